From an optimization exercise on the open Yosys and OpenROAD flow, aimed at small area, a short achievable clock period and few clock cycles; shortcuts taken in it are not production practice.
RTL that was checked went through simulation tests only; none was proved equivalent to the original.
The runs stand in the order in which they began. Some may have run side by side, so a run need not build on the results above it, and the first need not be the original design.
Not every run is shown, and edits may drop behaviour that the tests do not exercise.
For run 3, only the layout was checked, not whether the RTL still works.
Power is estimated from default activity; no workload was simulated.

### flow/config.mk
export PLATFORM = sky130hd
export DESIGN_NAME = idea_dec_keygen
export DESIGN_NICKNAME = idea_dec_keygen
export VERILOG_FILES = /design/flow/design.v
export SDC_FILE = /design/flow/constraint.sdc
export NUM_CORES = 4
export LEC_CHECK = 0
export CAP_MARGIN = 20
export CORE_MARGIN = 2
export CORE_UTILIZATION = 40
export SLEW_MARGIN = 20
### flow/constraint.sdc
create_clock -name core_clock -period 12.0 [get_ports {clk}]
set_input_delay 2.4000 -clock core_clock [delete_from_list [all_inputs] [get_ports {clk}]]
set_output_delay 2.4000 -clock core_clock [all_outputs]
set_load 0.01 [all_outputs]
### flow/design.v
module idea_dec_keygen (
  input  logic         clk,
  input  logic         rst,
  input  logic         start,
  input  logic [127:0] key_in,
  output logic         busy,
  output logic         done,
  output logic         key_valid,
  input  logic [5:0]   rd_addr,
  output logic [15:0]  rd_data
);
  localparam int unsigned WORD_W    = 16;
  localparam int unsigned KEY_W     = 128;
  localparam int unsigned NUM_KEYS  = 52;
  localparam int unsigned ADDR_W    = 6;
  localparam int unsigned ROT       = 25;
  localparam int unsigned MUL_STEPS = 30;
  typedef enum logic [1:0] {S_IDLE, S_EXPAND, S_CONVERT, S_DONE} state_t;
  function automatic logic [WORD_W-1:0] idea_mul(input logic [WORD_W-1:0] a,
                                                 input logic [WORD_W-1:0] b);
    logic [2*WORD_W-1:0] p;
    logic [WORD_W-1:0]   lo;
    logic [WORD_W-1:0]   hi;
    p  = 32'(a) * 32'(b);
    lo = p[WORD_W-1:0];
    hi = p[2*WORD_W-1:WORD_W];
    if (a == '0)      idea_mul = 16'(16'd1 - b);
    else if (b == '0) idea_mul = 16'(16'd1 - a);
    else              idea_mul = 16'(lo - hi + {15'd0, lo < hi});
  endfunction
  logic [WORD_W-1:0] z_mem [NUM_KEYS];
  logic [WORD_W-1:0] d_mem [NUM_KEYS];
  state_t            state_q, state_d;
  logic [KEY_W-1:0]  key_q, key_d;
  logic [ADDR_W-1:0] idx_q, idx_d;
  logic [3:0]        grp_q, grp_d;
  logic [2:0]        pos_q, pos_d;
  logic [ADDR_W-1:0] base_q, base_d;
  logic [4:0]        step_q, step_d;
  logic [WORD_W-1:0] r_q, r_d;
  logic [WORD_W-1:0] x_q, x_d;
  logic              busy_q, busy_d;
  logic              done_q, done_d;
  logic              key_valid_q, key_valid_d;
  logic [WORD_W-1:0] rd_data_q, rd_data_d;
  logic              z_we, d_we, adv, swap, is_inv;
  logic [WORD_W-1:0] z_wdata, d_wdata, z_src, mul_b, mul_res;
  logic [ADDR_W-1:0] src_idx;
  always_comb begin
    src_idx = base_q;
    swap    = (grp_q != 4'd0) && (grp_q != 4'd8);
    is_inv  = (pos_q == 3'd0) || (pos_q == 3'd3);
    unique case (pos_q)
      3'd0:    src_idx = base_q;
      3'd1:    src_idx = base_q + (swap ? 6'd2 : 6'd1);
      3'd2:    src_idx = base_q + (swap ? 6'd1 : 6'd2);
      3'd3:    src_idx = base_q + 6'd3;
      3'd4:    src_idx = base_q - 6'd2;
      default: src_idx = base_q - 6'd1;
    endcase
    z_src   = z_mem[src_idx];
    mul_b   = step_q[0] ? r_q : x_q;
    mul_res = idea_mul(r_q, mul_b);
  end
  always_comb begin
    state_d     = state_q;
    key_d       = key_q;
    idx_d       = idx_q;
    grp_d       = grp_q;
    pos_d       = pos_q;
    base_d      = base_q;
    step_d      = step_q;
    r_d         = r_q;
    x_d         = x_q;
    busy_d      = busy_q;
    done_d      = 1'b0;
    key_valid_d = key_valid_q;
    z_we        = 1'b0;
    z_wdata     = key_q[{3'(3'd7 - idx_q[2:0]), 4'd0} +: WORD_W];
    d_we        = 1'b0;
    d_wdata     = '0;
    adv         = 1'b0;
    rd_data_d   = (rd_addr < ADDR_W'(NUM_KEYS)) ? d_mem[rd_addr] : '0;
    unique case (state_q)
      S_IDLE: begin
        if (start) begin
          state_d     = S_EXPAND;
          key_d       = key_in;
          idx_d       = '0;
          busy_d      = 1'b1;
          key_valid_d = 1'b0;
        end
      end
      S_EXPAND: begin
        z_we = 1'b1;
        if (idx_q[2:0] == 3'd7)
          key_d = {key_q[KEY_W-ROT-1:0], key_q[KEY_W-1:KEY_W-ROT]};
        if (idx_q == ADDR_W'(NUM_KEYS - 1)) begin
          state_d = S_CONVERT;
          idx_d   = '0;
          grp_d   = '0;
          pos_d   = '0;
          base_d  = ADDR_W'(NUM_KEYS - 4);
          step_d  = '0;
        end else begin
          idx_d = idx_q + 6'd1;
        end
      end
      S_CONVERT: begin
        if (is_inv) begin
          if (step_q == 5'd0) begin
            r_d    = z_src;
            x_d    = z_src;
            step_d = 5'd1;
          end else begin
            r_d = mul_res;
            if (step_q == 5'(MUL_STEPS)) begin
              d_we    = 1'b1;
              d_wdata = mul_res;
              step_d  = '0;
              adv     = 1'b1;
            end else begin
              step_d = step_q + 5'd1;
            end
          end
        end else begin
          d_we    = 1'b1;
          d_wdata = (pos_q < 3'd4) ? 16'(16'd0 - z_src) : z_src;
          adv     = 1'b1;
        end
        if (adv) begin
          if (idx_q == ADDR_W'(NUM_KEYS - 1)) begin
            state_d     = S_DONE;
            busy_d      = 1'b0;
            done_d      = 1'b1;
            key_valid_d = 1'b1;
          end else begin
            idx_d = idx_q + 6'd1;
            if (pos_q == 3'd5) begin
              pos_d  = '0;
              grp_d  = grp_q + 4'd1;
              base_d = base_q - 6'd6;
            end else begin
              pos_d = pos_q + 3'd1;
            end
          end
        end
      end
      default: state_d = S_IDLE;
    endcase
  end
  always_ff @(posedge clk) begin
    if (rst) begin
      state_q     <= S_IDLE;
      key_q       <= '0;
      idx_q       <= '0;
      grp_q       <= '0;
      pos_q       <= '0;
      base_q      <= '0;
      step_q      <= '0;
      r_q         <= '0;
      x_q         <= '0;
      busy_q      <= 1'b0;
      done_q      <= 1'b0;
      key_valid_q <= 1'b0;
      rd_data_q   <= '0;
    end else begin
      state_q     <= state_d;
      key_q       <= key_d;
      idx_q       <= idx_d;
      grp_q       <= grp_d;
      pos_q       <= pos_d;
      base_q      <= base_d;
      step_q      <= step_d;
      r_q         <= r_d;
      x_q         <= x_d;
      busy_q      <= busy_d;
      done_q      <= done_d;
      key_valid_q <= key_valid_d;
      rd_data_q   <= rd_data_d;
    end
  end
  always_ff @(posedge clk) begin
    if (z_we && !rst) z_mem[idx_q] <= z_wdata;
    if (d_we && !rst) d_mem[idx_q] <= d_wdata;
  end
  assign busy      = busy_q;
  assign done      = done_q;
  assign key_valid = key_valid_q;
  assign rd_data   = rd_data_q;
endmodule
### flow/run.sh
#!/bin/bash
# synth_recipe.tcl (not shown) runs the flow's synth.tcl, then flattens the netlist and writes it again
# the make line also repeats each setting of config.mk as NAME=value (left out here)
make -C /OpenROAD-flow-scripts/flow DESIGN_CONFIG=/design/flow/config.mk WORK_HOME=/design/flow/orfs CLKGATE_MAP_FILE= SYNTH_SCRIPT=/design/flow/synth_recipe.tcl finish
==> run_results.csv, run 1 <==
group,metric,value,unit
status,status,"finished clean",
die,die_area,219400,µm²
synth,netlist_area,86250,µm²
synth,async_flop_share,0,
cts,cts.clk_slew.worst_paths,60,ps
place,dp_hpwl,155600,µm
die,dieWidth,468.4,µm
cts,clockBufferDepth,3,
detailed_routing,wirelength,248600,µm
sta,setup_tns,0,ps
sta,clock_skew,65.71,ps
min_path,min_from,"grp_q[1]",
die,ios,156,
worst_setup_path,r2r_setup_slack,610,ps
synth,yosysSeqAreaShare,0.6265,
detailed_routing,firstDrtPassIters,6,
global_route,grt_overflow_total,0,
detailed_routing,vias_per_cell,5.803,
detailed_routing,route.vias.total,52390,
global_route,grt_usage,0.2247,
worst_setup_path,path_max_fanout,36,
worst_setup_path,path_depth,40,
pwr,p_leak,35.84,nW
sta,max_slew.worst_pin.slew,1142,ps
cts,cts_tree,"built",
worst_setup_path,cp.arrival,12000,ps
worst_setup_path,r2r_start,"step_q[0]",
sta,final-max-slew-violation-count,0,
sta,clock.fmax,87.79,MHz
synth,synth_top_cell_by_area,"edfxtp_1",
sta,layout_min_cycle_time,11390,ps
min_path,hold_path_depth,2,
worst_setup_path,critPathMostFrequentCell,"fa_1",
worst_setup_path,r2r_cells,40,
min_path,min_to,"grp_q[1]",
pwr,p_sw,5.921,mW
flow_run,maxCapViolCount,0,
synth,synthTopCellsByArea,"edfxtp_1, mux4_2, fa_1, dfxtp_1, mux2i_1",
worst_setup_path,crit_family,"adder cells",
worst_setup_path,endpoint_kind,"flop",
detailed_routing,drtAntennaViolNets,0,
layout,final_cell_mix,"edfxtp_1, nand2_1, inv_1, nor2_1, mux4_2",
cts,clock_latency,840,ps
cts,clock-sinks,1867,
layout,nets,6528,
sta,setup_viol,0,
global_route,first_global_vias,51790,
worst_setup_path,start_kind,"flop",
cts,htreeDepth,4,
worst_setup_path,r2r_end,"d_mem[38][15]",
worst_setup_path,critPathKind,"reg -> reg",
worst_setup_path,slowest_stage,"fa_1",
pwr,p_int,12.40,mW
synth,synth-main-ff-cell,"edfxtp_1",
global_route,grt_pass1_wl,362300,µm
pwr,p_per_area,186.7,nW/µm²
sta,rsz0062_at_grt,"no",
cts,clockRootBuffer,"clkbuf_16",
die,start_util,0.4023,
pwr,p_sw_frac,0.3232,
synth,synth-seq-cells,1867,
layout,fin_util,0.4576,
detailed_routing,wl_per_cell,27.54,µm
synth,synth_nets,6311,
synth,ys_types,108,
synth,syn_inst,5815,
place,place.gp.congestion,0.8864,
worst_setup_path,cp.required,12610,ps
pwr,clock_power_share,0.306,
layout,final_common_cell,"edfxtp_1",
die,chipHeight,468.4,µm
pwr,ir_drop,246.9,µV
cts,numCtsBuffers,184,
die,placementRows,170,
synth,synth.avg_cell_area,14.83,µm²
cts,ctsHoldBuffers,0,
pwr,p_total,18.32,mW
detailed_routing,drc,0,
sta,slew_headroom,0.2387,
pwr,p_comb_frac,0.249,
global_route,antenna_found_initial,28,
die,core_area,214400,µm²
layout,syn2layout_area_growth,13.75,%
pwr,p_seq_frac,0.445,
synth,ys_warn_count,1,
sta,hold_violations,0,
place,portBuffers,155,
sta,fin_crit_sh,0.9492,
worst_setup_path,path_buf_inv,4,
min_path,hp-class,"reg -> reg",
global_route,grt_max_degree,257,
synth,yosys.area.top_type_share,0.5794,
worst_setup_path,max_stage_delay,580,ps
layout,final_layout_size_suffix_gt1_frac,0.1602,
detailed_routing,drtIter0Drc,5668,
synth,synth_edf_count,1664,
## cells by family (layout without fill, tap and decap cells)
group	Yosys count	after routing	share of synthesized area
XOR/XNOR	93	93	0.009531
buffers and inverters	697	1067	0.03334
AO/OA/AOI/OAI	882	882	0.07551
AND/OR/NAND/NOR	1309	1309	0.07048
adder cells (fa/ha/maj)	359	359	0.06984
flip-flops	1867	1867	0.6265
multiplexers	607	607	0.1148
other	1	6	0.00004348
## through the flow
step	area [µm²]	hold slack, ps	setup WS (ps)	cells
5_1_grt	98090	525.4	40.00	9023
6_report	98100	499.6	609.3	9028
4_1_cts	97980	503.1	50.33	9017
3_5_place_dp	92140	495.1	134.7	8678
2_1_floorplan	86260	447.1	88.92	5815
3_3_place_gp	92080	458.2	296.7	8675
## registers in the layout, summed over array words and instances (netlist names), 3 cells and up
name	count
d_mem	832
base_q	5
z_mem	832
pos_q	3
idx_q	6
key_q	128
grp_q	3
step_q	5
rd_data_q	16
x_q	16
r_q	16
## cell usage after synthesis, types with 24 or more instances
cell type     n
dfxtp_1     203
xnor2_1      51
mux2i_1     277
a211oi_1    217
buf_2        63
fa_1        204
ha_1        155
mux4_2      303
o21ai_0      82
buf_4        26
nand3_1     114
a21oi_1     125
a2111oi_0    52
and2_1       95
o22ai_1      25
nand2_1     445
xor2_1       41
inv_1       310
buf_1        46
nor3_1       33
nor2b_1     104
clkbuf_1    239
edfxtp_1   1664
nand4_1      27
a221oi_1     46
mux2_2       24
a311oi_1     30
a22oi_1      86
nor2_1      371
## power by group through the flow
stage               logic, mW  registers (mW)  clock network (mW)
floorplan                2.82            8.18                   0
global placement         4.43            8.29                   0
detailed placement       4.47            8.29                   0
CTS                      4.49            8.16                5.70
global route             4.92            8.19                5.94
finish                   4.56            8.16                5.61
## worst min-delay path, delay by kind of cell, from the launching register on
kind / cells / cell delay [ps]
DFF: 1 / 330
and+or+nand+nor: 1 / 70
AOI/OAI and AO/OA: 1 / 60
## how the worst max path moves through the flow
| stage | start | end | slack (ps) |
|---|---|---|---|
| 6_report | step_q[0] | d_mem[38][15] | 610 |
| 5_1_grt | step_q[0] | d_mem[35][14] | 40 |
| 4_1_cts | step_q[0] | d_mem[42][14] | 50 |
| 3_5_place_dp | step_q[0] | d_mem[9][14] | 130 |
| 3_3_place_gp | step_q[0] | d_mem[0][14] | 300 |
| 2_1_floorplan | step_q[0] | d_mem[0][13] | 90 |
## area by class of cell
| type | count | area [µm²] |
|---|---|---|
| repair buffers | 416 | 3666 |
| multi-input cells | 3251 | 29840 |
| clock buffers | 231 | 4937 |
| flip-flops and latches | 1867 | 54040 |
| diodes | 5 | 12.51 |
| clock inverters | 108 | 893.4 |
| well taps | 2838 | 3551 |
| fillers | 18680 | 116300 |
| inverters | 312 | 1171 |
## routing by layer
metal  part of all wire  track usage  up-vias
met5            0.00097            0        -
li1                   -            -    22580
met3              0.081      0.04470      387
met1               0.42       0.3105    27140
met2               0.47       0.3586     2250
met4              0.032      0.06938       36
## repair_timing
action	CTS	global route
gates resized for setup	0	9
setup endpoints to repair	0	278
setup buffers	0	4
Testbench counts, summed over its fixed seeds: cycles 44,552.
==> run 2, diff against run 1 <==
==> flow/design.v (replaced) <==
module idea_dec_keygen (
  input  logic         clk,
  input  logic         rst,
  input  logic         start,
  input  logic [127:0] key_in,
  output logic         busy,
  output logic         done,
  output logic         key_valid,
  input  logic [5:0]   rd_addr,
  output logic [15:0]  rd_data
);
  localparam int NU   = 3;          
  localparam int CAP  = 3;          
  localparam int NINV = 18;
  localparam logic [16:0] P = 17'h10001;
  logic [127:0]      key_q;
  logic [51:0][15:0] zq;    
  logic [51:0][15:0] zi;    
  for (genvar g = 0; g < 7; g++) begin : g_rot
    localparam int A = (25 * g) % 128;
    wire [255:0] dq = {key_q, key_q};
    wire [255:0] di = {key_in, key_in};
    wire [127:0] rq = dq[255-A -: 128];
    wire [127:0] ri = di[255-A -: 128];
    for (genvar j = 0; j < 8; j++) begin : g_w
      if (8 * g + j < 52) begin : g_v
        assign zq[8*g+j] = rq[127-16*j -: 16];
        assign zi[8*g+j] = ri[127-16*j -: 16];
      end
    end
  end
  function automatic int zidx(input int m);
    zidx = (m % 2 == 0) ? 48 - 6 * (m / 2) : 51 - 6 * (m / 2);
  endfunction
  function automatic logic [16:0] ext(input logic [15:0] w);
    ext = {w == 16'd0, w};
  endfunction
  typedef logic [72:0] st_t;
  function automatic logic [2:0] tzc(input logic [16:0] x);   
    tzc = 3'd1;
    if (CAP > 1 && !x[1]) begin
      tzc = 3'd2;
      if (CAP > 2 && !x[2]) begin
        tzc = 3'd3;
        if (CAP > 3 && !x[3]) tzc = 3'd4;
      end
    end
  endfunction
  function automatic st_t kstep(input st_t a);
    logic [16:0] u, v, r, s, x, y;
    logic [4:0]  k;
    logic [17:0] d1, d2;
    logic [16:0] sum;
    logic [2:0]  tx, ty;
    logic        ue, ve, au, bv;
    {u, v, r, s, k} = a;
    d1  = {1'b0, u} - {1'b0, v};
    d2  = {1'b0, v} - {1'b0, u};
    sum = r + s;
    ue  = !u[0];
    ve  = !v[0];
    au  = ue || (!ve && d2[17]);           
    bv  = !ue && (ve || d1[17]);           
    x   = ue ? u : d1[16:0];
    y   = ve ? v : d2[16:0];
    tx  = tzc(x);
    ty  = tzc(y);
    if (au) begin
      u = x >> tx;
      r = ue ? r : sum;
      s = s << tx;
      k = k + 5'(tx);
    end else if (bv) begin
      v = y >> ty;
      s = ve ? s : sum;
      r = r << ty;
      k = k + 5'(ty);
    end
    kstep = {u, v, r, s, k};
  endfunction
  function automatic logic [15:0] fixup(input logic [16:0] r, input logic [4:0] k,
                                        input logic neg);
    logic [4:0]  e;
    logic [31:0] w;
    logic [15:0] hi, lo, x, y;
    logic [16:0] df;
    e  = 5'd0 - k;
    w  = 32'(r) << e[3:0];
    hi = w[31:16];
    lo = w[15:0];
    x  = (e[4] ^ neg) ? hi : lo;
    y  = (e[4] ^ neg) ? lo : hi;
    df = {1'b0, x} - {1'b0, y};
    fixup = df[16] ? 16'(df[15:0] + 16'd1) : df[15:0];
  endfunction
  logic busy_q, done_q, kv_q;
  logic accept;
  assign accept = start && !busy_q && !done_q;
  logic [NU-1:0][72:0] st_q, st_d;
  logic [NU-1:0][4:0]  slot_q;
  logic [NU-1:0]       act_q, term, gnt;
  logic [4:0]          nxt_q;       
  logic [16:0]         opn_q;       
  logic [16:0]         opn_nx;
  logic [NINV-1:0][15:0] inv_q;
  logic                any_g, more, fin;
  logic [16:0]         g_r;
  logic [4:0]          g_k, g_slot;
  logic                g_neg;
  logic                f_val, f_fin, f_neg;
  logic [16:0]         f_r;
  logic [4:0]          f_k, f_slot;
  logic [15:0]         fix;
  always_comb begin
    any_g  = 1'b0;
    g_r    = '0;
    g_k    = '0;
    g_slot = '0;
    g_neg  = 1'b0;
    more   = (nxt_q != 5'(NINV));
    fin    = busy_q && !more;   
    for (int j = 0; j < NU; j++) begin
      term[j] = act_q[j] && (st_q[j][72:56] == 17'd1 || st_q[j][55:39] == 17'd1);
      gnt[j]  = term[j] && !any_g;
      if (gnt[j]) begin
        g_neg  = (st_q[j][72:56] == 17'd1);
        g_r    = g_neg ? st_q[j][38:22] : st_q[j][21:5];
        g_k    = st_q[j][4:0];
        g_slot = slot_q[j];
      end
      any_g = any_g || term[j];
      if (act_q[j] && !gnt[j]) fin = 1'b0;
    end
    fix = fixup(f_r, f_k, f_neg);
    opn_nx = '0;
    for (int m = 0; m < NINV; m++)
      if (nxt_q + 5'd1 == 5'(m)) opn_nx = ext(zq[zidx(m)]);
    for (int j = 0; j < NU; j++)
      st_d[j] = kstep((gnt[j] && more) ? {P, opn_q, 17'd0, 17'd1, 5'd0} : st_q[j]);
  end
  always_ff @(posedge clk) begin
    if (rst) begin
      busy_q <= 1'b0;
      done_q <= 1'b0;
      kv_q   <= 1'b0;
      act_q  <= '0;
      f_val  <= 1'b0;
      f_fin  <= 1'b0;
    end else begin
      done_q <= 1'b0;
      f_val  <= any_g;
      f_fin  <= fin && any_g;
      if (accept) begin
        busy_q <= 1'b1;
        kv_q   <= 1'b0;
        act_q  <= '1;
      end else begin
        if (f_fin) begin
          busy_q <= 1'b0;
          done_q <= 1'b1;
          kv_q   <= 1'b1;
        end
        for (int j = 0; j < NU; j++)
          if (gnt[j] && !more) act_q[j] <= 1'b0;
      end
    end
  end
  always_ff @(posedge clk) begin
    if (accept && !rst) key_q <= key_in;
    if (accept) begin
      nxt_q <= 5'(NU);
      opn_q <= ext(zi[zidx(NU)]);
    end else if (any_g && more) begin
      nxt_q <= nxt_q + 5'd1;
      opn_q <= opn_nx;
    end
    for (int j = 0; j < NU; j++) begin
      if (accept) begin
        st_q[j]   <= {P, ext(zi[zidx(j)]), 17'd0, 17'd1, 5'd0};
        slot_q[j] <= 5'(j);
      end else begin
        st_q[j] <= st_d[j];
        if (gnt[j]) slot_q[j] <= nxt_q;
      end
    end
    f_r    <= g_r;
    f_k    <= g_k;
    f_neg  <= g_neg;
    f_slot <= g_slot;
    for (int m = 0; m < NINV; m++)
      if (f_val && f_slot == 5'(m) && !rst) inv_q[m] <= fix;
  end
  logic [51:0][15:0] tbl;
  logic [51:0]       neg;
  for (genvar a = 0; a < 52; a++) begin : g_tbl
    localparam int R  = a / 6;
    localparam int E  = a % 6;
    localparam int S  = 48 - 6 * R;
    localparam bit OE = (R == 0) || (R == 8);
    assign neg[a] = (E == 1) || (E == 2);
    if (E == 0)      assign tbl[a] = inv_q[2*R];
    else if (E == 1) assign tbl[a] = zq[OE ? S + 1 : S + 2];
    else if (E == 2) assign tbl[a] = zq[OE ? S + 2 : S + 1];
    else if (E == 3) assign tbl[a] = inv_q[2*R+1];
    else if (E == 4) assign tbl[a] = zq[S - 2];
    else             assign tbl[a] = zq[S - 1];
  end
  logic [15:0] rd_raw, rd_data_q;
  logic        rd_neg;
  always_comb begin
    rd_raw = '0;
    rd_neg = 1'b0;
    if (rd_addr < 6'd52) begin
      rd_raw = tbl[rd_addr];
      rd_neg = neg[rd_addr];
    end
  end
  always_ff @(posedge clk)
    rd_data_q <= rd_neg ? 16'd0 - rd_raw : rd_raw;
  assign busy      = busy_q;
  assign done      = done_q;
  assign key_valid = kv_q;
  assign rd_data   = rd_data_q;
endmodule
--- a/flow/config.mk
+++ b/flow/config.mk
@@ -7,2 +7,3 @@
 export LEC_CHECK = 0
+export ABC_CLOCK_PERIOD_IN_PS = 5000
 export CAP_MARGIN = 20
@@ -10,2 +11,3 @@
 export CORE_UTILIZATION = 40
+export SETUP_SLACK_MARGIN = 5
 export SLEW_MARGIN = 20
==> run 2 against run 1 <==
Effect of this change: worst hold slack worse by 50 ps; critical path depth down 19; maximum frequency grew 69%; global-route usage increased by 8.9 points; critical endpoint is now st_q[122]; setup slack better by 4600 ps; synthesized cell count shrank 1.6%; still clean; die area decreased by 39%; area after synthesis is 39% lower; sequential power decreased by 55%.
==> run_results.csv, run 2 <==
group,metric,value,unit
status,status,"finished clean",
layout,fillers,12560,
synth,yosysSeqAreaShare,0.3593,
detailed_routing,highest_layer,"met5",
layout,final_cell_mix,"nand2_1, nor2_1, edfxtp_1, a21oi_1, o21ai_0",
sta,final-max-slew-violation-count,0,
worst_setup_path,start_kind,"flop",
die,die_area,133900,µm²
layout,largest_register,"inv_q",
layout,fin_util,0.4555,
sta,clock.fmax,148.2,MHz
sta,max_slew.worst_pin.slew,1150,ps
synth,synth_nets,6058,
worst_setup_path,path_buf_inv,4,
cts,clockBufferDepth,3,
worst_setup_path,critPathKind,"reg -> reg",
synth,ys_warn_count,1,
worst_setup_path,path_depth,21,
synth,yosysMostFrequentCell,"nand2_1",
sta,layout_min_cycle_time,6750,ps
min_path,hold_path_depth,2,
die,start_util,0.4036,
worst_setup_path,crit_path_cell_trace,"or4b_2 > or4_1 > o32a_1 > nor4_2 > clkbuf_8 > mux2i_4 > inv_1 > ha_1 > and2_1 > nand3_1 > nor2_1 > a221oi_1 > o211ai_1 > a21oi_1 > o32a_1 > buf_6 > nor3_2 > buf_4 > nand2_1 > nor2_1 > a221oi_1",
die,core_area,129800,µm²
detailed_routing,route.vias.total,49460,
synth,async_flop_share,0,
global_route,grt_usage,0.3135,
cts,numCtsBuffers,87,
sta,fin_crit_sh,0.5625,
global_route,grt_overflow_total,0,
cts,clock-sinks,724,
layout,final_layout_size_suffix_gt1_frac,0.1197,
die,placementRows,132,
global_route,grt_pass1_wl,316600,µm
layout,final_common_cell,"nand2_1",
place,place.gp.congestion,1.008,
synth,netlist_area,52400,µm²
pwr,p_per_area,303.5,nW/µm²
sta,rsz0062_at_grt,"no",
detailed_routing,vias_per_cell,6.580,
synth,syn_inst,5724,
sta,fin_hold_ws,449.9,ps
pwr,p_leak,22.18,nW
detailed_routing,wirelength,218200,µm
layout,largest_reg_flops,288,
worst_setup_path,max_stage_delay,650,ps
synth,synthTopCellsByArea,"edfxtp_1, dfxtp_1, mux4_2, nand2_1, ha_1",
layout,reg_top3,"inv_q (288), st_q (219), key_q (128)",
place,dp_hpwl,154500,µm
synth,ys_types,93,
cts,cts_tree,"built",
detailed_routing,m1WireLength,83710,µm
synth,synth_edf_count,433,
min_path,hp-class,"reg -> reg",
cts,ctsHoldBuffers,0,
place,portBuffers,155,
global_route,first_global_vias,46010,
sta,setup_tns,0,ps
cts,htreeDepth,3,
synth,netlist_top_cells_count,"nand2_1, nor2_1, a21oi_1, edfxtp_1, clkbuf_1",
layout,multi_input_area,31410,µm²
worst_setup_path,crit_family,"simple AND/OR/NAND/NOR gates",
worst_setup_path,slowest_stage,"or4b_2",
detailed_routing,wl_per_cell,29.03,µm
worst_setup_path,path_max_fanout,45,
sta,slew_headroom,0.2254,
pwr,ir_drop,172.5,µV
pwr,p_total,17.95,mW
detailed_routing,drtAntennaViolNets,0,
layout,nets,6024,
worst_setup_path,endpoint_kind,"flop",
layout,seq_area,18830,µm²
sta,setup_viol,0,
sta,clock_skew,46.43,ps
synth,synth-seq-cells,724,
worst_setup_path,r2r_cells,21,
global_route,antenna_found_initial,20,
cts,cts.clk_slew.worst_paths,60,ps
cts,clock_latency,740,ps
worst_setup_path,r2r_setup_slack,5250,ps
synth,synth.avg_cell_area,9.154,µm²
die,chipHeight,365.9,µm
detailed_routing,firstDrtPassIters,6,
die,ios,156,
detailed_routing,drtIter0Drc,6435,
global_route,grt_max_degree,139,
flow_run,maxCapViolCount,0,
synth,synth_top_cell_by_area,"edfxtp_1",
sta,hold_violations,0,
layout,stdcell_area,59120,µm²
detailed_routing,drc,0,
detailed_routing,routed-wl-met3,24190,µm
layout,syn2layout_area_growth,12.83,%
worst_setup_path,cp.arrival,7350,ps
place,placed_area,55930,µm²
synth,synth-main-ff-cell,"edfxtp_1",
die,dieWidth,365.9,µm
cts,clockRootBuffer,"clkbuf_16",
synth,yosys.area.top_type_share,0.2481,
detailed_routing,route.met2.wl,96570,µm
worst_setup_path,cp.required,12600,ps
[run 2: changes by cell type after synthesis, sizes merged, moves of 81 or more]
cell    before  now
o211ai      13   98
buf        146   65
edfxtp    1664  433
nand2      446  650
a21oi      128  433
mux2i      277  189
dfxtp      203  291
o21ai       93  353
nor3        34  157
fa         204   15
nor2       373  480
clkbuf     239  361
[run 2: metal layers]
layer / vias to the layer above / global-route usage
met1: 23970 / 0.4077
met4: 6 / 0.1659
met2: 3180 / 0.4858
met3: 716 / 0.07151
li1: 21580 / -
met5: - / 0
[run 2: cell families after synthesis]
logic type | Yosys count | share of synthesized area
AO/OA/AOI/OAI | 1694 | 0.2108
XOR/XNOR | 182 | 0.03042
adder cells (fa/ha/maj) | 198 | 0.04938
buffers and inverters | 693 | 0.05034
flip-flops | 724 | 0.3593
multiplexers | 470 | 0.1481
AND/OR/NAND/NOR | 1763 | 0.1517
[run 2: through the flow]
step | instances | worst slack, ps
global placement | 7335 | 4029
floorplan | 5724 | 5179
finish | 7516 | 5250
global route | 7507 | 4994
CTS | 7499 | 4956
detailed placement | 7336 | 3869
[run 2: path summary, 6_finish.rpt]
kind | start | endpoint
worst min-delay path | slot_q[1] | slot_q[1]
worst min register to register | slot_q[1] | slot_q[1]
worst max register to register | st_q[112] | st_q[122]
worst max-delay path | st_q[112] | st_q[122]
[run 2: worst register-to-register path, stage by stage, from the launching register on]
cell and delay [ps]:
dfxtp_1 560, or4b_2 650, or4_1 450, o32a_1 300, nor4_2 190, clkbuf_8 420, mux2i_4 510, inv_1 90
ha_1 430, and2_1 270, nand3_1 170, nor2_1 90, a221oi_1 470, o211ai_1 160, a21oi_1 360, o32a_1 240
buf_6 340, nor3_2 110, buf_4 240, nand2_1 130, nor2_1 110, a221oi_1 340
[run 2: cell type report]
| class | count | share of cell area |
|---|---|---|
| multi-input cells | 4308 | 0.5313 |
| flip-flops and latches | 724 | 0.3185 |
| repair buffers | 302 | 0.04613 |
| clock buffers | 117 | 0.04078 |
| well taps | 1742 | 0.03686 |
| inverters | 267 | 0.01708 |
| clock inverters | 46 | 0.008888 |
| diodes | 10 | 0.0004232 |
[run 2: timing repair]
action	CTS	global route
pin swaps	0	1
endpoints found under the setup margin	129	292
gates resized for setup	11	31
setup buffers	0	6
cloned	0	1
[run 2: where the power goes]
group          internal [mW]  leakage [nW]  switching, mW
sequential              3.29          6.41          0.396
combinational           4.02          14.3           7.49
clock                   1.56          1.43           1.19
total                   8.87          22.2           9.07
Testbench counts for the RTL of run 2, summed over its fixed seeds: cycles 7,962.
==> run 3, diff against run 2 <==
--- a/flow/design.v
+++ b/flow/design.v
@@ -16,3 +16,2 @@
   logic [127:0]      key_q;
-  logic [51:0][15:0] zq;    
   logic [51:0][15:0] zi;    
@@ -20,5 +19,3 @@
     localparam int A = (25 * g) % 128;
-    wire [255:0] dq = {key_q, key_q};
     wire [255:0] di = {key_in, key_in};
-    wire [127:0] rq = dq[255-A -: 128];
     wire [127:0] ri = di[255-A -: 128];
@@ -26,3 +23,2 @@
       if (8 * g + j < 52) begin : g_v
-        assign zq[8*g+j] = rq[127-16*j -: 16];
         assign zi[8*g+j] = ri[127-16*j -: 16];
@@ -31,2 +27,5 @@
   end
+  function automatic logic [6:0] zoff(input int i);
+    zoff = 7'((25 * (i / 8) + 16 * (i % 8)) % 128);
+  endfunction
   function automatic int zidx(input int m);
@@ -104,2 +103,3 @@
   logic [16:0]         opn_nx;
+  logic [15:0]         kwin;        
   logic [NINV-1:0][15:0] inv_q;
@@ -134,5 +134,3 @@
     fix = fixup(f_r, f_k, f_neg);
-    opn_nx = '0;
-    for (int m = 0; m < NINV; m++)
-      if (nxt_q + 5'd1 == 5'(m)) opn_nx = ext(zq[zidx(m)]);
+    opn_nx = ext(kwin);
     for (int j = 0; j < NU; j++)
@@ -192,29 +190,81 @@
   end
-  logic [51:0][15:0] tbl;
-  logic [51:0]       neg;
-  for (genvar a = 0; a < 52; a++) begin : g_tbl
-    localparam int R  = a / 6;
-    localparam int E  = a % 6;
-    localparam int S  = 48 - 6 * R;
-    localparam bit OE = (R == 0) || (R == 8);
-    assign neg[a] = (E == 1) || (E == 2);
-    if (E == 0)      assign tbl[a] = inv_q[2*R];
-    else if (E == 1) assign tbl[a] = zq[OE ? S + 1 : S + 2];
-    else if (E == 2) assign tbl[a] = zq[OE ? S + 2 : S + 1];
-    else if (E == 3) assign tbl[a] = inv_q[2*R+1];
-    else if (E == 4) assign tbl[a] = zq[S - 2];
-    else             assign tbl[a] = zq[S - 1];
-  end
-  logic [15:0] rd_raw, rd_data_q;
-  logic        rd_neg;
+  function automatic int dkz(input int a);
+    int r, e, sb;
+    bit oe;
+    r  = a / 6;
+    e  = a % 6;
+    sb = 48 - 6 * r;
+    oe = (r == 0) || (r == 8);
+    case (e)
+      1:       dkz = oe ? sb + 1 : sb + 2;
+      2:       dkz = oe ? sb + 2 : sb + 1;
+      4:       dkz = sb - 2;
+      default: dkz = sb - 1;
+    endcase
+  endfunction
+  function automatic logic [64*7-1:0] mk_offs();
+    for (int a = 0; a < 64; a++)
+      mk_offs[7*a +: 7] = (a < 52 && a % 3 != 0) ? zoff(dkz(a)) : 7'd0;
+  endfunction
+  function automatic logic [32*7-1:0] mk_opoffs();    
+    for (int m = 0; m < 32; m++)
+      mk_opoffs[7*m +: 7] = (m + 1 < NINV) ? zoff(zidx(m + 1)) : 7'd0;
+  endfunction
+  function automatic logic [63:0] mk_neg();
+    for (int a = 0; a < 64; a++)
+      mk_neg[a] = (a < 52) && (a % 6 == 1 || a % 6 == 2);
+  endfunction
+  function automatic logic [63:0] mk_key();
+    for (int a = 0; a < 64; a++)
+      mk_key[a] = (a < 52) && (a % 3 != 0);
+  endfunction
+  localparam logic [64*7-1:0] OFFS   = mk_offs();
+  localparam logic [32*7-1:0] OPOFFS = mk_opoffs();
+  localparam logic [63:0]     NEGS   = mk_neg();
+  localparam logic [63:0]     KEYS   = mk_key();
+  logic [6:0]   off;
+  logic [142:0] kext;
+  logic [78:0]  s6;
+  logic [46:0]  s5;
+  logic [30:0]  s4;
+  logic [22:0]  s3;
+  logic [18:0]  s2;
+  logic [16:0]  s1;
+  logic [15:0]  inv_rd, rd_raw, rd_data_q;
+  assign off  = busy_q ? OPOFFS[7*nxt_q +: 7] : OFFS[7*rd_addr +: 7];
+  assign kext = {key_q, key_q[127:113]};
+  assign s6   = off[6] ? kext[78:0] : kext[142:64];
+  assign s5   = off[5] ? s6[46:0]   : s6[78:32];
+  assign s4   = off[4] ? s5[30:0]   : s5[46:16];
+  assign s3   = off[3] ? s4[22:0]   : s4[30:8];
+  assign s2   = off[2] ? s3[18:0]   : s3[22:4];
+  assign s1   = off[1] ? s2[16:0]   : s2[18:2];
+  assign kwin = off[0] ? s1[15:0]   : s1[16:1];
   always_comb begin
-    rd_raw = '0;
-    rd_neg = 1'b0;
-    if (rd_addr < 6'd52) begin
-      rd_raw = tbl[rd_addr];
-      rd_neg = neg[rd_addr];
-    end
+    inv_rd = '0;
+    case (rd_addr)
+      6'd0: inv_rd = inv_q[0];
+      6'd3: inv_rd = inv_q[1];
+      6'd6: inv_rd = inv_q[2];
+      6'd9: inv_rd = inv_q[3];
+      6'd12: inv_rd = inv_q[4];
+      6'd15: inv_rd = inv_q[5];
+      6'd18: inv_rd = inv_q[6];
+      6'd21: inv_rd = inv_q[7];
+      6'd24: inv_rd = inv_q[8];
+      6'd27: inv_rd = inv_q[9];
+      6'd30: inv_rd = inv_q[10];
+      6'd33: inv_rd = inv_q[11];
+      6'd36: inv_rd = inv_q[12];
+      6'd39: inv_rd = inv_q[13];
+      6'd42: inv_rd = inv_q[14];
+      6'd45: inv_rd = inv_q[15];
+      6'd48: inv_rd = inv_q[16];
+      6'd51: inv_rd = inv_q[17];
+      default: inv_rd = '0;
+    endcase
+    rd_raw = KEYS[rd_addr] ? kwin : inv_rd;
   end
   always_ff @(posedge clk)
-    rd_data_q <= rd_neg ? 16'd0 - rd_raw : rd_raw;
+    rd_data_q <= NEGS[rd_addr] ? 16'd0 - rd_raw : rd_raw;
   assign busy      = busy_q;
==> run 3 against run 2 <==
Effect of this change: flip-flop and latch count did not move; clock skew is 9.6 ps higher; setup slack got worse by 150 ps; count of clock-buffer cells in the layout is 12 lower; core utilization shrank 0.22 points; global-route usage fell by 3.7 points; register-to-register slack got worse by 30 ps; routed wire length decreased by 18%; critical path depth down 5; maximum frequency decreased by 2.1%; critical path type is now in -> reg; largest cell class unchanged.
==> run_results.csv, run 3 <==
group,metric,value,unit
status,status,"finished clean",
place,place.gp.congestion,0.9682,
worst_setup_path,cp.required,12540,ps
synth,ys_warn_count,1,
global_route,grt_pass1_wl,266200,µm
sta,slew_headroom,0.2706,
place,portBuffers,155,
worst_setup_path,endpoint_kind,"flop",
synth,synth.avg_cell_area,8.803,µm²
cts,clock_latency,720,ps
global_route,grt_max_degree,144,
detailed_routing,route.vias.total,43950,
die,chipHeight,353.3,µm
layout,seq_area,18830,µm²
layout,largest_reg_flops,288,
die,core_area,121400,µm²
sta,setup_viol,0,
synth,async_flop_share,0,
cts,clockBufferDepth,3,
detailed_routing,drc,0,
cts,numCtsBuffers,81,
synth,netlist_area,48790,µm²
die,start_util,0.4019,
detailed_routing,wirelength,178200,µm
worst_setup_path,critPathKind,"in -> reg",
synth,synthAdderAreaFrac,0.05411,
die,die_area,124800,µm²
layout,nets,5853,
cts,htreeDepth,3,
cts,ctsHoldBuffers,0,
worst_setup_path,max_stage_delay,650,ps
detailed_routing,vias_per_cell,6.098,
flow_run,maxCapViolCount,0,
synth,synth_xor_area_frac,0.03177,
place,dp_hpwl,126200,µm
synth,yosysSeqAreaShare,0.3859,
synth,synthTopCellsByArea,"edfxtp_1, dfxtp_1, mux2i_1, nand2_1, ha_1",
place,place_inst,7045,
sta,hold_violations,0,
synth,syn_inst,5543,
min_path,hp-class,"reg -> reg",
layout,multi_input_area,27680,µm²
worst_setup_path,path_max_fanout,19,
sta,clock.fmax,145.0,MHz
sta,max_slew.worst_pin.slew,1088,ps
detailed_routing,wl_per_cell,24.73,µm
sta,setup_tns,0,ps
sta,layout_min_cycle_time,6897,ps
layout,final_common_cell,"nand2_1",
die,ios,156,
die,placementRows,128,
synth,netlist_top_cells_count,"nand2_1, nor2_1, edfxtp_1",
worst_setup_path,crit_path_cell_trace,"clkdlybuf4s50_1 > inv_1 > ha_2 > nor3b_1 > a2111oi_0 > or4_4 > o21a_4 > nand2_1 > o22ai_1 > nor3_1 > a22o_1 > a211oi_1 > mux2_2 > nor4bb_1 > nand4_1 > o21ai_0",
synth,synth_comb_area_leader,"compound AO/OA/AOI/OAI gates",
place,pre_cts_ws,3746,ps
layout,final_layout_size_suffix_gt1_frac,0.08496,
sta,fin_crit_sh,0.5747,
synth,synthMuxAreaShare,0.06952,
synth,synth_top_cell_by_area,"edfxtp_1",
synth,synth_nets,5882,
global_route,grt_usage,0.2763,
synth,synth-simple-area-share,0.1605,
synth,ys_types,125,
sta,setup_slack,5103,ps
sta,rsz0062_at_grt,"yes",
worst_setup_path,cp.arrival,7430,ps
layout,fillers,11800,
worst_setup_path,slowest_stage,"a211oi_1",
cts,cts.clk_slew.worst_paths,60,ps
synth,synth_edf_count,433,
die,dieWidth,353.3,µm
detailed_routing,firstDrtPassIters,6,
sta,final-max-slew-violation-count,0,
cts,cts_tree,"built",
detailed_routing,drtAntennaViolNets,0,
global_route,first_global_vias,40940,
synth,synth-main-ff-cell,"edfxtp_1",
synth,synth-seq-cells,724,
layout,reg_top3,"inv_q (288), st_q (219), key_q (128)",
layout,largest_register,"inv_q",
detailed_routing,drtIter0Drc,4730,
cts,clock-sinks,724,
worst_setup_path,start_kind,"primary input",
cts,clockRootBuffer,"clkbuf_16",
synth,yosys.area.top_type_share,0.2665,
global_route,antenna_found_initial,9,
sta,clock_skew,55.99,ps
global_route,grt_overflow_total,0,
layout,final_cell_mix,"nand2_1, nor2_1, edfxtp_1, a21oi_1, dfxtp_1",
layout,final_cells,7206,
synth,yosysMostFrequentCell,"nand2_1",
layout,syn2layout_area_growth,12.76,%
synth,synth-compound-area-share,0.2411,
==> run 3: timing repair <==
item	4_1_cts	5_1_grt
setup buffers	2	5
gates resized for setup	19	34
pin swaps	1	8
gates cloned	1	2
endpoints found under the setup margin	113	187
==> run 3: logic make-up (layout without fill, tap and decap cells) <==
kind of cell | after synthesis | after routing
xor gates and xnor gates | 177 | 177
adders and majority gates | 202 | 202
DFF | 724 | 724
and+or+nand+nor | 1699 | 1700
muxes | 320 | 320
other | 0 | 2
AOI/OAI and AO/OA | 1741 | 1742
buffers and inverters | 680 | 714
==> run 3: path summary, 6_finish.rpt <==
check / end / startpoint / cells after the start / slack, ps
hold reg to reg: slot_q[14] / slot_q[14] / 2 / 450
setup reg to reg: st_q[194] / st_q[56] / 23 / 5220
hold / removal: slot_q[14] / slot_q[14] / 2 / 450
setup / recovery: opn_q[16] / rd_addr[0] / 16 / 5100
==> run 3: layer usage <==
| metal | up-vias | GRT usage | routed length, µm |
|---|---|---|---|
| met3 | 228 | 0.04930 | 14610 |
| met5 | - | 0 | 36 |
| met2 | 1831 | 0.4364 | 80020 |
| met1 | 21440 | 0.3893 | 78760 |
| li1 | 20440 | - | - |
| met4 | 6 | 0.07055 | 4804 |
==> run 3: layout make-up <==
class	count	share of cell area
clock inverters	43	0.01103
clock buffers	105	0.03975
diodes	2	0.00009096
multi-input cells	4141	0.5031
inverters	274	0.01872
well taps	1625	0.03695
repair buffers	292	0.04814
flip-flops and latches	724	0.3422
==> run 3: stage by stage <==
stage          utilization  hold slack (ps)  area [µm²]
2_1_floorplan            -            424.9       48800
3_5_place_dp        0.4273            441.7       51880
5_1_grt             0.4532            473.7       55010
3_3_place_gp        0.4272            434.4       51860
6_report            0.4532            446.0       55020
4_1_cts             0.4511            449.5       54770
==> run 3: critical path: cells and delay by family <==
kind | cells | cell delay, ps
muxes | 1 | 310
adders and majority gates | 1 | 470
and+or+nand+nor | 6 | 1180
buffers and inverters | 2 | 700
AOI/OAI and AO/OA | 6 | 2330
Power of run 3 is not shown: the default activity estimate is doubtful for this run.
==> run 4, diff against run 3 <==
==> flow/design.v (replaced) <==
module idea_mul_tree (
  input  logic [15:0] a,
  input  logic [15:0] b,
  output logic [15:0] x,
  output logic [15:0] y
);
  logic [15:0][15:0] pp;
  for (genvar i = 0; i < 16; i++) begin : g_pp
    assign pp[i] = a & {16{b[i]}};
  end
  logic w1,w2,w3,w4,w5,w6,w7,w8,w9,w10,w11,w12,w13,w14,w15,w16,w17,w18,w19,w20;
  logic w21,w22,w23,w24,w25,w26,w27,w28,w29,w30,w31,w32,w33,w34,w35,w36,w37,w38,w39,w40;
  logic w41,w42,w43,w44,w45,w46,w47,w48,w49,w50,w51,w52,w53,w54,w55,w56,w57,w58,w59,w60;
  logic w61,w62,w63,w64,w65,w66,w67,w68,w69,w70,w71,w72,w73,w74,w75,w76,w77,w78,w79,w80;
  logic w81,w82,w83,w84,w85,w86,w87,w88,w89,w90,w91,w92,w93,w94,w95,w96,w97,w98,w99,w100;
  logic w101,w102,w103,w104,w105,w106,w107,w108,w109,w110,w111,w112,w113,w114,w115,w116,w117,w118,w119,w120;
  logic w121,w122,w123,w124,w125,w126,w127,w128,w129,w130,w131,w132,w133,w134,w135,w136,w137,w138,w139,w140;
  logic w141,w142,w143,w144,w145,w146,w147,w148,w149,w150,w151,w152,w153,w154,w155,w156,w157,w158,w159,w160;
  logic w161,w162,w163,w164,w165,w166,w167,w168,w169,w170,w171,w172,w173,w174,w175,w176,w177,w178,w179,w180;
  logic w181,w182,w183,w184,w185,w186,w187,w188,w189,w190,w191,w192,w193,w194,w195,w196,w197,w198,w199,w200;
  logic w201,w202,w203,w204,w205,w206,w207,w208,w209,w210,w211,w212,w213,w214,w215,w216,w217,w218,w219,w220;
  logic w221,w222,w223,w224,w225,w226,w227,w228,w229,w230,w231,w232,w233,w234,w235,w236,w237,w238,w239,w240;
  logic w241,w242,w243,w244,w245,w246,w247,w248,w249,w250,w251,w252,w253,w254,w255,w256,w257,w258,w259,w260;
  logic w261,w262,w263,w264,w265,w266,w267,w268,w269,w270,w271,w272,w273,w274,w275,w276,w277,w278,w279,w280;
  logic w281,w282,w283,w284,w285,w286,w287,w288,w289,w290,w291,w292,w293,w294,w295,w296,w297,w298,w299,w300;
  logic w301,w302,w303,w304,w305,w306,w307,w308,w309,w310,w311,w312,w313,w314,w315,w316,w317,w318,w319,w320;
  logic w321,w322,w323,w324,w325,w326,w327,w328,w329,w330,w331,w332,w333,w334,w335,w336,w337,w338,w339,w340;
  logic w341,w342,w343,w344,w345,w346,w347,w348,w349,w350,w351,w352,w353,w354,w355,w356,w357,w358,w359,w360;
  logic w361,w362,w363,w364,w365,w366,w367,w368,w369,w370,w371,w372,w373,w374,w375,w376,w377,w378,w379,w380;
  logic w381,w382,w383,w384,w385,w386,w387,w388,w389,w390,w391,w392,w393,w394,w395,w396,w397,w398,w399,w400;
  logic w401,w402,w403,w404,w405,w406,w407,w408,w409,w410,w411,w412,w413,w414,w415,w416,w417,w418,w419,w420;
  logic w421,w422,w423,w424,w425,w426,w427,w428,w429,w430,w431,w432,w433,w434,w435,w436,w437,w438,w439,w440;
  logic w441,w442,w443,w444,w445,w446,w447,w448,w449,w450,w451,w452,w453,w454,w455,w456,w457,w458,w459,w460;
  logic w461,w462;
  assign w1 = pp[0][0] ^ ~pp[1][15] ^ ~pp[2][14];
  assign w2 = (pp[0][0] & ~pp[1][15]) | (pp[0][0] & ~pp[2][14]) | (~pp[1][15] & ~pp[2][14]);
  assign w3 = ~pp[3][13] ^ ~pp[4][12] ^ ~pp[5][11];
  assign w4 = (~pp[3][13] & ~pp[4][12]) | (~pp[3][13] & ~pp[5][11]) | (~pp[4][12] & ~pp[5][11]);
  assign w5 = ~pp[6][10] ^ ~pp[7][9] ^ ~pp[8][8];
  assign w6 = (~pp[6][10] & ~pp[7][9]) | (~pp[6][10] & ~pp[8][8]) | (~pp[7][9] & ~pp[8][8]);
  assign w7 = ~pp[9][7] ^ ~pp[10][6] ^ ~pp[11][5];
  assign w8 = (~pp[9][7] & ~pp[10][6]) | (~pp[9][7] & ~pp[11][5]) | (~pp[10][6] & ~pp[11][5]);
  assign w9 = ~pp[12][4] ^ ~pp[13][3] ^ ~pp[14][2];
  assign w10 = (~pp[12][4] & ~pp[13][3]) | (~pp[12][4] & ~pp[14][2]) | (~pp[13][3] & ~pp[14][2]);
  assign w11 = pp[0][1] ^ pp[1][0] ^ ~pp[2][15];
  assign w12 = (pp[0][1] & pp[1][0]) | (pp[0][1] & ~pp[2][15]) | (pp[1][0] & ~pp[2][15]);
  assign w13 = ~pp[3][14] ^ ~pp[4][13] ^ ~pp[5][12];
  assign w14 = (~pp[3][14] & ~pp[4][13]) | (~pp[3][14] & ~pp[5][12]) | (~pp[4][13] & ~pp[5][12]);
  assign w15 = ~pp[6][11] ^ ~pp[7][10] ^ ~pp[8][9];
  assign w16 = (~pp[6][11] & ~pp[7][10]) | (~pp[6][11] & ~pp[8][9]) | (~pp[7][10] & ~pp[8][9]);
  assign w17 = ~pp[9][8] ^ ~pp[10][7] ^ ~pp[11][6];
  assign w18 = (~pp[9][8] & ~pp[10][7]) | (~pp[9][8] & ~pp[11][6]) | (~pp[10][7] & ~pp[11][6]);
  assign w19 = ~pp[12][5] ^ ~pp[13][4] ^ ~pp[14][3];
  assign w20 = (~pp[12][5] & ~pp[13][4]) | (~pp[12][5] & ~pp[14][3]) | (~pp[13][4] & ~pp[14][3]);
  assign w21 = pp[0][2] ^ pp[1][1] ^ pp[2][0];
  assign w22 = (pp[0][2] & pp[1][1]) | (pp[0][2] & pp[2][0]) | (pp[1][1] & pp[2][0]);
  assign w23 = ~pp[3][15] ^ ~pp[4][14] ^ ~pp[5][13];
  assign w24 = (~pp[3][15] & ~pp[4][14]) | (~pp[3][15] & ~pp[5][13]) | (~pp[4][14] & ~pp[5][13]);
  assign w25 = ~pp[6][12] ^ ~pp[7][11] ^ ~pp[8][10];
  assign w26 = (~pp[6][12] & ~pp[7][11]) | (~pp[6][12] & ~pp[8][10]) | (~pp[7][11] & ~pp[8][10]);
  assign w27 = ~pp[9][9] ^ ~pp[10][8] ^ ~pp[11][7];
  assign w28 = (~pp[9][9] & ~pp[10][8]) | (~pp[9][9] & ~pp[11][7]) | (~pp[10][8] & ~pp[11][7]);
  assign w29 = ~pp[12][6] ^ ~pp[13][5] ^ ~pp[14][4];
  assign w30 = (~pp[12][6] & ~pp[13][5]) | (~pp[12][6] & ~pp[14][4]) | (~pp[13][5] & ~pp[14][4]);
  assign w31 = pp[0][3] ^ pp[1][2] ^ pp[2][1];
  assign w32 = (pp[0][3] & pp[1][2]) | (pp[0][3] & pp[2][1]) | (pp[1][2] & pp[2][1]);
  assign w33 = pp[3][0] ^ ~pp[4][15] ^ ~pp[5][14];
  assign w34 = (pp[3][0] & ~pp[4][15]) | (pp[3][0] & ~pp[5][14]) | (~pp[4][15] & ~pp[5][14]);
  assign w35 = ~pp[6][13] ^ ~pp[7][12] ^ ~pp[8][11];
  assign w36 = (~pp[6][13] & ~pp[7][12]) | (~pp[6][13] & ~pp[8][11]) | (~pp[7][12] & ~pp[8][11]);
  assign w37 = ~pp[9][10] ^ ~pp[10][9] ^ ~pp[11][8];
  assign w38 = (~pp[9][10] & ~pp[10][9]) | (~pp[9][10] & ~pp[11][8]) | (~pp[10][9] & ~pp[11][8]);
  assign w39 = ~pp[12][7] ^ ~pp[13][6] ^ ~pp[14][5];
  assign w40 = (~pp[12][7] & ~pp[13][6]) | (~pp[12][7] & ~pp[14][5]) | (~pp[13][6] & ~pp[14][5]);
  assign w41 = pp[0][4] ^ pp[1][3] ^ pp[2][2];
  assign w42 = (pp[0][4] & pp[1][3]) | (pp[0][4] & pp[2][2]) | (pp[1][3] & pp[2][2]);
  assign w43 = pp[3][1] ^ pp[4][0] ^ ~pp[5][15];
  assign w44 = (pp[3][1] & pp[4][0]) | (pp[3][1] & ~pp[5][15]) | (pp[4][0] & ~pp[5][15]);
  assign w45 = ~pp[6][14] ^ ~pp[7][13] ^ ~pp[8][12];
  assign w46 = (~pp[6][14] & ~pp[7][13]) | (~pp[6][14] & ~pp[8][12]) | (~pp[7][13] & ~pp[8][12]);
  assign w47 = ~pp[9][11] ^ ~pp[10][10] ^ ~pp[11][9];
  assign w48 = (~pp[9][11] & ~pp[10][10]) | (~pp[9][11] & ~pp[11][9]) | (~pp[10][10] & ~pp[11][9]);
  assign w49 = ~pp[12][8] ^ ~pp[13][7] ^ ~pp[14][6];
  assign w50 = (~pp[12][8] & ~pp[13][7]) | (~pp[12][8] & ~pp[14][6]) | (~pp[13][7] & ~pp[14][6]);
  assign w51 = pp[0][5] ^ pp[1][4] ^ pp[2][3];
  assign w52 = (pp[0][5] & pp[1][4]) | (pp[0][5] & pp[2][3]) | (pp[1][4] & pp[2][3]);
  assign w53 = pp[3][2] ^ pp[4][1] ^ pp[5][0];
  assign w54 = (pp[3][2] & pp[4][1]) | (pp[3][2] & pp[5][0]) | (pp[4][1] & pp[5][0]);
  assign w55 = ~pp[6][15] ^ ~pp[7][14] ^ ~pp[8][13];
  assign w56 = (~pp[6][15] & ~pp[7][14]) | (~pp[6][15] & ~pp[8][13]) | (~pp[7][14] & ~pp[8][13]);
  assign w57 = ~pp[9][12] ^ ~pp[10][11] ^ ~pp[11][10];
  assign w58 = (~pp[9][12] & ~pp[10][11]) | (~pp[9][12] & ~pp[11][10]) | (~pp[10][11] & ~pp[11][10]);
  assign w59 = ~pp[12][9] ^ ~pp[13][8] ^ ~pp[14][7];
  assign w60 = (~pp[12][9] & ~pp[13][8]) | (~pp[12][9] & ~pp[14][7]) | (~pp[13][8] & ~pp[14][7]);
  assign w61 = pp[0][6] ^ pp[1][5] ^ pp[2][4];
  assign w62 = (pp[0][6] & pp[1][5]) | (pp[0][6] & pp[2][4]) | (pp[1][5] & pp[2][4]);
  assign w63 = pp[3][3] ^ pp[4][2] ^ pp[5][1];
  assign w64 = (pp[3][3] & pp[4][2]) | (pp[3][3] & pp[5][1]) | (pp[4][2] & pp[5][1]);
  assign w65 = pp[6][0] ^ ~pp[7][15] ^ ~pp[8][14];
  assign w66 = (pp[6][0] & ~pp[7][15]) | (pp[6][0] & ~pp[8][14]) | (~pp[7][15] & ~pp[8][14]);
  assign w67 = ~pp[9][13] ^ ~pp[10][12] ^ ~pp[11][11];
  assign w68 = (~pp[9][13] & ~pp[10][12]) | (~pp[9][13] & ~pp[11][11]) | (~pp[10][12] & ~pp[11][11]);
  assign w69 = ~pp[12][10] ^ ~pp[13][9] ^ ~pp[14][8];
  assign w70 = (~pp[12][10] & ~pp[13][9]) | (~pp[12][10] & ~pp[14][8]) | (~pp[13][9] & ~pp[14][8]);
  assign w71 = pp[0][7] ^ pp[1][6] ^ pp[2][5];
  assign w72 = (pp[0][7] & pp[1][6]) | (pp[0][7] & pp[2][5]) | (pp[1][6] & pp[2][5]);
  assign w73 = pp[3][4] ^ pp[4][3] ^ pp[5][2];
  assign w74 = (pp[3][4] & pp[4][3]) | (pp[3][4] & pp[5][2]) | (pp[4][3] & pp[5][2]);
  assign w75 = pp[6][1] ^ pp[7][0] ^ ~pp[8][15];
  assign w76 = (pp[6][1] & pp[7][0]) | (pp[6][1] & ~pp[8][15]) | (pp[7][0] & ~pp[8][15]);
  assign w77 = ~pp[9][14] ^ ~pp[10][13] ^ ~pp[11][12];
  assign w78 = (~pp[9][14] & ~pp[10][13]) | (~pp[9][14] & ~pp[11][12]) | (~pp[10][13] & ~pp[11][12]);
  assign w79 = ~pp[12][11] ^ ~pp[13][10] ^ ~pp[14][9];
  assign w80 = (~pp[12][11] & ~pp[13][10]) | (~pp[12][11] & ~pp[14][9]) | (~pp[13][10] & ~pp[14][9]);
  assign w81 = pp[0][8] ^ pp[1][7] ^ pp[2][6];
  assign w82 = (pp[0][8] & pp[1][7]) | (pp[0][8] & pp[2][6]) | (pp[1][7] & pp[2][6]);
  assign w83 = pp[3][5] ^ pp[4][4] ^ pp[5][3];
  assign w84 = (pp[3][5] & pp[4][4]) | (pp[3][5] & pp[5][3]) | (pp[4][4] & pp[5][3]);
  assign w85 = pp[6][2] ^ pp[7][1] ^ pp[8][0];
  assign w86 = (pp[6][2] & pp[7][1]) | (pp[6][2] & pp[8][0]) | (pp[7][1] & pp[8][0]);
  assign w87 = ~pp[9][15] ^ ~pp[10][14] ^ ~pp[11][13];
  assign w88 = (~pp[9][15] & ~pp[10][14]) | (~pp[9][15] & ~pp[11][13]) | (~pp[10][14] & ~pp[11][13]);
  assign w89 = ~pp[12][12] ^ ~pp[13][11] ^ ~pp[14][10];
  assign w90 = (~pp[12][12] & ~pp[13][11]) | (~pp[12][12] & ~pp[14][10]) | (~pp[13][11] & ~pp[14][10]);
  assign w91 = pp[0][9] ^ pp[1][8] ^ pp[2][7];
  assign w92 = (pp[0][9] & pp[1][8]) | (pp[0][9] & pp[2][7]) | (pp[1][8] & pp[2][7]);
  assign w93 = pp[3][6] ^ pp[4][5] ^ pp[5][4];
  assign w94 = (pp[3][6] & pp[4][5]) | (pp[3][6] & pp[5][4]) | (pp[4][5] & pp[5][4]);
  assign w95 = pp[6][3] ^ pp[7][2] ^ pp[8][1];
  assign w96 = (pp[6][3] & pp[7][2]) | (pp[6][3] & pp[8][1]) | (pp[7][2] & pp[8][1]);
  assign w97 = pp[9][0] ^ ~pp[10][15] ^ ~pp[11][14];
  assign w98 = (pp[9][0] & ~pp[10][15]) | (pp[9][0] & ~pp[11][14]) | (~pp[10][15] & ~pp[11][14]);
  assign w99 = ~pp[12][13] ^ ~pp[13][12] ^ ~pp[14][11];
  assign w100 = (~pp[12][13] & ~pp[13][12]) | (~pp[12][13] & ~pp[14][11]) | (~pp[13][12] & ~pp[14][11]);
  assign w101 = pp[0][10] ^ pp[1][9] ^ pp[2][8];
  assign w102 = (pp[0][10] & pp[1][9]) | (pp[0][10] & pp[2][8]) | (pp[1][9] & pp[2][8]);
  assign w103 = pp[3][7] ^ pp[4][6] ^ pp[5][5];
  assign w104 = (pp[3][7] & pp[4][6]) | (pp[3][7] & pp[5][5]) | (pp[4][6] & pp[5][5]);
  assign w105 = pp[6][4] ^ pp[7][3] ^ pp[8][2];
  assign w106 = (pp[6][4] & pp[7][3]) | (pp[6][4] & pp[8][2]) | (pp[7][3] & pp[8][2]);
  assign w107 = pp[9][1] ^ pp[10][0] ^ ~pp[11][15];
  assign w108 = (pp[9][1] & pp[10][0]) | (pp[9][1] & ~pp[11][15]) | (pp[10][0] & ~pp[11][15]);
  assign w109 = ~pp[12][14] ^ ~pp[13][13] ^ ~pp[14][12];
  assign w110 = (~pp[12][14] & ~pp[13][13]) | (~pp[12][14] & ~pp[14][12]) | (~pp[13][13] & ~pp[14][12]);
  assign w111 = pp[0][11] ^ pp[1][10] ^ pp[2][9];
  assign w112 = (pp[0][11] & pp[1][10]) | (pp[0][11] & pp[2][9]) | (pp[1][10] & pp[2][9]);
  assign w113 = pp[3][8] ^ pp[4][7] ^ pp[5][6];
  assign w114 = (pp[3][8] & pp[4][7]) | (pp[3][8] & pp[5][6]) | (pp[4][7] & pp[5][6]);
  assign w115 = pp[6][5] ^ pp[7][4] ^ pp[8][3];
  assign w116 = (pp[6][5] & pp[7][4]) | (pp[6][5] & pp[8][3]) | (pp[7][4] & pp[8][3]);
  assign w117 = pp[9][2] ^ pp[10][1] ^ pp[11][0];
  assign w118 = (pp[9][2] & pp[10][1]) | (pp[9][2] & pp[11][0]) | (pp[10][1] & pp[11][0]);
  assign w119 = ~pp[12][15] ^ ~pp[13][14] ^ ~pp[14][13];
  assign w120 = (~pp[12][15] & ~pp[13][14]) | (~pp[12][15] & ~pp[14][13]) | (~pp[13][14] & ~pp[14][13]);
  assign w121 = pp[0][12] ^ pp[1][11] ^ pp[2][10];
  assign w122 = (pp[0][12] & pp[1][11]) | (pp[0][12] & pp[2][10]) | (pp[1][11] & pp[2][10]);
  assign w123 = pp[3][9] ^ pp[4][8] ^ pp[5][7];
  assign w124 = (pp[3][9] & pp[4][8]) | (pp[3][9] & pp[5][7]) | (pp[4][8] & pp[5][7]);
  assign w125 = pp[6][6] ^ pp[7][5] ^ pp[8][4];
  assign w126 = (pp[6][6] & pp[7][5]) | (pp[6][6] & pp[8][4]) | (pp[7][5] & pp[8][4]);
  assign w127 = pp[9][3] ^ pp[10][2] ^ pp[11][1];
  assign w128 = (pp[9][3] & pp[10][2]) | (pp[9][3] & pp[11][1]) | (pp[10][2] & pp[11][1]);
  assign w129 = pp[12][0] ^ ~pp[13][15] ^ ~pp[14][14];
  assign w130 = (pp[12][0] & ~pp[13][15]) | (pp[12][0] & ~pp[14][14]) | (~pp[13][15] & ~pp[14][14]);
  assign w131 = pp[0][13] ^ pp[1][12] ^ pp[2][11];
  assign w132 = (pp[0][13] & pp[1][12]) | (pp[0][13] & pp[2][11]) | (pp[1][12] & pp[2][11]);
  assign w133 = pp[3][10] ^ pp[4][9] ^ pp[5][8];
  assign w134 = (pp[3][10] & pp[4][9]) | (pp[3][10] & pp[5][8]) | (pp[4][9] & pp[5][8]);
  assign w135 = pp[6][7] ^ pp[7][6] ^ pp[8][5];
  assign w136 = (pp[6][7] & pp[7][6]) | (pp[6][7] & pp[8][5]) | (pp[7][6] & pp[8][5]);
  assign w137 = pp[9][4] ^ pp[10][3] ^ pp[11][2];
  assign w138 = (pp[9][4] & pp[10][3]) | (pp[9][4] & pp[11][2]) | (pp[10][3] & pp[11][2]);
  assign w139 = pp[12][1] ^ pp[13][0] ^ ~pp[14][15];
  assign w140 = (pp[12][1] & pp[13][0]) | (pp[12][1] & ~pp[14][15]) | (pp[13][0] & ~pp[14][15]);
  assign w141 = pp[0][14] ^ pp[1][13] ^ pp[2][12];
  assign w142 = (pp[0][14] & pp[1][13]) | (pp[0][14] & pp[2][12]) | (pp[1][13] & pp[2][12]);
  assign w143 = pp[3][11] ^ pp[4][10] ^ pp[5][9];
  assign w144 = (pp[3][11] & pp[4][10]) | (pp[3][11] & pp[5][9]) | (pp[4][10] & pp[5][9]);
  assign w145 = pp[6][8] ^ pp[7][7] ^ pp[8][6];
  assign w146 = (pp[6][8] & pp[7][7]) | (pp[6][8] & pp[8][6]) | (pp[7][7] & pp[8][6]);
  assign w147 = pp[9][5] ^ pp[10][4] ^ pp[11][3];
  assign w148 = (pp[9][5] & pp[10][4]) | (pp[9][5] & pp[11][3]) | (pp[10][4] & pp[11][3]);
  assign w149 = pp[12][2] ^ pp[13][1] ^ pp[14][0];
  assign w150 = (pp[12][2] & pp[13][1]) | (pp[12][2] & pp[14][0]) | (pp[13][1] & pp[14][0]);
  assign w151 = pp[0][15] ^ pp[1][14] ^ pp[2][13];
  assign w152 = (pp[0][15] & pp[1][14]) | (pp[0][15] & pp[2][13]) | (pp[1][14] & pp[2][13]);
  assign w153 = ~w152;
  assign w154 = pp[3][12] ^ pp[4][11] ^ pp[5][10];
  assign w155 = (pp[3][12] & pp[4][11]) | (pp[3][12] & pp[5][10]) | (pp[4][11] & pp[5][10]);
  assign w156 = ~w155;
  assign w157 = pp[6][9] ^ pp[7][8] ^ pp[8][7];
  assign w158 = (pp[6][9] & pp[7][8]) | (pp[6][9] & pp[8][7]) | (pp[7][8] & pp[8][7]);
  assign w159 = ~w158;
  assign w160 = pp[9][6] ^ pp[10][5] ^ pp[11][4];
  assign w161 = (pp[9][6] & pp[10][5]) | (pp[9][6] & pp[11][4]) | (pp[10][5] & pp[11][4]);
  assign w162 = ~w161;
  assign w163 = pp[12][3] ^ pp[13][2] ^ pp[14][1];
  assign w164 = (pp[12][3] & pp[13][2]) | (pp[12][3] & pp[14][1]) | (pp[13][2] & pp[14][1]);
  assign w165 = ~w164;
  assign w166 = w1 ^ w3 ^ w5;
  assign w167 = (w1 & w3) | (w1 & w5) | (w3 & w5);
  assign w168 = w7 ^ w9 ^ ~pp[15][1];
  assign w169 = (w7 & w9) | (w7 & ~pp[15][1]) | (w9 & ~pp[15][1]);
  assign w170 = w153 ^ w156 ^ w159;
  assign w171 = (w153 & w156) | (w153 & w159) | (w156 & w159);
  assign w172 = w2 ^ w4 ^ w6;
  assign w173 = (w2 & w4) | (w2 & w6) | (w4 & w6);
  assign w174 = w8 ^ w10 ^ w11;
  assign w175 = (w8 & w10) | (w8 & w11) | (w10 & w11);
  assign w176 = w13 ^ w15 ^ w17;
  assign w177 = (w13 & w15) | (w13 & w17) | (w15 & w17);
  assign w178 = w12 ^ w14 ^ w16;
  assign w179 = (w12 & w14) | (w12 & w16) | (w14 & w16);
  assign w180 = w18 ^ w20 ^ w21;
  assign w181 = (w18 & w20) | (w18 & w21) | (w20 & w21);
  assign w182 = w23 ^ w25 ^ w27;
  assign w183 = (w23 & w25) | (w23 & w27) | (w25 & w27);
  assign w184 = w22 ^ w24 ^ w26;
  assign w185 = (w22 & w24) | (w22 & w26) | (w24 & w26);
  assign w186 = w28 ^ w30 ^ w31;
  assign w187 = (w28 & w30) | (w28 & w31) | (w30 & w31);
  assign w188 = w33 ^ w35 ^ w37;
  assign w189 = (w33 & w35) | (w33 & w37) | (w35 & w37);
  assign w190 = w32 ^ w34 ^ w36;
  assign w191 = (w32 & w34) | (w32 & w36) | (w34 & w36);
  assign w192 = w38 ^ w40 ^ w41;
  assign w193 = (w38 & w40) | (w38 & w41) | (w40 & w41);
  assign w194 = w43 ^ w45 ^ w47;
  assign w195 = (w43 & w45) | (w43 & w47) | (w45 & w47);
  assign w196 = w42 ^ w44 ^ w46;
  assign w197 = (w42 & w44) | (w42 & w46) | (w44 & w46);
  assign w198 = w48 ^ w50 ^ w51;
  assign w199 = (w48 & w50) | (w48 & w51) | (w50 & w51);
  assign w200 = w53 ^ w55 ^ w57;
  assign w201 = (w53 & w55) | (w53 & w57) | (w55 & w57);
  assign w202 = w52 ^ w54 ^ w56;
  assign w203 = (w52 & w54) | (w52 & w56) | (w54 & w56);
  assign w204 = w58 ^ w60 ^ w61;
  assign w205 = (w58 & w60) | (w58 & w61) | (w60 & w61);
  assign w206 = w63 ^ w65 ^ w67;
  assign w207 = (w63 & w65) | (w63 & w67) | (w65 & w67);
  assign w208 = w62 ^ w64 ^ w66;
  assign w209 = (w62 & w64) | (w62 & w66) | (w64 & w66);
  assign w210 = w68 ^ w70 ^ w71;
  assign w211 = (w68 & w70) | (w68 & w71) | (w70 & w71);
  assign w212 = w73 ^ w75 ^ w77;
  assign w213 = (w73 & w75) | (w73 & w77) | (w75 & w77);
  assign w214 = w72 ^ w74 ^ w76;
  assign w215 = (w72 & w74) | (w72 & w76) | (w74 & w76);
  assign w216 = w78 ^ w80 ^ w81;
  assign w217 = (w78 & w80) | (w78 & w81) | (w80 & w81);
  assign w218 = w83 ^ w85 ^ w87;
  assign w219 = (w83 & w85) | (w83 & w87) | (w85 & w87);
  assign w220 = w82 ^ w84 ^ w86;
  assign w221 = (w82 & w84) | (w82 & w86) | (w84 & w86);
  assign w222 = w88 ^ w90 ^ w91;
  assign w223 = (w88 & w90) | (w88 & w91) | (w90 & w91);
  assign w224 = w93 ^ w95 ^ w97;
  assign w225 = (w93 & w95) | (w93 & w97) | (w95 & w97);
  assign w226 = w92 ^ w94 ^ w96;
  assign w227 = (w92 & w94) | (w92 & w96) | (w94 & w96);
  assign w228 = w98 ^ w100 ^ w101;
  assign w229 = (w98 & w100) | (w98 & w101) | (w100 & w101);
  assign w230 = w103 ^ w105 ^ w107;
  assign w231 = (w103 & w105) | (w103 & w107) | (w105 & w107);
  assign w232 = w102 ^ w104 ^ w106;
  assign w233 = (w102 & w104) | (w102 & w106) | (w104 & w106);
  assign w234 = w108 ^ w110 ^ w111;
  assign w235 = (w108 & w110) | (w108 & w111) | (w110 & w111);
  assign w236 = w113 ^ w115 ^ w117;
  assign w237 = (w113 & w115) | (w113 & w117) | (w115 & w117);
  assign w238 = w112 ^ w114 ^ w116;
  assign w239 = (w112 & w114) | (w112 & w116) | (w114 & w116);
  assign w240 = w118 ^ w120 ^ w121;
  assign w241 = (w118 & w120) | (w118 & w121) | (w120 & w121);
  assign w242 = w123 ^ w125 ^ w127;
  assign w243 = (w123 & w125) | (w123 & w127) | (w125 & w127);
  assign w244 = w122 ^ w124 ^ w126;
  assign w245 = (w122 & w124) | (w122 & w126) | (w124 & w126);
  assign w246 = w128 ^ w130 ^ w131;
  assign w247 = (w128 & w130) | (w128 & w131) | (w130 & w131);
  assign w248 = w133 ^ w135 ^ w137;
  assign w249 = (w133 & w135) | (w133 & w137) | (w135 & w137);
  assign w250 = w132 ^ w134 ^ w136;
  assign w251 = (w132 & w134) | (w132 & w136) | (w134 & w136);
  assign w252 = w138 ^ w140 ^ w141;
  assign w253 = (w138 & w140) | (w138 & w141) | (w140 & w141);
  assign w254 = w143 ^ w145 ^ w147;
  assign w255 = (w143 & w145) | (w143 & w147) | (w145 & w147);
  assign w256 = w142 ^ w144 ^ w146;
  assign w257 = (w142 & w144) | (w142 & w146) | (w144 & w146);
  assign w258 = ~w257;
  assign w259 = w148 ^ w150 ^ w151;
  assign w260 = (w148 & w150) | (w148 & w151) | (w150 & w151);
  assign w261 = ~w260;
  assign w262 = w154 ^ w157 ^ w160;
  assign w263 = (w154 & w157) | (w154 & w160) | (w157 & w160);
  assign w264 = ~w263;
  assign w265 = w166 ^ w168 ^ w170;
  assign w266 = (w166 & w168) | (w166 & w170) | (w168 & w170);
  assign w267 = w162 ^ w165 ^ w258;
  assign w268 = (w162 & w165) | (w162 & w258) | (w165 & w258);
  assign w269 = w167 ^ w169 ^ w171;
  assign w270 = (w167 & w169) | (w167 & w171) | (w169 & w171);
  assign w271 = w172 ^ w174 ^ w176;
  assign w272 = (w172 & w174) | (w172 & w176) | (w174 & w176);
  assign w273 = w173 ^ w175 ^ w177;
  assign w274 = (w173 & w175) | (w173 & w177) | (w175 & w177);
  assign w275 = w178 ^ w180 ^ w182;
  assign w276 = (w178 & w180) | (w178 & w182) | (w180 & w182);
  assign w277 = w179 ^ w181 ^ w183;
  assign w278 = (w179 & w181) | (w179 & w183) | (w181 & w183);
  assign w279 = w184 ^ w186 ^ w188;
  assign w280 = (w184 & w186) | (w184 & w188) | (w186 & w188);
  assign w281 = w185 ^ w187 ^ w189;
  assign w282 = (w185 & w187) | (w185 & w189) | (w187 & w189);
  assign w283 = w190 ^ w192 ^ w194;
  assign w284 = (w190 & w192) | (w190 & w194) | (w192 & w194);
  assign w285 = w191 ^ w193 ^ w195;
  assign w286 = (w191 & w193) | (w191 & w195) | (w193 & w195);
  assign w287 = w196 ^ w198 ^ w200;
  assign w288 = (w196 & w198) | (w196 & w200) | (w198 & w200);
  assign w289 = w197 ^ w199 ^ w201;
  assign w290 = (w197 & w199) | (w197 & w201) | (w199 & w201);
  assign w291 = w202 ^ w204 ^ w206;
  assign w292 = (w202 & w204) | (w202 & w206) | (w204 & w206);
  assign w293 = w203 ^ w205 ^ w207;
  assign w294 = (w203 & w205) | (w203 & w207) | (w205 & w207);
  assign w295 = w208 ^ w210 ^ w212;
  assign w296 = (w208 & w210) | (w208 & w212) | (w210 & w212);
  assign w297 = w209 ^ w211 ^ w213;
  assign w298 = (w209 & w211) | (w209 & w213) | (w211 & w213);
  assign w299 = w214 ^ w216 ^ w218;
  assign w300 = (w214 & w216) | (w214 & w218) | (w216 & w218);
  assign w301 = w215 ^ w217 ^ w219;
  assign w302 = (w215 & w217) | (w215 & w219) | (w217 & w219);
  assign w303 = w220 ^ w222 ^ w224;
  assign w304 = (w220 & w222) | (w220 & w224) | (w222 & w224);
  assign w305 = w221 ^ w223 ^ w225;
  assign w306 = (w221 & w223) | (w221 & w225) | (w223 & w225);
  assign w307 = w226 ^ w228 ^ w230;
  assign w308 = (w226 & w228) | (w226 & w230) | (w228 & w230);
  assign w309 = w227 ^ w229 ^ w231;
  assign w310 = (w227 & w229) | (w227 & w231) | (w229 & w231);
  assign w311 = w232 ^ w234 ^ w236;
  assign w312 = (w232 & w234) | (w232 & w236) | (w234 & w236);
  assign w313 = w233 ^ w235 ^ w237;
  assign w314 = (w233 & w235) | (w233 & w237) | (w235 & w237);
  assign w315 = w238 ^ w240 ^ w242;
  assign w316 = (w238 & w240) | (w238 & w242) | (w240 & w242);
  assign w317 = w239 ^ w241 ^ w243;
  assign w318 = (w239 & w241) | (w239 & w243) | (w241 & w243);
  assign w319 = w244 ^ w246 ^ w248;
  assign w320 = (w244 & w246) | (w244 & w248) | (w246 & w248);
  assign w321 = w245 ^ w247 ^ w249;
  assign w322 = (w245 & w247) | (w245 & w249) | (w247 & w249);
  assign w323 = w250 ^ w252 ^ w254;
  assign w324 = (w250 & w252) | (w250 & w254) | (w252 & w254);
  assign w325 = w251 ^ w253 ^ w255;
  assign w326 = (w251 & w253) | (w251 & w255) | (w253 & w255);
  assign w327 = ~w326;
  assign w328 = w256 ^ w259 ^ w262;
  assign w329 = (w256 & w259) | (w256 & w262) | (w259 & w262);
  assign w330 = ~w329;
  assign w331 = w265 ^ w267 ^ w261;
  assign w332 = (w265 & w267) | (w265 & w261) | (w267 & w261);
  assign w333 = w264 ^ w327 ^ w330;
  assign w334 = (w264 & w327) | (w264 & w330) | (w327 & w330);
  assign w335 = w266 ^ w268 ^ w269;
  assign w336 = (w266 & w268) | (w266 & w269) | (w268 & w269);
  assign w337 = w271 ^ w19 ^ ~pp[15][2];
  assign w338 = (w271 & w19) | (w271 & ~pp[15][2]) | (w19 & ~pp[15][2]);
  assign w339 = w270 ^ w272 ^ w273;
  assign w340 = (w270 & w272) | (w270 & w273) | (w272 & w273);
  assign w341 = w275 ^ w29 ^ ~pp[15][3];
  assign w342 = (w275 & w29) | (w275 & ~pp[15][3]) | (w29 & ~pp[15][3]);
  assign w343 = w274 ^ w276 ^ w277;
  assign w344 = (w274 & w276) | (w274 & w277) | (w276 & w277);
  assign w345 = w279 ^ w39 ^ ~pp[15][4];
  assign w346 = (w279 & w39) | (w279 & ~pp[15][4]) | (w39 & ~pp[15][4]);
  assign w347 = w278 ^ w280 ^ w281;
  assign w348 = (w278 & w280) | (w278 & w281) | (w280 & w281);
  assign w349 = w283 ^ w49 ^ ~pp[15][5];
  assign w350 = (w283 & w49) | (w283 & ~pp[15][5]) | (w49 & ~pp[15][5]);
  assign w351 = w282 ^ w284 ^ w285;
  assign w352 = (w282 & w284) | (w282 & w285) | (w284 & w285);
  assign w353 = w287 ^ w59 ^ ~pp[15][6];
  assign w354 = (w287 & w59) | (w287 & ~pp[15][6]) | (w59 & ~pp[15][6]);
  assign w355 = w286 ^ w288 ^ w289;
  assign w356 = (w286 & w288) | (w286 & w289) | (w288 & w289);
  assign w357 = w291 ^ w69 ^ ~pp[15][7];
  assign w358 = (w291 & w69) | (w291 & ~pp[15][7]) | (w69 & ~pp[15][7]);
  assign w359 = w290 ^ w292 ^ w293;
  assign w360 = (w290 & w292) | (w290 & w293) | (w292 & w293);
  assign w361 = w295 ^ w79 ^ ~pp[15][8];
  assign w362 = (w295 & w79) | (w295 & ~pp[15][8]) | (w79 & ~pp[15][8]);
  assign w363 = w294 ^ w296 ^ w297;
  assign w364 = (w294 & w296) | (w294 & w297) | (w296 & w297);
  assign w365 = w299 ^ w89 ^ ~pp[15][9];
  assign w366 = (w299 & w89) | (w299 & ~pp[15][9]) | (w89 & ~pp[15][9]);
  assign w367 = w298 ^ w300 ^ w301;
  assign w368 = (w298 & w300) | (w298 & w301) | (w300 & w301);
  assign w369 = w303 ^ w99 ^ ~pp[15][10];
  assign w370 = (w303 & w99) | (w303 & ~pp[15][10]) | (w99 & ~pp[15][10]);
  assign w371 = w302 ^ w304 ^ w305;
  assign w372 = (w302 & w304) | (w302 & w305) | (w304 & w305);
  assign w373 = w307 ^ w109 ^ ~pp[15][11];
  assign w374 = (w307 & w109) | (w307 & ~pp[15][11]) | (w109 & ~pp[15][11]);
  assign w375 = w306 ^ w308 ^ w309;
  assign w376 = (w306 & w308) | (w306 & w309) | (w308 & w309);
  assign w377 = w311 ^ w119 ^ ~pp[15][12];
  assign w378 = (w311 & w119) | (w311 & ~pp[15][12]) | (w119 & ~pp[15][12]);
  assign w379 = w310 ^ w312 ^ w313;
  assign w380 = (w310 & w312) | (w310 & w313) | (w312 & w313);
  assign w381 = w315 ^ w129 ^ ~pp[15][13];
  assign w382 = (w315 & w129) | (w315 & ~pp[15][13]) | (w129 & ~pp[15][13]);
  assign w383 = w314 ^ w316 ^ w317;
  assign w384 = (w314 & w316) | (w314 & w317) | (w316 & w317);
  assign w385 = w319 ^ w139 ^ ~pp[15][14];
  assign w386 = (w319 & w139) | (w319 & ~pp[15][14]) | (w139 & ~pp[15][14]);
  assign w387 = w318 ^ w320 ^ w321;
  assign w388 = (w318 & w320) | (w318 & w321) | (w320 & w321);
  assign w389 = w323 ^ w149 ^ ~pp[15][15];
  assign w390 = (w323 & w149) | (w323 & ~pp[15][15]) | (w149 & ~pp[15][15]);
  assign w391 = w322 ^ w324 ^ w325;
  assign w392 = (w322 & w324) | (w322 & w325) | (w324 & w325);
  assign w393 = ~w392;
  assign w394 = w328 ^ w163 ^ pp[15][0];
  assign w395 = (w328 & w163) | (w328 & pp[15][0]) | (w163 & pp[15][0]);
  assign w396 = ~w395;
  assign w397 = w331 ^ w333 ^ w393;
  assign w398 = (w331 & w333) | (w331 & w393) | (w333 & w393);
  assign w399 = w332 ^ w334 ^ w335;
  assign w400 = (w332 & w334) | (w332 & w335) | (w334 & w335);
  assign w401 = w336 ^ w338 ^ w339;
  assign w402 = (w336 & w338) | (w336 & w339) | (w338 & w339);
  assign w403 = w340 ^ w342 ^ w343;
  assign w404 = (w340 & w342) | (w340 & w343) | (w342 & w343);
  assign w405 = w344 ^ w346 ^ w347;
  assign w406 = (w344 & w346) | (w344 & w347) | (w346 & w347);
  assign w407 = w348 ^ w350 ^ w351;
  assign w408 = (w348 & w350) | (w348 & w351) | (w350 & w351);
  assign w409 = w352 ^ w354 ^ w355;
  assign w410 = (w352 & w354) | (w352 & w355) | (w354 & w355);
  assign w411 = w356 ^ w358 ^ w359;
  assign w412 = (w356 & w358) | (w356 & w359) | (w358 & w359);
  assign w413 = w360 ^ w362 ^ w363;
  assign w414 = (w360 & w362) | (w360 & w363) | (w362 & w363);
  assign w415 = w364 ^ w366 ^ w367;
  assign w416 = (w364 & w366) | (w364 & w367) | (w366 & w367);
  assign w417 = w368 ^ w370 ^ w371;
  assign w418 = (w368 & w370) | (w368 & w371) | (w370 & w371);
  assign w419 = w372 ^ w374 ^ w375;
  assign w420 = (w372 & w374) | (w372 & w375) | (w374 & w375);
  assign w421 = w376 ^ w378 ^ w379;
  assign w422 = (w376 & w378) | (w376 & w379) | (w378 & w379);
  assign w423 = w380 ^ w382 ^ w383;
  assign w424 = (w380 & w382) | (w380 & w383) | (w382 & w383);
  assign w425 = w384 ^ w386 ^ w387;
  assign w426 = (w384 & w386) | (w384 & w387) | (w386 & w387);
  assign w427 = w388 ^ w390 ^ w391;
  assign w428 = (w388 & w390) | (w388 & w391) | (w390 & w391);
  assign w429 = ~w428;
  assign w430 = w397 ^ w396 ^ w429;
  assign w431 = (w397 & w396) | (w397 & w429) | (w396 & w429);
  assign w432 = w398 ^ w399 ^ w337;
  assign w433 = (w398 & w399) | (w398 & w337) | (w399 & w337);
  assign w434 = w400 ^ w401 ^ w341;
  assign w435 = (w400 & w401) | (w400 & w341) | (w401 & w341);
  assign w436 = w402 ^ w403 ^ w345;
  assign w437 = (w402 & w403) | (w402 & w345) | (w403 & w345);
  assign w438 = w404 ^ w405 ^ w349;
  assign w439 = (w404 & w405) | (w404 & w349) | (w405 & w349);
  assign w440 = w406 ^ w407 ^ w353;
  assign w441 = (w406 & w407) | (w406 & w353) | (w407 & w353);
  assign w442 = w408 ^ w409 ^ w357;
  assign w443 = (w408 & w409) | (w408 & w357) | (w409 & w357);
  assign w444 = w410 ^ w411 ^ w361;
  assign w445 = (w410 & w411) | (w410 & w361) | (w411 & w361);
  assign w446 = w412 ^ w413 ^ w365;
  assign w447 = (w412 & w413) | (w412 & w365) | (w413 & w365);
  assign w448 = w414 ^ w415 ^ w369;
  assign w449 = (w414 & w415) | (w414 & w369) | (w415 & w369);
  assign w450 = w416 ^ w417 ^ w373;
  assign w451 = (w416 & w417) | (w416 & w373) | (w417 & w373);
  assign w452 = w418 ^ w419 ^ w377;
  assign w453 = (w418 & w419) | (w418 & w377) | (w419 & w377);
  assign w454 = w420 ^ w421 ^ w381;
  assign w455 = (w420 & w421) | (w420 & w381) | (w421 & w381);
  assign w456 = w422 ^ w423 ^ w385;
  assign w457 = (w422 & w423) | (w422 & w385) | (w423 & w385);
  assign w458 = w424 ^ w425 ^ w389;
  assign w459 = (w424 & w425) | (w424 & w389) | (w425 & w389);
  assign w460 = w426 ^ w427 ^ w394;
  assign w461 = (w426 & w427) | (w426 & w394) | (w427 & w394);
  assign w462 = ~w461;
  assign x[0] = w430;
  assign y[0] = w462;
  assign x[1] = w431;
  assign y[1] = w432;
  assign x[2] = w433;
  assign y[2] = w434;
  assign x[3] = w435;
  assign y[3] = w436;
  assign x[4] = w437;
  assign y[4] = w438;
  assign x[5] = w439;
  assign y[5] = w440;
  assign x[6] = w441;
  assign y[6] = w442;
  assign x[7] = w443;
  assign y[7] = w444;
  assign x[8] = w445;
  assign y[8] = w446;
  assign x[9] = w447;
  assign y[9] = w448;
  assign x[10] = w449;
  assign y[10] = w450;
  assign x[11] = w451;
  assign y[11] = w452;
  assign x[12] = w453;
  assign y[12] = w454;
  assign x[13] = w455;
  assign y[13] = w456;
  assign x[14] = w457;
  assign y[14] = w458;
  assign x[15] = w459;
  assign y[15] = w460;
endmodule
module idea_mulmod (
  input  logic [15:0] a,
  input  logic [15:0] b,
  output logic [15:0] y
);
  logic [15:0] tx, ty;
  logic [16:0] s3, c3, s4, c4;
  logic [17:0] z0, z1;
  logic        ge;
  idea_mul_tree u_tree (.a(a), .b(b), .x(tx), .y(ty));
  always_comb begin
    s3 = {1'b0, tx ^ ty ^ 16'd3};
    c3 = {(tx & ty) | ((tx | ty) & 16'd3), 1'b0};
    s4 = {1'b0, tx ^ ty ^ 16'd4};
    c4 = {(tx & ty) | ((tx | ty) & 16'd4), 1'b0};
    z1 = 18'(s3) + 18'(c3);              
    z0 = 18'(s4) + 18'(c4);
    ge = z1[17] | z1[16];                
    y  = (a == 16'd0) ? 16'd1 - b : (b == 16'd0) ? 16'd1 - a : (ge ? z1[15:0] : z0[15:0]);
  end
endmodule
module idea_dec_keygen (
  input  logic         clk,
  input  logic         rst,
  input  logic         start,
  input  logic [127:0] key_in,
  output logic         busy,
  output logic         done,
  output logic         key_valid,
  input  logic [5:0]   rd_addr,
  output logic [15:0]  rd_data
);
  localparam int NINV = 18;
  logic [127:0]      key_q;
  logic [51:0][15:0] zq;    
  logic [51:0][15:0] zi;    
  for (genvar g = 0; g < 7; g++) begin : g_rot
    localparam int A = (25 * g) % 128;
    wire [255:0] dq = {key_q, key_q};
    wire [255:0] di = {key_in, key_in};
    wire [127:0] rq = dq[255-A -: 128];
    wire [127:0] ri = di[255-A -: 128];
    for (genvar j = 0; j < 8; j++) begin : g_w
      if (8 * g + j < 52) begin : g_v
        assign zq[8*g+j] = rq[127-16*j -: 16];
        assign zi[8*g+j] = ri[127-16*j -: 16];
      end
    end
  end
  function automatic logic [6:0] zoff(input int i);
    zoff = 7'((25 * (i / 8) + 16 * (i % 8)) % 128);
  endfunction
  function automatic int zidx(input int m);
    zidx = (m % 2 == 0) ? 48 - 6 * (m / 2) : 51 - 6 * (m / 2);
  endfunction
  logic busy_q, done_q, kv_q;
  logic accept;
  assign accept = start && !busy_q && !done_q;
  logic [5:0]  cyc_q, cn;
  logic [15:0] xa_q, ya_q, xb_q, yb_q, ha_q, hb_q;
  logic [15:0] xa_d, ya_d, xb_d, yb_d;
  logic [NINV-1:0][15:0] inv_q;
  logic [15:0] ma, mb;
  logic        run;
  logic        ph_pre, ph_ba, ph_bb, ph_last;
  logic [3:0]  ia, jb;                
  logic [3:0]  n_ia, n_jb;
  logic [15:0] ka, kb, cop, dop;      
  idea_mulmod u_ma (.a(xa_q), .b(ya_q), .y(ma));
  idea_mulmod u_mb (.a(xb_q), .b(yb_q), .y(mb));
  always_comb begin
    cn   = accept ? 6'd1 : cyc_q + 6'd1;
    run  = accept || (busy_q && !ph_last);    
    n_ia = (cn <= 6'd8) ? 4'(cn) : 4'(6'd35 - cn);
    n_jb = (cn <= 6'd8) ? 4'(cn) : 4'(6'd43 - cn);
    ka = '0;
    kb = '0;
    for (int m = 1; m <= 8; m++) begin
      if (n_ia == 4'(m)) ka = zq[zidx(m)];
      if (n_jb == 4'(m)) kb = zq[zidx(9 + m)];
    end
    cop = zq[zidx(0)];
    dop = zq[zidx(9)];
    for (int m = 2; m <= 8; m++) begin
      if (n_ia == 4'(m)) cop = inv_q[m-1];
      if (n_jb == 4'(m)) dop = inv_q[9+m-1];
    end
    xa_d = ma;
    ya_d = ma;
    xb_d = mb;
    yb_d = ma;
    if (accept) begin
      xa_d = zi[zidx(0)];
      ya_d = zi[zidx(1)];
      xb_d = zi[zidx(9)];
      yb_d = zi[zidx(10)];
    end else if (cn <= 6'd8) begin
      ya_d = ka;
      yb_d = kb;
    end else if (cn == 6'd9) begin
      ya_d = mb;
    end else if (cn == 6'd10) begin
      xb_d = ma;
    end else if (cn == 6'd11) begin
      xb_d = xb_q;
    end else if (cn <= 6'd25) begin
    end else if (cn == 6'd26) begin
      xa_d = mb;
      ya_d = hb_q;
      yb_d = ha_q;
    end else if (cn == 6'd27) begin
      xb_d = ma;
      ya_d = cop;
      yb_d = ka;
    end else if (cn <= 6'd34) begin
      xa_d = mb;
      ya_d = cop;
      yb_d = ka;
    end else if (cn == 6'd35) begin
      xa_d = hb_q;
      xb_d = hb_q;
      ya_d = kb;
      yb_d = dop;
    end else begin
      xb_d = ma;
      ya_d = kb;
      yb_d = dop;
    end
  end
  always_ff @(posedge clk) begin
    if (rst) begin
      busy_q  <= 1'b0;
      done_q  <= 1'b0;
      kv_q    <= 1'b0;
      ph_pre  <= 1'b0;
      ph_ba   <= 1'b0;
      ph_bb   <= 1'b0;
      ph_last <= 1'b0;
    end else begin
      done_q <= 1'b0;
      if (accept) begin
        busy_q <= 1'b1;
        kv_q   <= 1'b0;
      end else if (ph_last) begin
        busy_q <= 1'b0;
        done_q <= 1'b1;
        kv_q   <= 1'b1;
      end
      ph_pre  <= run && (cn <= 6'd8);
      ph_ba   <= run && (cn >= 6'd27) && (cn <= 6'd34);
      ph_bb   <= run && (cn >= 6'd35) && (cn <= 6'd42);
      ph_last <= run && (cn == 6'd42);
    end
  end
  always_ff @(posedge clk) begin
    cyc_q <= cn;
    ia    <= n_ia;
    jb    <= n_jb;
    if (accept && !rst) key_q <= key_in;
    xa_q <= xa_d;
    ya_q <= ya_d;
    xb_q <= xb_d;
    yb_q <= yb_d;
    if (cn == 6'd9) ha_q <= ma;
    if (cn == 6'd9 || cn == 6'd27) hb_q <= mb;
    if (!rst) begin
      for (int m = 1; m <= 8; m++)
        if ((ph_pre && m <= 7 && ia == 4'(m)) || (ph_ba && ia == 4'(m))) inv_q[m] <= ma;
      if (ph_ba && ia == 4'd1) inv_q[0] <= mb;
      for (int m = 1; m <= 8; m++)
        if ((ph_pre && m <= 7 && jb == 4'(m)) || (ph_bb && jb == 4'(m))) inv_q[9+m] <= mb;
      if (ph_bb && jb == 4'd1) inv_q[9] <= ma;
    end
  end
  function automatic int dkz(input int a);
    int r, e, sb;
    bit oe;
    r  = a / 6;
    e  = a % 6;
    sb = 48 - 6 * r;
    oe = (r == 0) || (r == 8);
    case (e)
      1:       dkz = oe ? sb + 1 : sb + 2;
      2:       dkz = oe ? sb + 2 : sb + 1;
      4:       dkz = sb - 2;
      default: dkz = sb - 1;
    endcase
  endfunction
  function automatic logic [64*7-1:0] mk_offs();
    for (int a = 0; a < 64; a++)
      mk_offs[7*a +: 7] = (a < 52 && a % 3 != 0) ? zoff(dkz(a)) : 7'd0;
  endfunction
  function automatic logic [63:0] mk_neg();
    for (int a = 0; a < 64; a++)
      mk_neg[a] = (a < 52) && (a % 6 == 1 || a % 6 == 2);
  endfunction
  function automatic logic [63:0] mk_key();
    for (int a = 0; a < 64; a++)
      mk_key[a] = (a < 52) && (a % 3 != 0);
  endfunction
  localparam logic [64*7-1:0] OFFS   = mk_offs();
  localparam logic [63:0]     NEGS   = mk_neg();
  localparam logic [63:0]     KEYS   = mk_key();
  logic [6:0]   off;
  logic [142:0] kext;
  logic [78:0]  s6;
  logic [46:0]  s5;
  logic [30:0]  s4;
  logic [22:0]  s3;
  logic [18:0]  s2;
  logic [16:0]  s1;
  logic [15:0]  inv_rd, kwin, rd_raw, rd_data_q;
  assign off  = OFFS[7*rd_addr +: 7];
  assign kext = {key_q, key_q[127:113]};
  assign s6   = off[6] ? kext[78:0] : kext[142:64];
  assign s5   = off[5] ? s6[46:0]   : s6[78:32];
  assign s4   = off[4] ? s5[30:0]   : s5[46:16];
  assign s3   = off[3] ? s4[22:0]   : s4[30:8];
  assign s2   = off[2] ? s3[18:0]   : s3[22:4];
  assign s1   = off[1] ? s2[16:0]   : s2[18:2];
  assign kwin = off[0] ? s1[15:0]   : s1[16:1];
  always_comb begin
    inv_rd = '0;
    case (rd_addr)
      6'd0: inv_rd = inv_q[0];
      6'd3: inv_rd = inv_q[1];
      6'd6: inv_rd = inv_q[2];
      6'd9: inv_rd = inv_q[3];
      6'd12: inv_rd = inv_q[4];
      6'd15: inv_rd = inv_q[5];
      6'd18: inv_rd = inv_q[6];
      6'd21: inv_rd = inv_q[7];
      6'd24: inv_rd = inv_q[8];
      6'd27: inv_rd = inv_q[9];
      6'd30: inv_rd = inv_q[10];
      6'd33: inv_rd = inv_q[11];
      6'd36: inv_rd = inv_q[12];
      6'd39: inv_rd = inv_q[13];
      6'd42: inv_rd = inv_q[14];
      6'd45: inv_rd = inv_q[15];
      6'd48: inv_rd = inv_q[16];
      6'd51: inv_rd = inv_q[17];
      default: inv_rd = '0;
    endcase
    rd_raw = KEYS[rd_addr] ? kwin : inv_rd;
  end
  always_ff @(posedge clk)
    rd_data_q <= NEGS[rd_addr] ? 16'd0 - rd_raw : rd_raw;
  assign busy      = busy_q;
  assign done      = done_q;
  assign key_valid = kv_q;
  assign rd_data   = rd_data_q;
endmodule
==> run 4 against run 3 <==
Effect of this change: still clean on timing, DRC and antenna; non-clock buffer count is 361 higher; count of clock-buffer cells in the layout decreased by 34; first-iteration DRC count grew 59%; final cell count decreased by 5.8%; core utilization grew 6.2 points; global-route usage grew 9.7 points; via count rose by 4.5%; maximum frequency shrank 7.6%.
==> run_results.csv, run 4 <==
group,metric,value,unit
global_route,antenna_found_initial,34,
layout,final_layout_size_suffix_gt1_frac,0.2414,
place,pre_cts_ws,3159,ps
synth,synth_top_cell_by_area,"edfxtp_1",
synth,synthAdderAreaFrac,0.2155,
synth,synth.avg_cell_area,9.808,µm²
sta,setup_viol,0,
worst_setup_path,slowest_stage,"fa_2",
synth,synthTopCellsByArea,"edfxtp_1, fa_1, and2_1, inv_1, nand2_1",
detailed_routing,drc,0,
layout,final_common_cell,"edfxtp_1",
place,portBuffers,155,
detailed_routing,route.vias.total,45920,
synth,yosys.area.top_type_share,0.2960,
sta,rsz0062_at_grt,"yes",
worst_setup_path,path_max_fanout,8,
worst_setup_path,endpoint_kind,"flop",
synth,synth-compound-area-share,0.1801,
detailed_routing,firstDrtPassIters,13,
worst_setup_path,path_buf_inv,6,
synth,synth_nets,5476,
place,place.gp.congestion,1.071,
synth,async_flop_share,0,
global_route,first_global_vias,43330,
worst_setup_path,cp.arrival,7980,ps
worst_setup_path,crit_family,"adder cells",
cts,htreeDepth,2,
die,die_area,120500,µm²
layout,final_cells,6789,
cts,numCtsBuffers,58,
cts,cts_tree,"built",
detailed_routing,wl_per_cell,34.51,µm
detailed_routing,drtIter0Drc,7507,
sta,slew_headroom,0.2017,
synth,synth-seq-cells,545,
min_path,hp-class,"reg -> reg",
synth,netlist_top_cells_count,"inv_1, edfxtp_1, fa_1",
sta,max_slew.worst_pin.slew,1182,ps
place,place_inst,6305,
die,placementRows,125,
worst_setup_path,cp.required,12520,ps
status,status,"finished clean",
synth,syn_inst,4800,
worst_setup_path,start_kind,"flop",
sta,hold_violations,0,
synth,synth_edf_count,464,
synth,synth_xor_area_frac,0.01656,
cts,clockRootBuffer,"clkbuf_16",
die,chipHeight,347.1,µm
cts,ctsHoldBuffers,0,
layout,nets,5867,
global_route,grt_pass1_wl,323000,µm
worst_setup_path,critPathKind,"reg -> reg",
sta,final-max-slew-violation-count,0,
synth,yosysSeqAreaShare,0.3304,
sta,clock.fmax,134.0,MHz
global_route,grt_max_degree,129,
global_route,grt_usage,0.3731,
synth,yosysMostFrequentCell,"inv_1",
worst_setup_path,max_stage_delay,580,ps
cts,clockBufferDepth,3,
layout,reg_top3,"inv_q (288), key_q (128)",
cts,clock_latency,690,ps
synth,synth_comb_area_leader,"adder cells",
sta,layout_min_cycle_time,7462,ps
sta,fin_hold_ws,504.2,ps
synth,ys_types,108,
layout,final_cell_mix,"edfxtp_1, inv_1, nand2_1, fa_1, and2_1",
synth,netlist_area,47080,µm²
synth,ys_warn_count,2,
place,dp_hpwl,156600,µm
detailed_routing,wirelength,234300,µm
die,core_area,116500,µm²
sta,setup_slack,4538,ps
die,dieWidth,347.1,µm
flow_run,maxCapViolCount,0,
sta,setup_tns,0,ps
die,ios,156,
sta,fin_crit_sh,0.6219,
layout,syn2layout_area_growth,27.51,%
detailed_routing,drtAntennaViolNets,0,
worst_setup_path,critPathMostFrequentCell,"inv_2",
synth,synthMuxAreaShare,0.03426,
layout,largest_register,"inv_q",
synth,synth-simple-area-share,0.1543,
synth,synth-main-ff-cell,"edfxtp_1",
layout,largest_reg_flops,288,
worst_setup_path,r2r_setup_slack,4540,ps
global_route,grt_overflow_total,0,
cts,cts.clk_slew.worst_paths,70,ps
die,start_util,0.4040,
detailed_routing,vias_per_cell,6.764,
cts,clock-sinks,545,
sta,clock_skew,52.37,ps
[run 4: changes by cell type after synthesis, moves of 47 or more]
cell and change:
dfxtp_1 -210, a211oi_1 -158, inv_1 +235, o21ai_0 -140
nor3_1 -66, a22oi_1 +47, and2_1 +284, fa_1 +433
ha_1 -96, nor2_1 -178, nand2_1 -193, mux2i_1 -172
a21oi_1 -221
[run 4: through the flow]
step,instance area (µm²),util
global route,59980,0.5147
finish,60030,0.5152
CTS,57840,0.4964
floorplan,48110,-
global placement,51070,0.4383
detailed placement,51070,0.4383
[run 4: routing by layer]
| layer | global-route usage | routed length, µm | up-vias |
|---|---|---|---|
| met4 | 0.2075 | 17050 | 24 |
| met2 | 0.5122 | 93070 | 4159 |
| met3 | 0.1633 | 37800 | 1091 |
| met1 | 0.4882 | 86150 | 22710 |
| li1 | - | - | 17930 |
| met5 | 0 | 236 | - |
[run 4: logic make-up after synthesis]
group,Yosys count
buffers and inverters,833
AND/OR/NAND/NOR,1462
XOR/XNOR,89
AO/OA/AOI/OAI,1193
multiplexers,135
flip-flops,545
adder cells (fa/ha/maj),543
[run 4: final cells by class]
class	instances	area, µm²
fill	10190	56490
inverter	508	1926
clock buffer	71	1554
multi-input combinational	3424	31650
clock inverter	38	365.4
timing repair buffer	653	6897
timing repair inverter	1	7.507
antenna	25	62.56
tap	1524	1907
sequential	545	15670
[run 4: tightest hold or removal path, cell delays in order, from the launching register on]
cell and delay (ps):
dfxtp_1 330, nor2_1 90, nor3_1 50
[run 4: final timing paths]
path         cells after the start        to    start
min                              2      kv_q  ph_last
max                             27  ya_q[11]  xb_q[6]
min reg2reg                      2      kv_q  ph_last
max reg2reg                     27  ya_q[11]  xb_q[6]
[run 4: repair_timing]
| action | 4_1_cts | 5_1_grt |
|---|---|---|
| gates resized for setup | 603 | 282 |
| pin swaps | 267 | 189 |
| setup buffers | 230 | 99 |
| endpoints found under the setup margin | 399 | 349 |
| gates cloned | 13 | 8 |
Testbench counts for the RTL of run 4, summed over its fixed seeds: cycles 6,024.
Power of run 4 is not shown: default switching activity piles up to over one toggle a cycle in this logic, so the estimate is an artifact.
==> run 5, diff against run 4 <==
--- a/flow/design.v
+++ b/flow/design.v
@@ -633,3 +633,3 @@
     end else if (cn == 6'd11) begin
-      xb_d = xb_q;
+      xb_d = xa_q;                           
     end else if (cn <= 6'd25) begin
==> run 5 against run 4 <==
Effect of this change: still clean on timing, DRC and antenna; via count grew 0.80%; critical endpoint is now xb_q[14]; core utilization decreased by 0.20 points; critical path depth rose by 2; maximum frequency down 1.0%; setup slack worse by 78 ps; routed wire length rose by 4.4%; synthesized cell count up 1.6%; largest cell class unchanged; count of clock-buffer cells in the layout is 6 higher; first-iteration DRC count shrank 2.8%; final cell count rose by 0.78%; flip-flop and latch count unchanged; register-to-register slack worse by 80 ps.
==> run_results.csv, run 5 <==
group,metric,value,unit
status,status,"finished clean",
layout,reg_top3,"inv_q (288), key_q (128)",
detailed_routing,drtAntennaViolNets,0,
die,start_util,0.4016,
synth,ys_warn_count,2,
worst_setup_path,critPathMostFrequentCell,"inv_2",
synth,ys_types,104,
worst_setup_path,slowest_stage,"fa_2",
sta,hold_violations,0,
die,dieWidth,347.6,µm
die,placementRows,126,
synth,netlist_area,47230,µm²
cts,clock_latency,700,ps
worst_setup_path,cp.required,12520,ps
sta,setup_tns,0,ps
layout,nets,5922,
cts,ctsHoldBuffers,0,
detailed_routing,drc,0,
sta,clock.fmax,132.6,MHz
synth,synth-seq-cells,545,
synth,synth_nets,5552,
worst_setup_path,endpoint_kind,"flop",
detailed_routing,wirelength,244700,µm
sta,final-max-slew-violation-count,0,
die,ios,156,
cts,numCtsBuffers,58,
sta,slew_headroom,0.1426,
die,die_area,120800,µm²
detailed_routing,route.vias.total,46290,
worst_setup_path,max_stage_delay,610,ps
synth,yosys.area.top_type_share,0.2848,
global_route,antenna_found_initial,20,
worst_setup_path,path_max_fanout,7,
die,core_area,117600,µm²
synth,async_flop_share,0,
global_route,first_global_vias,43600,
sta,clock_skew,60.33,ps
sta,max_slew.worst_pin.slew,1276,ps
die,chipHeight,347.6,µm
detailed_routing,vias_per_cell,6.766,
layout,final_layout_size_suffix_gt1_frac,0.2542,
detailed_routing,wl_per_cell,35.77,µm
min_path,hp-class,"reg -> reg",
layout,final_common_cell,"nand2_1",
cts,cts.clk_slew.worst_paths,60,ps
synth,yosysSeqAreaShare,0.3259,
layout,largest_register,"inv_q",
synth,yosysMostFrequentCell,"nand2_1",
sta,rsz0062_at_grt,"yes",
layout,final_cell_mix,"nand2_1, edfxtp_1, inv_1, fa_1, and2_1",
global_route,grt_max_degree,64,
sta,layout_min_cycle_time,7540,ps
synth,synth_top_cell_by_area,"edfxtp_1",
synth,synth_edf_count,448,
sta,setup_viol,0,
cts,htreeDepth,2,
detailed_routing,firstDrtPassIters,7,
detailed_routing,drtIter0Drc,7299,
sta,fin_crit_sh,0.6283,
global_route,grt_overflow_total,0,
synth,syn_inst,4876,
layout,syn2layout_area_growth,27.79,%
cts,cts_tree,"built",
global_route,grt_pass1_wl,332500,µm
synth,netlist_top_cells_count,"nand2_1, inv_1, edfxtp_1, fa_1, and2_1",
synth,synth-main-ff-cell,"edfxtp_1",
cts,clockRootBuffer,"clkbuf_16",
worst_setup_path,start_kind,"flop",
worst_setup_path,cp.arrival,8060,ps
layout,largest_reg_flops,288,
layout,fillers,10470,
place,place.gp.congestion,1.059,
flow_run,maxCapViolCount,0,
cts,clock-sinks,545,
synth,synth.avg_cell_area,9.687,µm²
cts,clockBufferDepth,3,
global_route,grt_usage,0.3859,
place,dp_hpwl,164100,µm
place,portBuffers,155,
synth,synthTopCellsByArea,"edfxtp_1, fa_1, and2_1, nand2_1, dfxtp_1",
worst_setup_path,critPathKind,"reg -> reg",
run 5: cell types whose count changed after synthesis, sizes merged, moves of 12 or more:
| cell | change |
|---|---|
| dfxtp | +16 |
| a221oi | +32 |
| edfxtp | -16 |
| o21a | -12 |
| nor2 | -18 |
| o21ai | +17 |
| a21o | -14 |
| nand2 | +78 |
| mux2i | -16 |
| a32oi | -16 |
| a311oi | +16 |
run 5: worst paths after layout:
kind,from,slack [ps],end,depth (start not counted)
worst max register to register,xa_q[6],4460,xb_q[14],29
worst max-delay path,xa_q[6],4460,xb_q[14],29
worst min register to register,ph_last,480,done_q,2
worst min-delay path,ph_last,480,done_q,2
run 5: through the flow:
stage | setup WS [ps] | util | instances | hold WS, ps | cell area (µm²)
3_3_place_gp | 2704 | 0.4342 | 6387 | 461.7 | 51070
2_1_floorplan | 4942 | - | 4876 | 436.1 | 48110
6_report | 4460 | 0.5132 | 6842 | 475.4 | 60360
3_5_place_dp | 2914 | 0.4344 | 6387 | 457.8 | 51090
5_1_grt | 4391 | 0.5130 | 6830 | 480.5 | 60330
4_1_cts | 4738 | 0.4924 | 6737 | 468.1 | 57910
run 5: logic make-up (layout without fill, tap and decap cells):
family	count (synthesis)	after routing	synth area share
compound gates	1191	1192	0.1782
xor+xnor	87	87	0.01613
fa+ha+maj	543	543	0.2148
buf+inv	846	1259	0.07015
flops	545	545	0.3259
mux	133	133	0.03497
other cells	0	14	0
simple gates	1531	1533	0.1598
run 5: metal layers:
| metal | routed length [µm] | track usage | vias up |
|---|---|---|---|
| met4 | 19070 | 0.2135 | 24 |
| met3 | 38790 | 0.1522 | 1123 |
| li1 | - | - | 18100 |
| met1 | 89130 | 0.5084 | 22850 |
| met5 | 198 | 0 | - |
| met2 | 97540 | 0.5390 | 4198 |
run 5: cell type report:
cell class	count	area [µm²]	share of cell area
Tap cell	1536	1922	0.03184
Clock buffer	77	1625	0.02693
Antenna cell	14	35.03	0.0005804
Timing Repair Buffer	640	6828	0.1131
Timing Repair inverter	1	7.507	0.0001244
Sequential cell	545	15570	0.2579
Multi-Input combinational cell	3488	32090	0.5316
Inverter	512	1957	0.03242
Clock inverter	29	330.3	0.005473
run 5: worst max-delay path: cells and delay by family, from the launching register on:
family	cells	cell delay [ps]
compound gates	7	1490
simple gates	5	1150
flops	1	370
fa+ha+maj	8	3410
buf+inv	9	940
run 5: repair_timing:
item | CTS | global route
setup buffers | 230 | 80
cloned | 14 | 10
resized for setup | 656 | 383
endpoints found under the setup margin | 400 | 389
pin swaps | 252 | 155
Testbench counts for the RTL of run 5, summed over its fixed seeds: cycles 6,024.
Power of run 5 is left out for the same reason.
==> run 6, diff against run 5 <==
--- a/flow/config.mk
+++ b/flow/config.mk
@@ -7,6 +7,5 @@
 export LEC_CHECK = 0
-export ABC_CLOCK_PERIOD_IN_PS = 5000
 export CAP_MARGIN = 20
 export CORE_MARGIN = 2
-export CORE_UTILIZATION = 40
+export CORE_UTILIZATION = 45
 export SETUP_SLACK_MARGIN = 5
==> run 6 against run 5 <==
Effect of this change: global-route usage up 6.9 points; final cell count down 2.0%; register-to-register slack worse by 80 ps; via count down 0.27%; clock skew down 23 ps; area after synthesis unchanged; critical path type unchanged; worst hold slack better by 15 ps; largest cell class unchanged; critical path depth up 1; first-iteration DRC count up 8.2%; maximum frequency down 1.0%; count of clock-buffer cells in the layout down 3; still clean on timing, DRC and antenna.
==> run_results.csv, run 6 <==
group,metric,value,unit
status,status,"finished clean",
worst_setup_path,endpoint_kind,"flop",
layout,final_common_cell,"nand2_1",
min_path,min_from,"ph_last",
worst_setup_path,max_stage_delay,710,ps
layout,reg_top3,"inv_q (288), key_q (128)",
cts,numCtsBuffers,59,
min_path,min_to,"done_q",
synth,yosysMostFrequentCell,"nand2_1",
worst_setup_path,cp.required,12550,ps
layout,final_cell_mix,"nand2_1, edfxtp_1, inv_1, fa_1, and2_1",
worst_setup_path,r2r_end,"yb_q[15]",
place,dp_hpwl,169400,µm
die,core_area,103800,µm²
synth,netlist_top_cells_count,"nand2_1, inv_1, edfxtp_1, fa_1, and2_1",
synth,ys_warn_count,2,
synth,synth.avg_cell_area,9.687,µm²
cts,clock-sinks,545,
place,portBuffers,155,
worst_setup_path,r2r_start,"xa_q[6]",
worst_setup_path,critPathMostFrequentCell,"inv_2",
global_route,first_global_vias,43450,
worst_setup_path,cp.arrival,8170,ps
flow_run,maxCapViolCount,0,
synth,netlist_area,47230,µm²
global_route,grt_max_degree,69,
sta,rsz0062_at_grt,"yes",
sta,slew_headroom,0.1488,
global_route,grt_overflow_total,0,
worst_setup_path,critPathKind,"reg -> reg",
detailed_routing,wl_per_cell,37.48,µm
die,die_area,107600,µm²
worst_setup_path,r2r_cells,30,
synth,synth-main-ff-cell,"edfxtp_1",
die,placementRows,118,
sta,hold_violations,0,
sta,final-max-slew-violation-count,0,
layout,final_layout_size_suffix_gt1_frac,0.2406,
die,dieWidth,328.0,µm
global_route,antenna_found_initial,31,
detailed_routing,route.vias.total,46160,
die,chipHeight,328.0,µm
worst_setup_path,start_kind,"flop",
synth,synth_nets,5552,
sta,fin_crit_sh,0.6349,
detailed_routing,drc,0,
synth,yosys.area.top_type_share,0.2848,
cts,clockBufferDepth,3,
synth,synthTopCellsByArea,"edfxtp_1, fa_1, and2_1, nand2_1, dfxtp_1",
worst_setup_path,crit_family,"adder cells",
synth,async_flop_share,0,
min_path,hold_path_depth,2,
global_route,grt_usage,0.4547,
layout,largest_reg_flops,288,
cts,clock_latency,710,ps
synth,ys_types,104,
worst_setup_path,path_max_fanout,4,
sta,clock.fmax,131.3,MHz
layout,nets,5924,
cts,cts.clk_slew.worst_paths,70,ps
sta,layout_min_cycle_time,7619,ps
synth,synth-seq-cells,545,
worst_setup_path,r2r_setup_slack,4380,ps
synth,synth_top_cell_by_area,"edfxtp_1",
detailed_routing,firstDrtPassIters,9,
layout,syn2layout_area_growth,27.51,%
synth,synth_edf_count,448,
worst_setup_path,path_buf_inv,8,
place,place.gp.congestion,1.041,
die,start_util,0.4551,
layout,fin_util,0.5803,
global_route,grt_pass1_wl,342500,µm
synth,syn_inst,4876,
cts,clockRootBuffer,"clkbuf_16",
detailed_routing,vias_per_cell,6.887,
sta,setup_tns,0,ps
sta,max_slew.worst_pin.slew,1263,ps
worst_setup_path,slowest_stage,"fa_2",
synth,yosysSeqAreaShare,0.3259,
cts,cts_tree,"built",
layout,largest_register,"inv_q",
detailed_routing,drtIter0Drc,7897,
layout,fillers,8872,
min_path,hp-class,"reg -> reg",
detailed_routing,wirelength,251200,µm
die,ios,156,
sta,setup_viol,0,
detailed_routing,drtAntennaViolNets,0,
sta,clock_skew,36.84,ps
cts,htreeDepth,2,
## run 6: layout make-up
cell class              count  area [µm²]  share of cell area
well taps                1380        1727             0.02867
clock inverters            38       483.0            0.008019
flip-flops and latches    545       15540              0.2581
diodes                     24       60.06           0.0009972
repair buffers            640        6807              0.1130
inverters                 512        1967             0.03266
clock buffers              74        1599             0.02655
multi-input cells        3489       32030              0.5319
repair inverters            1       7.507           0.0001246
## run 6: through the flow
step | cell area (µm²) | setup slack, ps | cells | hold slack, ps
after global placement | 50850 | 2609 | 6226 | 459.1
after floorplan | 48110 | 4942 | 4876 | 436.1
after global routing | 60180 | 4324 | 6684 | 489.3
final | 60230 | 4382 | 6703 | 490.6
after CTS | 57790 | 4553 | 6574 | 478.4
after detailed placement | 50860 | 2715 | 6226 | 459.9
## run 6: repair_timing
action                                  CTS  global route
pin swaps                               158           231
endpoints found under the setup margin  400           397
resized for setup                       620           354
cloned                                   14             6
hold buffers                              0             0
setup buffers                           222            98
## run 6: worst max path at each step
stage / depth (start not counted) / startpoint / to / slack (ps)
after CTS: 25 / ya_q[9] / xa_q[12] / 4550
after global routing: 31 / xb_q[7] / xb_q[14] / 4320
after detailed placement: 17 / start / yb_q[1] / 2710
after floorplan: 29 / xa_q[6] / ya_q[10] / 4940
after global placement: 17 / start / yb_q[1] / 2610
final: 30 / xa_q[6] / yb_q[15] / 4380
## run 6: per-layer routing
metal	GRT usage	part of all wire	vias up
li1	-	-	18080
met1	0.5795	0.35	22760
met2	0.6324	0.40	4209
met3	0.1756	0.15	1097
met4	0.3149	0.090	14
met5	0.008873	0.00076	-
## run 6: kinds of logic (layout without fill, tap and decap cells)
kind of cell | count (synthesis) | count (layout) | share of synthesized area
adders and majority gates | 543 | 543 | 0.2148
AOI/OAI and AO/OA | 1191 | 1191 | 0.1782
other | 0 | 24 | 0
muxes | 133 | 133 | 0.03497
xor gates and xnor gates | 87 | 87 | 0.01613
DFF | 545 | 545 | 0.3259
and+or+nand+nor | 1531 | 1535 | 0.1598
buffers and inverters | 846 | 1265 | 0.07015
## run 6: tightest hold or removal path: cells and delay by family (launching register included)
family / cells / cell delay [ps]
flops: 1 / 320
simple gates: 1 / 50
buf+inv: 1 / 80
Power of run 6 is left out for the same reason.

-- port drivers added, routing unchanged --
The results above use ideal ports. As a check the final layouts listed here were re-extracted and re-timed, cells and wires unchanged. Step 1: set_driving_cell puts a clkbuf_16 on clk and a buf_2 on each other input, an assumption about the parent block. Step 2 also shifts input and output timing later by t, the mid clock arrival at the registers, as if the neighbouring blocks saw the same clock. Three values: ideal ports, drivers, drivers and shift; two values: the first two.
run | shift t [ns] | setup WS [ns] | hold slack, ns | worst setup path after step 2 | pins driven straight from the clock port
run 1 | 0.875 | 0.609 / 0.609 / 0.609 | 0.500 / 0.500 / 0.500 | register to register | 1
run 2 | 0.803 | 5.250 / 5.250 / 4.589 | 0.450 / 0.450 / 0.450 | input to register | 1
run 3 | 0.765 | 5.103 / 5.146 / 4.381 | 0.446 / 0.446 / 0.446 | input to register | 1
run 4 | 0.747 | 4.538 / 4.538 / 3.888 | 0.504 / 0.504 / 0.504 | input to register | 1
run 5 | 0.746 | 4.460 / 4.460 / 3.747 | 0.475 / 0.475 / 0.475 | input to register | 1
run 6 | 0.776 | 4.382 / 4.381 / 3.887 | 0.491 / 0.491 / 0.491 | input to register | 1
After both steps setup and hold are still met in every run listed. For run 3, which loses most, drivers alone change the setup slack by +0.043 ns; drivers and shift together by -0.722 ns.
